This is an optimization exercise on Yosys and OpenROAD, whose aim is small area, a short achievable clock period and few clock cycles per item, not a production implementation. At most, simulation tests tie the RTL to the original design; equivalence was not proved. The runs stand in the order in which they began. Some may have run side by side, so a run need not build on the results above it, and the first need not be the original design. Some runs may be left out. An edit can pass the tests and still lose a function that they never use. For run 2, only the layout was checked, not whether the RTL still works. Power figures rest on the tool's default switching activity, not on a simulated workload.

$ cat flow/run.sh
#!/bin/bash
# synth_recipe.tcl (not shown) runs the flow's synth.tcl, then flattens the netlist and writes it again
# the make line also repeats each setting of config.mk as NAME=value (left out here)
make -C /OpenROAD-flow-scripts/flow DESIGN_CONFIG=/design/flow/config.mk WORK_HOME=/design/flow/orfs CLKGATE_MAP_FILE= SYNTH_SCRIPT=/design/flow/synth_recipe.tcl finish
$ cat flow/config.mk
export PLATFORM = sky130hd
export DESIGN_NAME = positional_list_engine_unit
export DESIGN_NICKNAME = positional_list_engine_unit
export VERILOG_FILES = /design/flow/design.v
export SDC_FILE = /design/flow/constraint.sdc
export NUM_CORES = 4
export LEC_CHECK = 0
export CAP_MARGIN = 20
export CORE_MARGIN = 2
export CORE_UTILIZATION = 30
export PLACE_DENSITY = 0.5
export SLEW_MARGIN = 20
$ cat flow/design.v
`timescale 1ns / 1ps
package ple_pkg;
   localparam int CAPACITY   = 64;
   localparam int DATA_WIDTH = 32;
   localparam int POS_W     = 7;
   localparam int VAL_W     = 32;
   localparam int CNT_OUT_W = 7;
   localparam int SLOT_W = $clog2(CAPACITY);
   localparam int CNT_W  = $clog2(CAPACITY + 1);
   localparam int CMP_W  = ((CNT_W > POS_W) ? CNT_W : POS_W) + 1;
   localparam int RD_W   = (DATA_WIDTH < VAL_W) ? DATA_WIDTH : VAL_W;
   typedef logic [SLOT_W-1:0]     ple_slot_type;
   typedef logic [CNT_W-1:0]      ple_cnt_type;
   typedef logic [DATA_WIDTH-1:0] ple_data_type;
   typedef enum logic [2:0] {
      OP_INS_FIRST = 3'd0,
      OP_INS_LAST  = 3'd1,
      OP_INS_POS   = 3'd2,
      OP_DEL_FIRST = 3'd3,
      OP_DEL_LAST  = 3'd4,
      OP_DEL_POS   = 3'd5,
      OP_READ      = 3'd6
   } ple_op_type;
   typedef enum logic [1:0] {
      STS_OK     = 2'd0,
      STS_BADPOS = 2'd1,
      STS_EMPTY  = 2'd2,
      STS_FULL   = 2'd3
   } ple_status_type;
   typedef enum logic [3:0] {
      ST_IDLE,
      ST_CHECK,
      ST_SCAN,
      ST_PRIME,
      ST_WALK,
      ST_LINK_A,
      ST_LINK_B,
      ST_UNLINK,
      ST_DONE
   } ple_state_type;
   typedef struct packed {
      logic         nxt_we;
      ple_slot_type nxt_addr;
      ple_slot_type nxt_data;
      logic         prv_we;
      ple_slot_type prv_addr;
      ple_slot_type prv_data;
      logic         elm_we;
      ple_slot_type elm_addr;
      ple_data_type elm_data;
   } ple_wr_type;
   typedef struct packed {
      ple_slot_type nxt;
      ple_slot_type prv;
      ple_data_type elm;
   } ple_rd_type;
endpackage
`timescale 1ns / 1ps
module ple_store
(
   input  logic         clock,
   input  ple_pkg::ple_slot_type rd_addr,
   input  ple_pkg::ple_wr_type   wr,
   output ple_pkg::ple_rd_type   rd_data
);
   ple_pkg::ple_slot_type nxt_mem [0:ple_pkg::CAPACITY-1];
   ple_pkg::ple_slot_type prv_mem [0:ple_pkg::CAPACITY-1];
   ple_pkg::ple_data_type elm_mem [0:ple_pkg::CAPACITY-1];
   ple_pkg::ple_rd_type   rd_ff;
   always_ff @(posedge clock) begin
      if (wr.nxt_we) begin
         nxt_mem[wr.nxt_addr] <= wr.nxt_data;
      end
      if (wr.prv_we) begin
         prv_mem[wr.prv_addr] <= wr.prv_data;
      end
      if (wr.elm_we) begin
         elm_mem[wr.elm_addr] <= wr.elm_data;
      end
   end
   always_ff @(posedge clock) begin
      rd_ff.nxt <= nxt_mem[rd_addr];
      rd_ff.prv <= prv_mem[rd_addr];
      rd_ff.elm <= elm_mem[rd_addr];
   end
   assign rd_data = rd_ff;
endmodule
`timescale 1ns / 1ps
module positional_list_engine_unit
(
   input  logic                        clock,
   input  logic                        reset,
   input  logic                        req_valid,
   output logic                        req_ready,
   input  logic [2:0]                  req_opcode,
   input  logic signed [ple_pkg::VAL_W-1:0]     req_value,
   input  logic [ple_pkg::POS_W-1:0]            req_position,
   output logic                        rsp_valid,
   input  logic                        rsp_ready,
   output logic [1:0]                  rsp_status,
   output logic [ple_pkg::CNT_OUT_W-1:0]        rsp_element_count,
   output logic signed [ple_pkg::VAL_W-1:0]     rsp_read_value
);
   ple_pkg::ple_state_type  state_ff, state_in;
   ple_pkg::ple_op_type     op_ff, op_in;
   ple_pkg::ple_data_type   val_ff, val_in;
   logic [ple_pkg::POS_W-1:0] pos_ff, pos_in;
   ple_pkg::ple_status_type sts_ff, sts_in;
   logic [ple_pkg::VAL_W-1:0] rd_ff, rd_in;
   ple_pkg::ple_cnt_type    count_ff, count_in;
   ple_pkg::ple_slot_type   head_ff, head_in;
   logic [ple_pkg::CAPACITY-1:0] free_ff, free_in;
   ple_pkg::ple_cnt_type    step_ff, step_in;
   ple_pkg::ple_cnt_type    tgt_ff, tgt_in;
   logic           front_ff, front_in;
   ple_pkg::ple_slot_type   n_ff, n_in;
   ple_pkg::ple_slot_type   a_ff, a_in;
   ple_pkg::ple_slot_type   b_ff, b_in;
   ple_pkg::ple_slot_type   cur_ff, cur_in;
   ple_pkg::ple_slot_type   rd_addr;
   ple_pkg::ple_wr_type     wr;
   ple_pkg::ple_rd_type     rd_data;
   logic           is_ins, is_del, is_read;
   logic           chk_act;
   ple_pkg::ple_status_type chk_status;
   ple_pkg::ple_cnt_type    chk_epos;
   ple_pkg::ple_cnt_type    chk_tgt;
   ple_pkg::ple_cnt_type    count_inc;
   logic [ple_pkg::CMP_W-1:0] pos_ext, cnt_ext;
   logic           full, empty, ins_bad, acc_bad;
   logic           step_hit;
   logic           scan_hit;
   logic [ple_pkg::VAL_W-1:0] elm_out;
   ple_store u_store (
      .clock   (clock),
      .rd_addr (rd_addr),
      .wr      (wr),
      .rd_data (rd_data)
   );
   always_comb begin
      is_ins  = (op_ff == ple_pkg::OP_INS_FIRST) || (op_ff == ple_pkg::OP_INS_LAST) ||
                (op_ff == ple_pkg::OP_INS_POS);
      is_del  = (op_ff == ple_pkg::OP_DEL_FIRST) || (op_ff == ple_pkg::OP_DEL_LAST) ||
                (op_ff == ple_pkg::OP_DEL_POS);
      is_read = (op_ff == ple_pkg::OP_READ);
   end
   always_comb begin
      count_inc  = count_ff + 1'b1;
      pos_ext    = ple_pkg::CMP_W'(pos_ff);
      cnt_ext    = ple_pkg::CMP_W'(count_ff);
      full       = (count_ff == ple_pkg::CNT_W'(ple_pkg::CAPACITY));
      empty      = (count_ff == '0);
      ins_bad    = (pos_ext == '0) || (pos_ext > (cnt_ext + ple_pkg::CMP_W'(1)));
      acc_bad    = (pos_ext == '0) || (pos_ext > cnt_ext);
      chk_status = ple_pkg::STS_OK;
      chk_act    = 1'b0;
      chk_epos   = ple_pkg::CNT_W'(1);
      unique case (op_ff)
         ple_pkg::OP_INS_FIRST: begin
            if (full) chk_status = ple_pkg::STS_FULL;
            else      chk_act    = 1'b1;
         end
         ple_pkg::OP_INS_LAST: begin
            chk_epos = count_inc;
            if (full) chk_status = ple_pkg::STS_FULL;
            else      chk_act    = 1'b1;
         end
         ple_pkg::OP_INS_POS: begin
            chk_epos = ple_pkg::CNT_W'(pos_ff);
            if (ins_bad)   chk_status = ple_pkg::STS_BADPOS;
            else if (full) chk_status = ple_pkg::STS_FULL;
            else           chk_act    = 1'b1;
         end
         ple_pkg::OP_DEL_FIRST: begin
            if (empty) chk_status = ple_pkg::STS_EMPTY;
            else       chk_act    = 1'b1;
         end
         ple_pkg::OP_DEL_LAST: begin
            chk_epos = count_ff;
            if (empty) chk_status = ple_pkg::STS_EMPTY;
            else       chk_act    = 1'b1;
         end
         ple_pkg::OP_DEL_POS, ple_pkg::OP_READ: begin
            chk_epos = ple_pkg::CNT_W'(pos_ff);
            if (acc_bad) chk_status = ple_pkg::STS_BADPOS;
            else         chk_act    = 1'b1;
         end
         default: begin
            chk_act = 1'b0;
         end
      endcase
      chk_tgt = (is_ins && (chk_epos == count_inc)) ? ple_pkg::CNT_W'(1) : chk_epos;
   end
   always_comb begin
      step_hit = (step_ff == tgt_ff);
      scan_hit = free_ff[step_ff[ple_pkg::SLOT_W-1:0]];
      elm_out  = '0;
      elm_out[ple_pkg::RD_W-1:0] = rd_data.elm[ple_pkg::RD_W-1:0];
   end
   always_comb begin
      state_in = state_ff;
      unique case (state_ff)
         ple_pkg::ST_IDLE: begin
            if (req_valid) state_in = ple_pkg::ST_CHECK;
         end
         ple_pkg::ST_CHECK: begin
            if (!chk_act)    state_in = ple_pkg::ST_DONE;
            else if (is_ins) state_in = ple_pkg::ST_SCAN;
            else             state_in = ple_pkg::ST_PRIME;
         end
         ple_pkg::ST_SCAN: begin
            if (scan_hit) state_in = empty ? ple_pkg::ST_LINK_A : ple_pkg::ST_PRIME;
         end
         ple_pkg::ST_PRIME: begin
            state_in = ple_pkg::ST_WALK;
         end
         ple_pkg::ST_WALK: begin
            if (step_hit) begin
               if (is_ins)      state_in = ple_pkg::ST_LINK_A;
               else if (is_del) state_in = ple_pkg::ST_UNLINK;
               else             state_in = ple_pkg::ST_DONE;
            end
         end
         ple_pkg::ST_LINK_A: begin
            state_in = ple_pkg::ST_LINK_B;
         end
         ple_pkg::ST_LINK_B, ple_pkg::ST_UNLINK: begin
            state_in = ple_pkg::ST_DONE;
         end
         ple_pkg::ST_DONE: begin
            if (rsp_ready) state_in = ple_pkg::ST_IDLE;
         end
         default: begin
            state_in = ple_pkg::ST_IDLE;
         end
      endcase
   end
   always_comb begin
      op_in    = op_ff;
      val_in   = val_ff;
      pos_in   = pos_ff;
      sts_in   = sts_ff;
      rd_in    = rd_ff;
      count_in = count_ff;
      head_in  = head_ff;
      free_in  = free_ff;
      step_in  = step_ff;
      tgt_in   = tgt_ff;
      front_in = front_ff;
      n_in     = n_ff;
      a_in     = a_ff;
      b_in     = b_ff;
      cur_in   = cur_ff;
      rd_addr  = cur_ff;
      wr       = '0;
      unique case (state_ff)
         ple_pkg::ST_IDLE: begin
            if (req_valid) begin
               op_in  = ple_pkg::ple_op_type'(req_opcode);
               val_in = ple_pkg::DATA_WIDTH'(req_value);
               pos_in = req_position;
            end
         end
         ple_pkg::ST_CHECK: begin
            sts_in   = chk_status;
            rd_in    = '0;
            tgt_in   = chk_tgt;
            front_in = (chk_epos == ple_pkg::CNT_W'(1));
            step_in  = '0;
         end
         ple_pkg::ST_SCAN: begin
            if (scan_hit) begin
               n_in   = step_ff[ple_pkg::SLOT_W-1:0];
               a_in   = step_ff[ple_pkg::SLOT_W-1:0];
               cur_in = step_ff[ple_pkg::SLOT_W-1:0];
            end else begin
               step_in = step_ff + 1'b1;
            end
         end
         ple_pkg::ST_PRIME: begin
            rd_addr = head_ff;
            cur_in  = head_ff;
            step_in = ple_pkg::CNT_W'(1);
         end
         ple_pkg::ST_WALK: begin
            if (step_hit) begin
               a_in = rd_data.prv;
               b_in = rd_data.nxt;
               if (is_read) rd_in = elm_out;
            end else begin
               cur_in  = rd_data.nxt;
               rd_addr = rd_data.nxt;
               step_in = step_ff + 1'b1;
            end
         end
         ple_pkg::ST_LINK_A: begin
            wr.nxt_we   = 1'b1;
            wr.nxt_addr = a_ff;
            wr.nxt_data = n_ff;
            wr.prv_we   = 1'b1;
            wr.prv_addr = n_ff;
            wr.prv_data = a_ff;
            wr.elm_we   = 1'b1;
            wr.elm_addr = n_ff;
            wr.elm_data = val_ff;
         end
         ple_pkg::ST_LINK_B: begin
            wr.nxt_we   = 1'b1;
            wr.nxt_addr = n_ff;
            wr.nxt_data = cur_ff;
            wr.prv_we   = 1'b1;
            wr.prv_addr = cur_ff;
            wr.prv_data = n_ff;
            if (front_ff) head_in = n_ff;
            free_in[n_ff] = 1'b0;
            count_in      = count_inc;
         end
         ple_pkg::ST_UNLINK: begin
            if (count_ff == ple_pkg::CNT_W'(1)) begin
               head_in = '0;
            end else begin
               wr.nxt_we   = 1'b1;
               wr.nxt_addr = a_ff;
               wr.nxt_data = b_ff;
               wr.prv_we   = 1'b1;
               wr.prv_addr = b_ff;
               wr.prv_data = a_ff;
               if (front_ff) head_in = b_ff;
            end
            free_in[cur_ff] = 1'b1;
            count_in        = count_ff - 1'b1;
         end
         ple_pkg::ST_DONE: begin
            rd_addr = cur_ff;
         end
         default: begin
            rd_addr = cur_ff;
         end
      endcase
   end
   always_ff @(posedge clock) begin
      if (reset) begin
         state_ff <= ple_pkg::ST_IDLE;
         count_ff <= '0;
         head_ff  <= '0;
         free_ff  <= '1;
      end else begin
         state_ff <= state_in;
         count_ff <= count_in;
         head_ff  <= head_in;
         free_ff  <= free_in;
      end
   end
   always_ff @(posedge clock) begin
      op_ff    <= op_in;
      val_ff   <= val_in;
      pos_ff   <= pos_in;
      sts_ff   <= sts_in;
      rd_ff    <= rd_in;
      step_ff  <= step_in;
      tgt_ff   <= tgt_in;
      front_ff <= front_in;
      n_ff     <= n_in;
      a_ff     <= a_in;
      b_ff     <= b_in;
      cur_ff   <= cur_in;
   end
   assign req_ready         = (state_ff == ple_pkg::ST_IDLE);
   assign rsp_valid         = (state_ff == ple_pkg::ST_DONE);
   assign rsp_status        = sts_ff;
   assign rsp_element_count = ple_pkg::CNT_OUT_W'(count_ff);
   assign rsp_read_value    = rd_ff;
endmodule
$ cat flow/constraint.sdc
create_clock -name core_clock -period 8.0 [get_ports {clock}]
set_input_delay 1.6000 -clock core_clock [delete_from_list [all_inputs] [get_ports {clock}]]
set_output_delay 1.6000 -clock core_clock [all_outputs]
set_load 0.01 [all_outputs]
==> results of run 1 <==
layout by cell type (no fill, tap or decap), drive strengths merged, types with 16 or more instances in the layout:
| cell type | n |
|---|---|
| nor2 | 333 |
| edfxtp | 2931 |
| nand4 | 202 |
| xor2 | 18 |
| clkbuf | 442 |
| a32o | 32 |
| nand3 | 636 |
| or3 | 18 |
| dfxtp | 125 |
| clkinv | 119 |
| o22ai | 56 |
| buf | 207 |
| clkdlybuf4s50 | 88 |
| a21oi | 461 |
| a31oi | 215 |
| a221oi | 35 |
| nor3 | 53 |
| a22oi | 16 |
| mux4 | 44 |
| a2111oi | 96 |
| and3 | 78 |
| bufinv | 22 |
| mux2i | 192 |
| nand2 | 2540 |
| a32oi | 39 |
| ha | 25 |
| and2 | 76 |
| nor4 | 30 |
| o21ai | 92 |
| inv | 45 |
cell type report:
cell class,count,area [um^2],share of cell area
clock inverter,157,1520,0.0109
timing repair buffer,295,3030,0.0218
inverter,35,131,0.000943
tap,5265,6590,0.0473
clock buffer,442,9060,0.0650
sequential,3056,90500,0.650
antenna,13,32.5,0.000234
multi-input combinational,5407,28400,0.204
cell families after synthesis:
logic type      Yosys count  synth area share
flops                  3056             0.750
buf+inv                 602            0.0214
fa+ha+maj                25           0.00259
xor+xnor                 32           0.00243
mux                     238            0.0243
compound gates         1109            0.0584
simple gates           4003             0.141
stage by stage:
stage	hold WS, ps	total power [uW]
floorplan	403	21200
CTS	491	38600
detailed placement	474	23600
global route	514	39500
global placement	475	23600
finish	495	38300
registers in the layout (all words and copies together), names as in the netlist, 7 cells and up:
| register | count |
|---|---|
| tgt_ff | 7 |
| step_ff | 7 |
| free_ff | 64 |
| pos_ff | 7 |
| u_store.elm_mem | 2048 |
| count_ff | 7 |
| u_store.rd_ff | 44 |
| val_ff | 32 |
| u_store.nxt_mem | 384 |
| rd_ff | 32 |
| u_store.prv_mem | 384 |
report_power, final:
group	total (uW)	switching [uW]	leakage (uW)	internal, uW
Sequential	18100	419	0.0316	17700
Combinational	5170	3790	0.0104	1380
Clock	15100	6370	0.00519	8680
per-layer routing:
layer  routed length [um]  vias to the layer above  part of all wire  track usage
met5                   15                        -          0.000038            0
met4                13100                        2             0.033       0.0603
met3                27100                      608             0.069       0.0233
met2               187000                     3183              0.48        0.309
met1               165000                    39600              0.42        0.253
li1                     -                    33700                 -            -
final timing paths:
kind,start,endpoint,slack [ps],cells past startpoint
worst min-delay path,free_ff[52]$_SDFFE_PP1N_,free_ff[52]$_SDFFE_PP1N_,500,1
worst max register to register,step_ff[4]$_DFFE_PP_,u_store.rd_ff[18]$_DFF_P_,2260,9
worst max-delay path,step_ff[4]$_DFFE_PP_,u_store.rd_ff[18]$_DFF_P_,2260,9
worst min register to register,free_ff[52]$_SDFFE_PP1N_,free_ff[52]$_SDFFE_PP1N_,500,1
worst reg2reg max path: cells and delay by family, from the launching register on:
family	cells	cell delay [ps]
AO/OA/AOI/OAI	4	2210
AND/OR/NAND/NOR	2	1240
buffers and inverters	2	1100
flip-flops	1	820
XOR/XNOR	1	160
==> reports/results.md, run 1 <==
| Group | Item | Value |
|---|---|---|
| logic synthesis | Most instantiated cells after synthesis | edfxtp_1, nand2_1, nand3_1, a21oi_1, nor2_1 |
| place | Worst Setup Slack post-DPL | 2350 ps |
| sta | Setup tns final | 0 ps |
| sta | Worst setup margin | 2260 ps |
| critical path | Dominant delay contributor by cell family on the critical path | compound AO/OA/AOI/OAI gates |
| logic synthesis | Dominant register cell in the synthesized netlist | edfxtp_1 |
| sta | Measured slew at the worst slew-check pin | 1190 ps |
| clock network | TritonCTS clock tree | done |
| route | Via count of the routed design | 77100 |
| sta | Unrepaired setup endpoints after global routing | false |
| place | Number of buffers inserted by port buffering | 88 |
| sta | Max-slew headroom at the worst pin | 0.207 |
| grt | Overall fraction of global-route tracks in use | 0.186 |
| logic synthesis | Synth Warn # | 2 |
| floorplanning | Boundary Pins | 89 |
| critical path | Category of the worst setup path capture point | flip-flop |
| sta | Period utilisation layout | 0.718 |
| route | Routed wire length | 393000 um |
| final layout | Share of the core filled with cells in the final layout | 0.348 |
| critical path | Worst Setup Start Kind | flip-flop |
| clock network | Hold-fix buffers, CTS | 0 |
| sta | Final Max Tran Viols | 0 |
| route | Detail Route Antenna Nets | 0 |
| critical path | Biggest cell delay along the critical path | 1010 ps |
| logic synthesis | Number of cells produced by synthesis | 9065 |
| logic synthesis | Number of library cell types mapped by synthesis | 72 |
| final layout | Fill cell count | 38500 |
| critical path | Crit-path max FO | 89 |
| final layout | Final instance area | 0.139 mm^2 |
| worst hold path | Hold crit path type | reg -> reg |
| place | Post-DP HPWL | 222000 um |
| sta | Setup clock skew after layout | 84.7 ps |
| sta | Final critical delay including setup and external delays | 5740 ps |
| final layout | Area Growth Syn to Fin | 15.4% |
| grt | Initial antenna violation count | 23 |
| sta | Timing-limited maximum frequency | 174 MHz |
| place | Routability congestion estimate | 0.828 |
| floorplanning | Placeable Area | 0.400 mm^2 |
| logic synthesis | Sequential-to-total area share from yosys stat | 0.750 |
| route | Number of remaining DRC errors | 0 |
| clock network | CTS root buf | clkbuf_16 |
| place | Cell count after placement | 14100 |
| grt | Wire length of the first global-routing pass | 554000 um |
| critical path | Cell Chain, Critical Path | xor2_1, nor3_2, and2_1, a311o_2, buf_4, buf_12, a31oi_1, a2111oi_0, a221oi_1 |
| power and ir drop | Worst VDD drop | 0.000218 V |
| route | Final routed wire length divided by cell count | 26.8 um |
| logic synthesis | Dominant cells by area after synthesis | edfxtp_1, nand2_1, nand3_1, dfxtp_1, a21oi_1 |
| final layout | Non-filler instance count after layout | 14700 |
| clock network | Max Root-Sink Buffers | 4 |
| logic synthesis | Async set-reset flop share out of synthesis | 0 |
| grt | Largest net degree at the start of global routing | 168 |
| clock network | Post-CTS setup buffer count | 0 |
| clock network | CTS clock-pin slew for the worst setup and hold paths | 60 ps |
| route | Number of iterations in the first detailed-routing pass | 6 |
| logic synthesis | Top-count cell post-synth | edfxtp_1 |
| grt | Global route total overflow | 0 |
| sta | Count of final setup violators | 0 |
| logic synthesis | Number of synthesized flops with an enable pin | 2931 |
| floorplanning | Chip Width | 638 um |
| floorplanning | Starting density of the core | 0.302 |
| critical path | Critical path buffer and inverter count | 2 |
| clock network | H-tree levels | 5 |
| status | Run status | timing/DRC/antenna clean |
| final layout | # nets final | 9193 |
| job | Max-cap violations | 0 |
| critical path | Critical path arrival | 6490 ps |
| clock network | Count of cells resized by post-cts repair | 0 |
| logic synthesis | Synthesis-stage register bit count | 3056 |
| critical path | Crit-path slowest cell | a2111oi_0 |
| grt | Vias in the first global route | 74300 |
| power and ir drop | Power density normalized to cell area | 275 mW/mm^2 |
| sta | Hold Fails Final Rpt | 0 |
| logic synthesis | Post-synthesis area per instance | 13.3 um^2 |
| power and ir drop | Leakage | 0.0472 uW |
| clock network | Clock network latency to the later pin of the worst-skew pair | 950 ps |
| place | Instance area at placement | 0.129 mm^2 |
| final layout | Fraction of layout instances using a drive strength above 1 | 0.0932 |
| floorplanning | Area of the die | 0.408 mm^2 |
| clock network | Clock buffers created by TritonCTS | 327 |
| clock network | Number of clock sinks seen by CTS | 3056 |
| route | Initial DRC Count | 8757 |
| logic synthesis | Netlist area before placement | 0.121 mm^2 |
| route | Drt via density | 5.25 |
| critical path | Worst setup path class | reg -> reg |
| floorplanning | Chip Height | 638 um |
| floorplanning | Number of placement rows | 232 |
| logic synthesis | Area share of the leading cell type in the synthesized netlist | 0.729 |
| logic synthesis | Number of nets in the synthesized netlist | 9136 |
| logic synthesis | Leading area contributor after synthesis | edfxtp_1 |
| critical path | Endpoint required time on the critical path | 8740 ps |
Testbench counts, summed over its fixed seeds: cycles 320,450, items 12,000.
==> inputs of run 2 (changes only) <==
==> flow/design.v (replaced) <==
`timescale 1ns / 1ps
package ple_pkg;
   localparam int CAPACITY   = 64;
   localparam int DATA_WIDTH = 32;
   localparam int POS_W     = 7;
   localparam int VAL_W     = 32;
   localparam int CNT_OUT_W = 7;
   localparam int CNT_W     = $clog2(CAPACITY + 1);
   localparam logic [2:0] OP_INS_FIRST = 3'd0;
   localparam logic [2:0] OP_INS_LAST  = 3'd1;
   localparam logic [2:0] OP_INS_POS   = 3'd2;
   localparam logic [2:0] OP_DEL_FIRST = 3'd3;
   localparam logic [2:0] OP_DEL_LAST  = 3'd4;
   localparam logic [2:0] OP_DEL_POS   = 3'd5;
   localparam logic [2:0] OP_READ      = 3'd6;
   localparam logic [1:0] STS_OK     = 2'd0;
   localparam logic [1:0] STS_BADPOS = 2'd1;
   localparam logic [1:0] STS_EMPTY  = 2'd2;
   localparam logic [1:0] STS_FULL   = 2'd3;
endpackage
`timescale 1ns / 1ps
module ple_store
(
   input  logic                                clock,
   input  logic                                wr_en,
   input  logic [5:0]                          slot,
   input  logic [ple_pkg::DATA_WIDTH-1:0]      wr_value,
   input  logic                                rd_en,
   output logic [ple_pkg::DATA_WIDTH-1:0]      rd_value
);
   localparam int N = ple_pkg::CAPACITY;
   localparam int W = ple_pkg::DATA_WIDTH;
   logic [N-1:0] dec;
   logic [W-1:0] mem [0:N-1];
   always_comb begin
      for (int k = 0; k < N; k++) dec[k] = (slot == 6'(k));
   end
   genvar i;
   generate
      for (i = 0; i < N; i++) begin : g_slot
         always_ff @(posedge clock) begin
            if (wr_en && dec[i]) mem[i] <= wr_value;
         end
      end
   endgenerate
   always_comb begin
      rd_value = '0;
      for (int k = 0; k < N; k++) begin
         rd_value = rd_value | ({W{rd_en & dec[k]}} & mem[k]);
      end
   end
endmodule
`timescale 1ns / 1ps
module positional_list_engine_unit
(
   input  logic                        clock,
   input  logic                        reset,
   input  logic                        req_valid,
   output logic                        req_ready,
   input  logic [2:0]                  req_opcode,
   input  logic signed [ple_pkg::VAL_W-1:0]     req_value,
   input  logic [ple_pkg::POS_W-1:0]            req_position,
   output logic                        rsp_valid,
   input  logic                        rsp_ready,
   output logic [1:0]                  rsp_status,
   output logic [ple_pkg::CNT_OUT_W-1:0]        rsp_element_count,
   output logic signed [ple_pkg::VAL_W-1:0]     rsp_read_value
);
   localparam int N  = ple_pkg::CAPACITY;
   localparam int W  = ple_pkg::DATA_WIDTH;
   localparam int CW = ple_pkg::CNT_W;
   localparam int PW = ple_pkg::POS_W;
   localparam int RW = 2 + CW + W;
   logic                       s0_valid;
   logic [2:0]                 s0_op;
   logic [W-1:0]               s0_val;
   logic [PW-1:0]              s0_pos;
   logic                       req_ready_ff;
   logic [CW-1:0]              count_ff;
   logic [5:0]                 ptr [0:N-1];
   logic                       b_v, b_wen, b_ren;
   logic [1:0]                 b_sts;
   logic [CW-1:0]              b_cnt;
   logic [5:0]                 b_slot;
   logic [W-1:0]               b_val;
   logic                       out_v, sk_v;
   logic [RW-1:0]              out_ff, sk_ff;
   logic                       enq, exec;
   logic                       op_ins, op_ins_fp, op_del_fp, op_rd;
   logic                       full, empty;
   logic [N-1:0]               oh, th, eq_n, le_n, eq_n1, lt_n1, xsel;
   logic                       q_lt_n, q_le_n;
   logic [N-1:0]               sel_x, sel_r, sel_l;
   logic [5:0]                 x_slot;
   logic [1:0]                 sts;
   logic                       ins_ok, del_ok;
   logic [CW-1:0]              count_new;
   assign enq  = b_v & ~(out_v & sk_v);
   assign exec = s0_valid & (~b_v | ~(out_v & sk_v));
   always_comb begin
      op_ins    = (s0_op == ple_pkg::OP_INS_FIRST) || (s0_op == ple_pkg::OP_INS_LAST) ||
                  (s0_op == ple_pkg::OP_INS_POS);
      op_ins_fp = (s0_op == ple_pkg::OP_INS_FIRST) || (s0_op == ple_pkg::OP_INS_POS);
      op_del_fp = (s0_op == ple_pkg::OP_DEL_FIRST) || (s0_op == ple_pkg::OP_DEL_POS);
      op_rd     = (s0_op == ple_pkg::OP_READ);
      full      = count_ff[CW-1];
      empty     = (count_ff == '0);
      for (int i = 0; i < N; i++) begin
         oh[i]    = (s0_pos == PW'(i + 1));
         th[i]    = (s0_pos != '0) && (s0_pos <= PW'(i + 1));
         eq_n[i]  = (count_ff == CW'(i));
         le_n[i]  = (count_ff >= CW'(i));
         eq_n1[i] = (count_ff == CW'(i + 1));
         lt_n1[i] = (count_ff > CW'(i + 1));
      end
      xsel   = op_ins ? eq_n : oh;
      q_lt_n = (s0_pos != '0) && ({1'b0, s0_pos} <= {1'b0, count_ff});
      q_le_n = (s0_pos != '0) && ({1'b0, s0_pos} <= ({1'b0, count_ff} + 1'b1));
   end
   always_comb begin
      x_slot = '0;
      for (int i = 0; i < N; i++) begin
         x_slot = x_slot | ({6{xsel[i]}} & ptr[i]);
      end
   end
   always_comb begin
      for (int i = 0; i < N; i++) begin
         sel_x[i] = exec & ((op_ins_fp & ~full & oh[i] & le_n[i]) | (op_del_fp & th[i] & eq_n1[i]));
         sel_r[i] = (i == 0) ? 1'b0 : (exec & op_ins_fp & ~full & th[(i == 0) ? 0 : i-1] & le_n[i]);
         sel_l[i] = (i == N - 1) ? 1'b0 : (exec & op_del_fp & th[i] & lt_n1[i]);
      end
   end
   genvar gi;
   generate
      for (gi = 0; gi < N; gi++) begin : g_ptr
         logic [5:0] lower, upper;
         if (gi == 0) begin : g_lo0
            assign lower = ptr[gi];
         end else begin : g_lo
            assign lower = ptr[gi-1];
         end
         if (gi == N - 1) begin : g_upN
            assign upper = ptr[gi];
         end else begin : g_up
            assign upper = ptr[gi+1];
         end
         always_ff @(posedge clock) begin
            if (reset)            ptr[gi] <= 6'(gi);
            else if (sel_x[gi])   ptr[gi] <= x_slot;
            else if (sel_r[gi])   ptr[gi] <= lower;
            else if (sel_l[gi])   ptr[gi] <= upper;
         end
      end
   endgenerate
   always_comb begin
      sts    = ple_pkg::STS_OK;
      ins_ok = 1'b0;
      del_ok = 1'b0;
      unique case (s0_op)
         ple_pkg::OP_INS_FIRST, ple_pkg::OP_INS_LAST: begin
            if (full) sts = ple_pkg::STS_FULL;
            else      ins_ok = 1'b1;
         end
         ple_pkg::OP_INS_POS: begin
            if (!q_le_n)   sts = ple_pkg::STS_BADPOS;
            else if (full) sts = ple_pkg::STS_FULL;
            else           ins_ok = 1'b1;
         end
         ple_pkg::OP_DEL_FIRST, ple_pkg::OP_DEL_LAST: begin
            if (empty) sts = ple_pkg::STS_EMPTY;
            else       del_ok = 1'b1;
         end
         ple_pkg::OP_DEL_POS, ple_pkg::OP_READ: begin
            if (!q_lt_n) sts = ple_pkg::STS_BADPOS;
            else         del_ok = (s0_op == ple_pkg::OP_DEL_POS);
         end
         default: ;
      endcase
      count_new = ins_ok ? (count_ff + 1'b1) : del_ok ? (count_ff - 1'b1) : count_ff;
   end
   logic [W-1:0]  rd_value;
   logic [RW-1:0] rsp_b;
   ple_store u_store (
      .clock    (clock),
      .wr_en    (b_v & b_wen),
      .slot     (b_slot),
      .wr_value (b_val),
      .rd_en    (b_ren),
      .rd_value (rd_value)
   );
   assign rsp_b = {b_sts, b_cnt, rd_value};
   always_ff @(posedge clock) begin
      if (exec) begin
         b_sts  <= sts;
         b_cnt  <= count_new;
         b_slot <= x_slot;
         b_val  <= s0_val;
         b_wen  <= op_ins & ~full;
         b_ren  <= op_rd & q_lt_n;
      end
   end
   logic keep_out, s0_valid_in, b_v_in, out_v_in, sk_v_in;
   always_comb begin
      keep_out    = out_v & ~rsp_ready;
      s0_valid_in = (req_valid & req_ready_ff) | (s0_valid & ~exec);
      b_v_in      = exec | (b_v & ~enq);
      out_v_in    = keep_out | sk_v | enq;
      sk_v_in     = keep_out ? (sk_v | enq) : (sk_v & enq);
   end
   always_ff @(posedge clock) begin
      if (reset) begin
         s0_valid     <= 1'b0;
         b_v          <= 1'b0;
         out_v        <= 1'b0;
         sk_v         <= 1'b0;
         count_ff     <= '0;
         req_ready_ff <= 1'b1;
      end else begin
         s0_valid     <= s0_valid_in;
         b_v          <= b_v_in;
         out_v        <= out_v_in;
         sk_v         <= sk_v_in;
         if (exec) count_ff <= count_new;
         req_ready_ff <= ~s0_valid_in | ~b_v_in | ~(out_v_in & sk_v_in);
      end
   end
   always_ff @(posedge clock) begin
      if (req_ready_ff) begin
         s0_op  <= req_opcode;
         s0_val <= W'(req_value);
         s0_pos <= ((req_opcode == ple_pkg::OP_INS_FIRST) || (req_opcode == ple_pkg::OP_DEL_FIRST)) ?
                   PW'(1) : req_position;
      end
   end
   always_ff @(posedge clock) begin
      if (enq) sk_ff <= rsp_b;
      if (!keep_out) out_ff <= sk_v ? sk_ff : rsp_b;
   end
   assign req_ready         = req_ready_ff;
   assign rsp_valid         = out_v;
   assign rsp_status        = out_ff[RW-1 -: 2];
   assign rsp_element_count = ple_pkg::CNT_OUT_W'(out_ff[W +: CW]);
   assign rsp_read_value    = out_ff[W-1:0];
endmodule
--- a/flow/config.mk
+++ b/flow/config.mk
@@ -8,5 +8,6 @@
 export CAP_MARGIN = 20
 export CORE_MARGIN = 2
-export CORE_UTILIZATION = 30
-export PLACE_DENSITY = 0.5
+export CORE_UTILIZATION = 50
+export PLACE_DENSITY = 0.6
+export SETUP_SLACK_MARGIN = 4.6
 export SLEW_MARGIN = 20
==> reports/results.md, run 2 <==
| Group | Item | Value | Delta |
|---|---|---|---|
| status | Run status | aborted with a tool error |  |
| status | Last stage the flow got to | global routing |  |
| status | Error message | [ERROR GRT-0116] Global routing finished with congestion. Check the congestion regions in the DRC Viewer. |  |
| place | Instance area at placement | 0.120 mm^2 | -6.7% |
| grt | Wire length of the first global-routing pass | 1370000 um |  |
| logic synthesis | Synthesis-stage register bit count | 2617 | -14% |
| grt | Global route total overflow | 3000 |  |
| place | Cell count after placement | 11500 | -18% |
| clock network | Hold-fix buffers, CTS | 0 | unchanged |
| grt | Largest net degree at the start of global routing | 136 |  |
| logic synthesis | Number of cells produced by synthesis | 8526 | -5.9% |
| logic synthesis | Most instantiated cells after synthesis | edfxtp_1, a22oi_1, nand2_1, nor2_1, dfxtp_1 |  |
| logic synthesis | Dominant cells by area after synthesis | edfxtp_1, dfxtp_1, a22oi_1, mux2i_1, nand2_1 |  |
| floorplanning | Chip Height | 478 um | -25% |
| clock network | CTS root buf | clkbuf_16 |  |
| logic synthesis | Leading area contributor after synthesis | edfxtp_1 |  |
| logic synthesis | Async set-reset flop share out of synthesis | 0 | unchanged |
| logic synthesis | Dominant register cell in the synthesized netlist | edfxtp_1 |  |
| logic synthesis | Post-synthesis area per instance | 13.1 um^2 | -1.3% |
| logic synthesis | Area share of the leading cell type in the synthesized netlist | 0.595 | -0.134 |
| logic synthesis | Number of library cell types mapped by synthesis | 109 | +51% |
| clock network | Clock buffers created by TritonCTS | 274 | -16% |
| floorplanning | Starting density of the core | 0.504 | +0.202 |
| grt | Vias in the first global route | 131000 |  |
| place | Post-DP HPWL | 490000 um | +120% |
| floorplanning | Boundary Pins | 89 | unchanged |
| logic synthesis | Sequential-to-total area share from yosys stat | 0.666 | -0.0839 |
| clock network | Max Root-Sink Buffers | 4 | unchanged |
| place | Number of buffers inserted by port buffering | 88 | unchanged |
| clock network | H-tree levels | 5 | unchanged |
| place | Routability congestion estimate | 1.17 | +41% |
| grt | Overall fraction of global-route tracks in use | 0.859 |  |
| logic synthesis | Synth Warn # | 4 | +2 |
| logic synthesis | Top-count cell post-synth | edfxtp_1 |  |
| logic synthesis | Netlist area before placement | 0.112 mm^2 | -7.2% |
| clock network | Number of clock sinks seen by CTS | 2617 | -14% |
| floorplanning | Number of placement rows | 173 | -25% |
| floorplanning | Chip Width | 478 um | -25% |
| logic synthesis | Number of synthesized flops with an enable pin | 2221 | -24% |
| logic synthesis | Number of nets in the synthesized netlist | 8591 | -6.0% |
[run 2: worst max-delay path by stage]
stage | from | end | slack, ps
2_1_floorplan | count_ff[0]$_SDFFE_PP0P_ | ptr[23][2]$_SDFFE_PP1P_ | 4580
4_1_cts | count_ff[1]$_SDFFE_PP0P_ | ptr[31][0]$_SDFFE_PP1P_ | 3840
3_5_place_dp | count_ff[6]$_SDFFE_PP0P_ | ptr[16][5]$_SDFFE_PP0P_ | 2010
3_3_place_gp | count_ff[6]$_SDFFE_PP0P_ | ptr[27][5]$_SDFFE_PP0P_ | 1870
[run 2: layer usage]
layer  global-route usage  overflow
met4                0.868      1089
met3                0.775       235
met1                0.850       175
met5                0.539        30
met2                0.963      1471
[run 2: stage by stage]
step	worst slack [ps]	utilization	power, uW	hold WS, ps
2_1_floorplan	4580	-	16200	400
3_3_place_gp	1870	0.539	17600	401
3_5_place_dp	2010	0.539	17700	405
4_1_cts	3840	0.628	31000	411
[run 2: cells by family after synthesis]
group | after synthesis | synth area share
AND/OR/NAND/NOR | 2062 | 0.0945
multiplexers | 382 | 0.0354
buffers and inverters | 672 | 0.0253
flip-flops | 2617 | 0.666
XOR/XNOR | 15 | 0.00117
AO/OA/AOI/OAI | 2759 | 0.176
adder cells (fa/ha/maj) | 19 | 0.00212
[run 2: what timing repair did]
action,4_1_cts
gates resized for setup,1285
setup buffers,497
setup endpoints to repair,1685
cloned,60
pin swaps,246
[run 2: power by group through the flow]
stage                     registers (uW)  logic [uW]  clock network [uW]
after CTS                          14900        3570               12500
after detailed placement           15200        2410                   0
after global placement             15200        2380                   0
after floorplan                    15200         917                   0
==> inputs of run 3 (changes only) <==
--- a/flow/design.v
+++ b/flow/design.v
@@ -23,22 +23,18 @@
 (
    input  logic                                clock,
-   input  logic                                wr_en,
-   input  logic [5:0]                          slot,
+   input  logic [7:0]                          wr_hi,
+   input  logic [7:0]                          rd_hi,
+   input  logic [7:0]                          slot_lo,
    input  logic [ple_pkg::DATA_WIDTH-1:0]      wr_value,
-   input  logic                                rd_en,
    output logic [ple_pkg::DATA_WIDTH-1:0]      rd_value
 );
    localparam int N = ple_pkg::CAPACITY;
    localparam int W = ple_pkg::DATA_WIDTH;
-   logic [N-1:0] dec;
    logic [W-1:0] mem [0:N-1];
-   always_comb begin
-      for (int k = 0; k < N; k++) dec[k] = (slot == 6'(k));
-   end
    genvar i;
    generate
       for (i = 0; i < N; i++) begin : g_slot
          always_ff @(posedge clock) begin
-            if (wr_en && dec[i]) mem[i] <= wr_value;
+            if (wr_hi[i / 8] && slot_lo[i % 8]) mem[i] <= wr_value;
          end
       end
@@ -47,5 +43,5 @@
       rd_value = '0;
       for (int k = 0; k < N; k++) begin
-         rd_value = rd_value | ({W{rd_en & dec[k]}} & mem[k]);
+         rd_value = rd_value | ({W{rd_hi[k / 8] & slot_lo[k % 8]}} & mem[k]);
       end
    end
@@ -77,20 +73,23 @@
    logic [PW-1:0]              s0_pos;
    logic                       req_ready_ff;
+   logic                       s0_ins, s0_il, s0_ins_fp, s0_del_fp, s0_rd;
+   logic [8:0]                 s0_hi_eq, s0_hi_lt;
+   logic [7:0]                 s0_lo_eq, s0_lo_le;
    logic [CW-1:0]              count_ff;
    logic [5:0]                 ptr [0:N-1];
-   logic                       b_v, b_wen, b_ren;
+   logic                       b_v;
    logic [1:0]                 b_sts;
    logic [CW-1:0]              b_cnt;
-   logic [5:0]                 b_slot;
+   logic [7:0]                 b_wr_hi, b_rd_hi, b_slot_lo;
    logic [W-1:0]               b_val;
    logic                       out_v, sk_v;
    logic [RW-1:0]              out_ff, sk_ff;
    logic                       enq, exec;
-   logic                       op_ins, op_ins_fp, op_del_fp, op_rd;
+   logic                       op_ins, op_il, op_ins_fp, op_del_fp, op_rd;
    logic                       full, empty;
-   logic [N-1:0]               oh, th, eq_n, le_n, eq_n1, lt_n1, xsel;
+   logic [N-1:0]               oh, th, eq_n, xsel;
    logic                       q_lt_n, q_le_n;
-   logic [N-1:0]               sel_x, sel_r, sel_l;
-   logic [5:0]                 x_slot;
+   logic                       e_ins, e_del;
+   logic [5:0]                 x_slot, b_slot_in;
    logic [1:0]                 sts;
    logic                       ins_ok, del_ok;
@@ -99,22 +98,21 @@
    assign exec = s0_valid & (~b_v | ~(out_v & sk_v));
    always_comb begin
-      op_ins    = (s0_op == ple_pkg::OP_INS_FIRST) || (s0_op == ple_pkg::OP_INS_LAST) ||
-                  (s0_op == ple_pkg::OP_INS_POS);
-      op_ins_fp = (s0_op == ple_pkg::OP_INS_FIRST) || (s0_op == ple_pkg::OP_INS_POS);
-      op_del_fp = (s0_op == ple_pkg::OP_DEL_FIRST) || (s0_op == ple_pkg::OP_DEL_POS);
-      op_rd     = (s0_op == ple_pkg::OP_READ);
+      op_ins    = s0_ins;
+      op_il     = s0_il;
+      op_ins_fp = s0_ins_fp;
+      op_del_fp = s0_del_fp;
+      op_rd     = s0_rd;
       full      = count_ff[CW-1];
       empty     = (count_ff == '0);
       for (int i = 0; i < N; i++) begin
-         oh[i]    = (s0_pos == PW'(i + 1));
-         th[i]    = (s0_pos != '0) && (s0_pos <= PW'(i + 1));
-         eq_n[i]  = (count_ff == CW'(i));
-         le_n[i]  = (count_ff >= CW'(i));
-         eq_n1[i] = (count_ff == CW'(i + 1));
-         lt_n1[i] = (count_ff > CW'(i + 1));
-      end
-      xsel   = op_ins ? eq_n : oh;
+         oh[i]   = s0_hi_eq[(i + 1) / 8] & s0_lo_eq[(i + 1) % 8];
+         th[i]   = s0_hi_lt[(i + 1) / 8] | (s0_hi_eq[(i + 1) / 8] & s0_lo_le[(i + 1) % 8]);
+         eq_n[i] = (count_ff == CW'(i));
+      end
+      xsel   = op_il ? eq_n : oh;
       q_lt_n = (s0_pos != '0) && ({1'b0, s0_pos} <= {1'b0, count_ff});
       q_le_n = (s0_pos != '0) && ({1'b0, s0_pos} <= ({1'b0, count_ff} + 1'b1));
+      e_ins  = exec & op_ins_fp & ~full;
+      e_del  = exec & op_del_fp;
    end
    always_comb begin
@@ -123,11 +121,5 @@
          x_slot = x_slot | ({6{xsel[i]}} & ptr[i]);
       end
-   end
-   always_comb begin
-      for (int i = 0; i < N; i++) begin
-         sel_x[i] = exec & ((op_ins_fp & ~full & oh[i] & le_n[i]) | (op_del_fp & th[i] & eq_n1[i]));
-         sel_r[i] = (i == 0) ? 1'b0 : (exec & op_ins_fp & ~full & th[(i == 0) ? 0 : i-1] & le_n[i]);
-         sel_l[i] = (i == N - 1) ? 1'b0 : (exec & op_del_fp & th[i] & lt_n1[i]);
-      end
+      b_slot_in = op_ins_fp ? ptr[N-1] : x_slot;
    end
    genvar gi;
@@ -135,19 +127,24 @@
       for (gi = 0; gi < N; gi++) begin : g_ptr
          logic [5:0] lower, upper;
+         logic       sel_v, sel_r, sel_l;
          if (gi == 0) begin : g_lo0
             assign lower = ptr[gi];
+            assign sel_r = 1'b0;
          end else begin : g_lo
             assign lower = ptr[gi-1];
+            assign sel_r = e_ins & th[gi-1];
          end
          if (gi == N - 1) begin : g_upN
-            assign upper = ptr[gi];
+            assign upper = x_slot;
          end else begin : g_up
             assign upper = ptr[gi+1];
          end
+         assign sel_v = e_ins & oh[gi];
+         assign sel_l = e_del & th[gi];
          always_ff @(posedge clock) begin
-            if (reset)            ptr[gi] <= 6'(gi);
-            else if (sel_x[gi])   ptr[gi] <= x_slot;
-            else if (sel_r[gi])   ptr[gi] <= lower;
-            else if (sel_l[gi])   ptr[gi] <= upper;
+            if (reset)      ptr[gi] <= 6'(gi);
+            else if (sel_v) ptr[gi] <= ptr[N-1];
+            else if (sel_r) ptr[gi] <= lower;
+            else if (sel_l) ptr[gi] <= upper;
          end
       end
@@ -183,8 +180,8 @@
    ple_store u_store (
       .clock    (clock),
-      .wr_en    (b_v & b_wen),
-      .slot     (b_slot),
+      .wr_hi    (b_wr_hi & {8{b_v}}),
+      .rd_hi    (b_rd_hi),
+      .slot_lo  (b_slot_lo),
       .wr_value (b_val),
-      .rd_en    (b_ren),
       .rd_value (rd_value)
    );
@@ -194,8 +191,10 @@
          b_sts  <= sts;
          b_cnt  <= count_new;
-         b_slot <= x_slot;
          b_val  <= s0_val;
-         b_wen  <= op_ins & ~full;
-         b_ren  <= op_rd & q_lt_n;
+         for (int k = 0; k < 8; k++) begin
+            b_wr_hi[k]   <= op_ins & ~full & (b_slot_in[5:3] == 3'(k));
+            b_rd_hi[k]   <= op_rd & q_lt_n & (b_slot_in[5:3] == 3'(k));
+            b_slot_lo[k] <= (b_slot_in[2:0] == 3'(k));
+         end
       end
    end
@@ -225,10 +224,30 @@
       end
    end
+   logic          first_op, pos_inr;
+   logic [PW-1:0] pos_in;
+   always_comb begin
+      first_op = (req_opcode == ple_pkg::OP_INS_FIRST) || (req_opcode == ple_pkg::OP_DEL_FIRST);
+      pos_in   = first_op ? PW'(1) : req_position;
+      pos_inr  = (pos_in != '0) && (pos_in <= PW'(N));
+   end
    always_ff @(posedge clock) begin
       if (req_ready_ff) begin
-         s0_op  <= req_opcode;
-         s0_val <= W'(req_value);
-         s0_pos <= ((req_opcode == ple_pkg::OP_INS_FIRST) || (req_opcode == ple_pkg::OP_DEL_FIRST)) ?
-                   PW'(1) : req_position;
+         s0_op     <= req_opcode;
+         s0_val    <= W'(req_value);
+         s0_pos    <= pos_in;
+         s0_ins    <= (req_opcode == ple_pkg::OP_INS_FIRST) || (req_opcode == ple_pkg::OP_INS_LAST) ||
+                      (req_opcode == ple_pkg::OP_INS_POS);
+         s0_il     <= (req_opcode == ple_pkg::OP_INS_LAST);
+         s0_ins_fp <= (req_opcode == ple_pkg::OP_INS_FIRST) || (req_opcode == ple_pkg::OP_INS_POS);
+         s0_del_fp <= (req_opcode == ple_pkg::OP_DEL_FIRST) || (req_opcode == ple_pkg::OP_DEL_POS);
+         s0_rd     <= (req_opcode == ple_pkg::OP_READ);
+         for (int k = 0; k < 9; k++) begin
+            s0_hi_eq[k] <= pos_inr && (pos_in[6:3] == 4'(k));
+            s0_hi_lt[k] <= pos_inr && (pos_in[6:3] < 4'(k));
+         end
+         for (int k = 0; k < 8; k++) begin
+            s0_lo_eq[k] <= (pos_in[2:0] == 3'(k));
+            s0_lo_le[k] <= (pos_in[2:0] <= 3'(k));
+         end
       end
    end
==> reports/results.md, run 3 <==
| Group | Item | Value | Delta |
|---|---|---|---|
| place | Routability congestion estimate | 1.13 | -3.1% |
| logic synthesis | Dominant cells by area after synthesis | edfxtp_1, dfxtp_1, a22o_1, a221oi_1, mux2i_1 |  |
| logic synthesis | Post-synthesis area per instance | 13.8 um^2 | +5.0% |
| critical path | Crit-path max FO | 5 |  |
| sta | Period utilisation layout | 0.471 |  |
| clock network | Number of clock sinks seen by CTS | 2670 | +2.0% |
| logic synthesis | Number of library cell types mapped by synthesis | 98 | -10% |
| logic synthesis | Leading area contributor after synthesis | edfxtp_1 |  |
| route | Number of remaining DRC errors | 0 |  |
| clock network | Clock buffers created by TritonCTS | 289 | +5.5% |
| floorplanning | Starting density of the core | 0.504 | about the same |
| route | Via count of the routed design | 87300 |  |
| logic synthesis | Async set-reset flop share out of synthesis | 0 | unchanged |
| logic synthesis | Top-count cell post-synth | edfxtp_1 |  |
| critical path | Crit-path slowest cell | a222oi_1 |  |
| critical path | Endpoint required time on the critical path | 8630 ps |  |
| power and ir drop | Leakage | 0.0437 uW |  |
| floorplanning | Area of the die | 0.226 mm^2 |  |
| clock network | CTS root buf | clkbuf_16 |  |
| sta | Setup tns final | 0 ps |  |
| sta | Timing-limited maximum frequency | 265 MHz |  |
| floorplanning | Chip Height | 475 um | -0.53% |
| final layout | Final instance area | 0.127 mm^2 |  |
| grt | Global route total overflow | 0 |  |
| critical path | Launch point of the worst path | s0_lo_eq[2]$_DFFE_PP_ |  |
| logic synthesis | Sequential-to-total area share from yosys stat | 0.687 | +0.0216 |
| sta | Max-slew headroom at the worst pin | 0.0821 |  |
| route | Final routed wire length divided by cell count | 50.3 um |  |
| final layout | Fill cell count | 17300 |  |
| final layout | # nets final | 8223 |  |
| place | Instance area at placement | 0.115 mm^2 | -3.8% |
| sta | Worst setup margin | 4230 ps |  |
| sta | Measured slew at the worst slew-check pin | 1380 ps |  |
| grt | Initial antenna violation count | 40 |  |
| final layout | Most common library cell in the layout ignoring fill and taps | edfxtp_1 |  |
| logic synthesis | Number of cells produced by synthesis | 8032 | -5.8% |
| power and ir drop | Power density normalized to cell area | 240 mW/mm^2 |  |
| logic synthesis | Synth Warn # | 4 | unchanged |
| grt | Wire length of the first global-routing pass | 739000 um |  |
| logic synthesis | Number of synthesized flops with an enable pin | 2274 | +2.4% |
| power and ir drop | Total Power | 30600 uW |  |
| logic synthesis | Netlist area before placement | 0.111 mm^2 | -1.1% |
| floorplanning | Placeable Area | 0.220 mm^2 |  |
| logic synthesis | Number of nets in the synthesized netlist | 8097 | -5.8% |
| grt | Largest net degree at the start of global routing | 140 |  |
| worst hold path | Worst hold start | s0_val[7]$_DFFE_PP_ |  |
| logic synthesis | Dominant register cell in the synthesized netlist | edfxtp_1 |  |
| final layout | Top register by number of flip-flops | u_store.mem |  |
| sta | Final Max Tran Viols | 0 |  |
| critical path | Category of the worst setup path capture point | flip-flop |  |
| final layout | Commonest non-fill, non-tap cells in the layout | edfxtp_1, nand2_1, a22o_1, a221oi_1, mux2i_1 |  |
| floorplanning | Number of placement rows | 172 | -0.58% |
| logic synthesis | Area share of the leading cell type in the synthesized netlist | 0.616 | +0.0208 |
| critical path | Worst Setup Start Kind | flip-flop |  |
| route | Initial DRC Count | 17900 |  |
| sta | Setup clock skew after layout | 97.8 ps |  |
| clock network | Max Root-Sink Buffers | 4 | unchanged |
| job | Max-cap violations | 0 |  |
| floorplanning | Chip Width | 475 um | -0.53% |
| critical path | Cell Chain, Critical Path | buf_12, buf_16, a222oi_1, o32ai_2, a311oi_2, o2111ai_2, nor4_2, buf_4, a2bb2oi_4, nand2_2, nor2_2 |  |
| grt | Vias in the first global route | 78900 |  |
| clock network | TritonCTS clock tree | done |  |
| clock network | CTS clock-pin slew for the worst setup and hold paths | 60 ps |  |
| final layout | FF/Latch Area | 0.0763 mm^2 |  |
| place | Worst Setup Slack post-DPL | 3110 ps | +1110 ps |
| place | Number of buffers inserted by port buffering | 88 | unchanged |
| final layout | Area Growth Syn to Fin | 14.9% |  |
| logic synthesis | Most instantiated cells after synthesis | edfxtp_1, nand2_1, a22o_1, clkbuf_1, a221oi_1 |  |
| grt | Overall fraction of global-route tracks in use | 0.495 |  |
| final layout | Fraction of layout instances using a drive strength above 1 | 0.146 |  |
| sta | Hold Fails Final Rpt | 0 |  |
| final layout | Share of the core filled with cells in the final layout | 0.579 |  |
| final layout | Number of flip-flops under the largest register name | 2048 |  |
| power and ir drop | Worst VDD drop | 0.000258 V |  |
| status | Run status | timing/DRC/antenna clean |  |
| critical path | Biggest cell delay along the critical path | 1150 ps |  |
| route | Number of iterations in the first detailed-routing pass | 10 |  |
| logic synthesis | Synthesis-stage register bit count | 2670 | +2.0% |
| place | Post-DP HPWL | 326000 um | -34% |
| clock network | Hold-fix buffers, CTS | 0 | unchanged |
| clock network | H-tree levels | 5 | unchanged |
| sta | Final critical delay including setup and external delays | 3770 ps |  |
| final layout | Multi-input gate area | 0.0334 mm^2 |  |
| critical path | Critical path arrival | 4400 ps |  |
| critical path | Crit Reg-Reg Startpoint | s0_lo_eq[2]$_DFFE_PP_ |  |
| route | Routed wire length | 572000 um |  |
| sta | Count of final setup violators | 0 |  |
| critical path | Worst setup path class | reg -> reg |  |
| floorplanning | Boundary Pins | 89 | unchanged |
| sta | Unrepaired setup endpoints after global routing | true |  |
| worst hold path | Hold crit path type | reg -> reg |  |
| route | Drt via density | 7.69 |  |
| route | Detail Route Antenna Nets | 0 |  |
| clock network | Clock network latency to the later pin of the worst-skew pair | 940 ps |  |
| final layout | Largest registers in the final layout | u_store.mem x2048, ptr x384 |  |
-- run 3: power by group --
group / total [uW] / switching, uW / internal [uW]
clock network: 13000 / 5560 / 7490
registers: 15500 / 260 / 15200
logic: 2030 / 1470 / 560
-- run 3: critical path, delay by kind of cell (launching register included) --
family	cells	cell delay, ps
buffers and inverters	3	530
AO/OA/AOI/OAI	5	2080
AND/OR/NAND/NOR	3	470
flip-flops	1	410
-- run 3: layout make-up --
type / count / share of cell area
Timing Repair Buffer: 506 / 0.0382
Inverter: 48 / 0.00163
Antenna cell: 30 / 0.000589
Clock buffer: 377 / 0.0614
Tap cell: 2958 / 0.0290
Sequential cell: 2670 / 0.598
Clock inverter: 121 / 0.00871
Multi-Input combinational cell: 4643 / 0.262
-- run 3: cell families (layout without fill, tap and decap cells) --
group	count (synthesis)	in the layout	share of synthesized area
and+or+nand+nor	1783	1783	0.0790
AOI/OAI and AO/OA	2354	2357	0.162
muxes	472	472	0.0434
xor gates and xnor gates	11	11	0.000869
other	1	31	0.0000338
adders and majority gates	19	19	0.00214
buffers and inverters	722	1052	0.0255
DFF	2670	2670	0.687
-- run 3: path summary, 6_finish.rpt --
check | to | slack [ps] | depth (start not counted)
worst min register to register | b_val[7]$_DFFE_PP_ | 410 | 0
worst max-delay path | b_rd_hi[5]$_DFFE_PP_ | 4230 | 11
worst min-delay path | b_val[7]$_DFFE_PP_ | 410 | 0
worst max register to register | b_rd_hi[5]$_DFFE_PP_ | 4230 | 11
-- run 3: repair_timing --
| item | CTS | global route |
|---|---|---|
| resized for setup | 243 | 187 |
| setup endpoints to repair | 393 | 204 |
| hold endpoints to repair | 0 | 0 |
| pin swaps | 44 | 49 |
| cloned | 7 | 5 |
| setup buffers | 83 | 43 |
-- run 3: metal layers --
metal	GRT usage	wire length [um]	up-vias
met1	0.592	185000	43200
met4	0.429	62500	20
met3	0.157	80800	2630
met5	0	163	-
met2	0.724	243000	8751
li1	-	-	32600
-- run 3: per-stage QoR --
stage | hold WS, ps | cells
floorplan | 400 | 8032
global placement | 400 | 10700
detailed placement | 405 | 10700
CTS | 415 | 11300
global route | 418 | 11300
finish | 414 | 11400
Testbench counts for the RTL of run 3, summed over its fixed seeds: cycles 12,024, items 12,000.
==> inputs of run 4 (changes only) <==
--- a/flow/design.v
+++ b/flow/design.v
@@ -24,7 +24,8 @@
    input  logic                                clock,
    input  logic [7:0]                          wr_hi,
+   input  logic [7:0]                          wr_lo,
+   input  logic [ple_pkg::DATA_WIDTH-1:0]      wr_value,
    input  logic [7:0]                          rd_hi,
-   input  logic [7:0]                          slot_lo,
-   input  logic [ple_pkg::DATA_WIDTH-1:0]      wr_value,
+   input  logic [7:0]                          rd_lo,
    output logic [ple_pkg::DATA_WIDTH-1:0]      rd_value
 );
@@ -36,5 +37,5 @@
       for (i = 0; i < N; i++) begin : g_slot
          always_ff @(posedge clock) begin
-            if (wr_hi[i / 8] && slot_lo[i % 8]) mem[i] <= wr_value;
+            if (wr_hi[i / 8] && wr_lo[i % 8]) mem[i] <= wr_value;
          end
       end
@@ -43,5 +44,5 @@
       rd_value = '0;
       for (int k = 0; k < N; k++) begin
-         rd_value = rd_value | ({W{rd_hi[k / 8] & slot_lo[k % 8]}} & mem[k]);
+         rd_value = rd_value | ({W{rd_hi[k / 8] & rd_lo[k % 8]}} & mem[k]);
       end
    end
@@ -73,5 +74,5 @@
    logic [PW-1:0]              s0_pos;
    logic                       req_ready_ff;
-   logic                       s0_ins, s0_il, s0_ins_fp, s0_del_fp, s0_rd;
+   logic                       s0_ins, s0_il, s0_del_fp, s0_rd;
    logic [8:0]                 s0_hi_eq, s0_hi_lt;
    logic [7:0]                 s0_lo_eq, s0_lo_le;
@@ -81,15 +82,15 @@
    logic [1:0]                 b_sts;
    logic [CW-1:0]              b_cnt;
-   logic [7:0]                 b_wr_hi, b_rd_hi, b_slot_lo;
-   logic [W-1:0]               b_val;
+   logic [7:0]                 b_rd_hi, b_rd_lo;
    logic                       out_v, sk_v;
    logic [RW-1:0]              out_ff, sk_ff;
    logic                       enq, exec;
-   logic                       op_ins, op_il, op_ins_fp, op_del_fp, op_rd;
+   logic                       op_ins, op_il, op_del_fp, op_rd;
    logic                       full, empty;
-   logic [N-1:0]               oh, th, eq_n, xsel;
+   logic [N-1:0]               oh, th, eq_n, ge_n, ins_oh, ins_th;
    logic                       q_lt_n, q_le_n;
    logic                       e_ins, e_del;
-   logic [5:0]                 x_slot, b_slot_in;
+   logic [5:0]                 x_slot;
+   logic [7:0]                 wr_hi, wr_lo;
    logic [1:0]                 sts;
    logic                       ins_ok, del_ok;
@@ -100,5 +101,4 @@
       op_ins    = s0_ins;
       op_il     = s0_il;
-      op_ins_fp = s0_ins_fp;
       op_del_fp = s0_del_fp;
       op_rd     = s0_rd;
@@ -109,9 +109,11 @@
          th[i]   = s0_hi_lt[(i + 1) / 8] | (s0_hi_eq[(i + 1) / 8] & s0_lo_le[(i + 1) % 8]);
          eq_n[i] = (count_ff == CW'(i));
-      end
-      xsel   = op_il ? eq_n : oh;
+         ge_n[i] = (count_ff <= CW'(i));
+      end
+      ins_oh = op_il ? eq_n : oh;
+      ins_th = op_il ? ge_n : th;
       q_lt_n = (s0_pos != '0) && ({1'b0, s0_pos} <= {1'b0, count_ff});
       q_le_n = (s0_pos != '0) && ({1'b0, s0_pos} <= ({1'b0, count_ff} + 1'b1));
-      e_ins  = exec & op_ins_fp & ~full;
+      e_ins  = exec & op_ins & ~full;
       e_del  = exec & op_del_fp;
    end
@@ -119,7 +121,10 @@
       x_slot = '0;
       for (int i = 0; i < N; i++) begin
-         x_slot = x_slot | ({6{xsel[i]}} & ptr[i]);
-      end
-      b_slot_in = op_ins_fp ? ptr[N-1] : x_slot;
+         x_slot = x_slot | ({6{oh[i]}} & ptr[i]);
+      end
+      for (int k = 0; k < 8; k++) begin
+         wr_hi[k] = e_ins & (ptr[N-1][5:3] == 3'(k));
+         wr_lo[k] = (ptr[N-1][2:0] == 3'(k));
+      end
    end
    genvar gi;
@@ -133,5 +138,5 @@
          end else begin : g_lo
             assign lower = ptr[gi-1];
-            assign sel_r = e_ins & th[gi-1];
+            assign sel_r = e_ins & ins_th[gi-1];
          end
          if (gi == N - 1) begin : g_upN
@@ -140,5 +145,5 @@
             assign upper = ptr[gi+1];
          end
-         assign sel_v = e_ins & oh[gi];
+         assign sel_v = e_ins & ins_oh[gi];
          assign sel_l = e_del & th[gi];
          always_ff @(posedge clock) begin
@@ -180,8 +185,9 @@
    ple_store u_store (
       .clock    (clock),
-      .wr_hi    (b_wr_hi & {8{b_v}}),
-      .rd_hi    (b_rd_hi),
-      .slot_lo  (b_slot_lo),
-      .wr_value (b_val),
+      .wr_hi    (wr_hi),
+      .wr_lo    (wr_lo),
+      .wr_value (s0_val),
+      .rd_hi    (b_rd_hi & {8{~sk_v}}),
+      .rd_lo    (b_rd_lo),
       .rd_value (rd_value)
    );
@@ -191,9 +197,7 @@
          b_sts  <= sts;
          b_cnt  <= count_new;
-         b_val  <= s0_val;
          for (int k = 0; k < 8; k++) begin
-            b_wr_hi[k]   <= op_ins & ~full & (b_slot_in[5:3] == 3'(k));
-            b_rd_hi[k]   <= op_rd & q_lt_n & (b_slot_in[5:3] == 3'(k));
-            b_slot_lo[k] <= (b_slot_in[2:0] == 3'(k));
+            b_rd_hi[k] <= op_rd & q_lt_n & (x_slot[5:3] == 3'(k));
+            b_rd_lo[k] <= (x_slot[2:0] == 3'(k));
          end
       end
@@ -239,5 +243,4 @@
                       (req_opcode == ple_pkg::OP_INS_POS);
          s0_il     <= (req_opcode == ple_pkg::OP_INS_LAST);
-         s0_ins_fp <= (req_opcode == ple_pkg::OP_INS_FIRST) || (req_opcode == ple_pkg::OP_INS_POS);
          s0_del_fp <= (req_opcode == ple_pkg::OP_DEL_FIRST) || (req_opcode == ple_pkg::OP_DEL_POS);
          s0_rd     <= (req_opcode == ple_pkg::OP_READ);
@@ -254,5 +257,8 @@
    always_ff @(posedge clock) begin
       if (enq) sk_ff <= rsp_b;
-      if (!keep_out) out_ff <= sk_v ? sk_ff : rsp_b;
+      if (!keep_out) begin
+         out_ff[RW-1:W] <= sk_v ? sk_ff[RW-1:W] : rsp_b[RW-1:W];
+         out_ff[W-1:0]  <= ({W{sk_v}} & sk_ff[W-1:0]) | rd_value;
+      end
    end
    assign req_ready         = req_ready_ff;
--- a/flow/config.mk
+++ b/flow/config.mk
@@ -9,5 +9,7 @@
 export CORE_MARGIN = 2
 export CORE_UTILIZATION = 50
-export PLACE_DENSITY = 0.6
+export CTS_CLUSTER_DIAMETER = 80
+export CTS_CLUSTER_SIZE = 30
+export PLACE_DENSITY = 0.55
 export SETUP_SLACK_MARGIN = 4.6
 export SLEW_MARGIN = 20
==> reports/results.md, run 4 <==
| Group | Item | Value | Delta |
|---|---|---|---|
| final layout | Number of flip-flops under the largest register name | 2048 | unchanged |
| sta | Measured slew at the worst slew-check pin | 1290 ps | -83.4 ps |
| place | Cell count after placement | 10500 | -1.3% |
| final layout | Fraction of layout instances using a drive strength above 1 | 0.152 | +0.00588 |
| floorplanning | Boundary Pins | 89 | unchanged |
| route | Routed wire length | 589000 um | +3.0% |
| logic synthesis | Number of nets in the synthesized netlist | 7996 | -1.2% |
| critical path | CP endpoint | out_ff[14]$_DFFE_PN_ |  |
| logic synthesis | Leading area contributor after synthesis | edfxtp_1 |  |
| critical path | Critical path arrival | 4230 ps | -170 ps |
| critical path | Worst setup path class | reg -> reg |  |
| route | Routed length on met2 | 246000 um | +1.2% |
| place | Post-DP HPWL | 349000 um | +7.2% |
| floorplanning | Chip Width | 472 um | -0.63% |
| clock network | CTS clock-pin slew for the worst setup and hold paths | 100 ps | +40 ps |
| logic synthesis | Netlist area before placement | 0.110 mm^2 | -1.3% |
| clock network | CTS root buf | clkbuf_16 |  |
| critical path | Cell Chain, Critical Path | buf_6, buf_16, and3b_4, buf_6, a22oi_1, nand4_1, or4_4, or4_4, a21o_1 |  |
| logic synthesis | Dominant register cell in the synthesized netlist | edfxtp_1 |  |
| grt | Initial antenna violation count | 54 | +35% |
| grt | Global route total overflow | 0 | unchanged |
| place | Routability congestion estimate | 1.09 | -4.2% |
| floorplanning | Placeable Area | 0.217 mm^2 | -1.3% |
| floorplanning | Number of placement rows | 171 | -0.58% |
| sta | Hold WS | 455 ps | +41.5 ps |
| floorplanning | Chip Height | 472 um | -0.63% |
| route | Initial DRC Count | 20000 | +12% |
| final layout | # nets final | 8105 | -1.4% |
| final layout | Multi-input gate area | 0.0337 mm^2 | +0.77% |
| logic synthesis | Area share of the leading cell type in the synthesized netlist | 0.612 | -0.00334 |
| logic synthesis | Number of cells produced by synthesis | 7932 | -1.2% |
| critical path | Reg2reg path depth | 9 | -2 |
| critical path | Endpoint required time on the critical path | 8640 ps | about the same |
| critical path | Launch point of the worst path | sk_v$_SDFF_PP0_ |  |
| clock network | Hold-fix buffers, CTS | 0 | unchanged |
| critical path | Category of the worst setup path capture point | flip-flop |  |
| route | Total length of routed met3 wires | 89700 um | +11% |
| worst hold path | Hold crit path type | reg -> reg |  |
| critical path | Worst Setup Start Kind | flip-flop |  |
| grt | Largest net degree at the start of global routing | 123 | -12% |
| logic synthesis | Number of synthesized flops with an enable pin | 2233 | -1.8% |
| logic synthesis | Dominant cells by area after synthesis | edfxtp_1, dfxtp_1, a22oi_1, mux2i_1, a221oi_1 |  |
| logic synthesis | Most instantiated cells after synthesis | edfxtp_1, a22oi_1, clkbuf_1, nor2_1, dfxtp_1 |  |
| clock network | TritonCTS clock tree | done |  |
| logic synthesis | Top-count cell post-synth | edfxtp_1 |  |
| logic synthesis | Synth Warn # | 4 | unchanged |
| logic synthesis | Sequential-to-total area share from yosys stat | 0.685 | -0.00243 |
| sta | Setup tns final | 0 ps | unchanged |
| status | Run status | timing/DRC/antenna clean |  |
| route | Met1 Wirelength | 184000 um | -0.61% |
| final layout | FF/Latch Area | 0.0750 mm^2 | -1.6% |
| final layout | Commonest non-fill, non-tap cells in the layout | edfxtp_1, a22oi_1, dfxtp_1, buf_4, nor2_1 |  |
| clock network | H-tree levels | 4 | -1 |
| final layout | Largest registers in the final layout | u_store.mem x2048, ptr x384 |  |
| critical path | Register-to-register path setup slack | 4410 ps | +180 ps |
| critical path | Logic depth of the worst path, buffers included | 9 | -2 |
| sta | Count of final setup violators | 0 | unchanged |
| route | Number of remaining DRC errors | 0 | unchanged |
| job | Max-cap violations | 0 | unchanged |
| power and ir drop | Leakage | 0.0396 uW | -9.4% |
| sta | Final Max Tran Viols | 0 | unchanged |
| route | Final routed wire length divided by cell count | 53.3 um | +5.9% |
| logic synthesis | Async set-reset flop share out of synthesis | 0 | unchanged |
| route | Detail Route Antenna Nets | 0 | unchanged |
| route | Via count of the routed design | 87800 | +0.63% |
| sta | Unrepaired setup endpoints after global routing | true |  |
| final layout | Most common library cell in the layout ignoring fill and taps | edfxtp_1 |  |
| sta | Hold Fails Final Rpt | 0 | unchanged |
| floorplanning | Starting density of the core | 0.504 | about the same |
| power and ir drop | Power density normalized to cell area | 212 mW/mm^2 | -11% |
| final layout | Fill cell count | 17400 | +0.69% |
| route | Drt via density | 7.95 | +3.5% |
| grt | Wire length of the first global-routing pass | 756000 um | +2.4% |
| critical path | Crit-path slowest cell | or4_4 |  |
| critical path | FF-to-FF End | out_ff[14]$_DFFE_PN_ |  |
| critical path | Crit Reg-Reg Startpoint | sk_v$_SDFF_PP0_ |  |
| logic synthesis | Number of library cell types mapped by synthesis | 93 | -5.1% |
| critical path | Critical path buffer and inverter count | 3 | unchanged |
| final layout | Area Growth Syn to Fin | 13.1% |  |
| sta | Max-slew headroom at the worst pin | 0.134 | +0.0518 |
| power and ir drop | Worst VDD drop | 0.000205 V | -21% |
| power and ir drop | Total Power | 26300 uW | -14% |
| clock network | Max Root-Sink Buffers | 3 | -1 |
| grt | Overall fraction of global-route tracks in use | 0.512 | +0.0171 |
| critical path | Crit-path max FO | 27 | +22 |
| sta | Period utilisation layout | 0.449 | -0.0224 |
| logic synthesis | Synthesis-stage register bit count | 2629 | -1.5% |
| clock network | Number of clock sinks seen by CTS | 2629 | -1.5% |
| grt | Vias in the first global route | 78900 | +0.033% |
| clock network | Clock network latency to the later pin of the worst-skew pair | 880 ps | -60 ps |
| sta | Timing-limited maximum frequency | 279 MHz | +5.0% |
| place | Number of buffers inserted by port buffering | 88 | unchanged |
| route | Number of iterations in the first detailed-routing pass | 14 | +4 |
| sta | Final critical delay including setup and external delays | 3590 ps | -179 ps |
| floorplanning | Area of the die | 0.223 mm^2 | -1.3% |
| route | Top Metal Used | met5 |  |
| sta | Setup clock skew after layout | 53.0 ps | -44.7 ps |
| final layout | Non-filler instance count after layout | 11000 | -2.8% |
| critical path | Dominant delay contributor by cell family on the critical path | simple AND/OR/NAND/NOR gates |  |
| critical path | Biggest cell delay along the critical path | 620 ps | -530 ps |
| clock network | Clock buffers created by TritonCTS | 137 | -53% |
| final layout | Top register by number of flip-flops | u_store.mem |  |
| logic synthesis | Post-synthesis area per instance | 13.8 um^2 | about the same |
-- run 4: cell types whose count changed after synthesis, moves of 59 or more --
cell / delta
a22o_1: -372
and3_1: -59
mux2i_1: -128
a22oi_1: +487
nand3_1: +120
o21ai_0: -63
nand2_1: -249
a211o_1: +193
a221oi_1: -255
o211ai_1: -87
and3b_1: +63
-- run 4: area by class of cell --
class                           count  area share
Tap cell                         2854      0.0288
Multi-Input combinational cell   4586       0.272
Clock buffer                      151      0.0293
Timing Repair Buffer              635      0.0524
Clock inverter                     87     0.00871
Sequential cell                  2629       0.606
Inverter                           52     0.00187
Antenna cell                       45    0.000909
-- run 4: report_power, final --
| part | switching, uW | total [uW] | leakage, uW | internal [uW] |
|---|---|---|---|---|
| sequential | 247 | 15200 | 0.0234 | 15000 |
| combinational | 1790 | 2410 | 0.0139 | 621 |
| clock | 4980 | 8700 | 0.00226 | 3710 |
-- run 4: cell families after synthesis --
logic type,Yosys count,synth area share
AO/OA/AOI/OAI,2513,0.173
XOR/XNOR,11,0.000880
adder cells (fa/ha/maj),18,0.00206
buffers and inverters,718,0.0254
flip-flops,2629,0.685
multiplexers,341,0.0318
other,1,0.0000342
AND/OR/NAND/NOR,1701,0.0816
-- run 4: routing by layer --
layer  vias up  global-route usage
li1      32400                   -
met1     43500               0.603
met2      9411               0.737
met3      2458               0.179
met4        34               0.466
met5         -                   0
-- run 4: metrics by stage --
stage               cell area, um^2  utilization  worst slack [ps]
floorplan                    110000            -              4230
global placement             115000        0.527              2990
detailed placement           115000        0.528              2970
CTS                          122000        0.563              4260
global route                 124000        0.569              4520
finish                       124000        0.570              4410
-- run 4: worst min path at each step --
stage / startpoint / end / slack [ps] / cells after the start
floorplan: b_cnt[0]$_DFFE_PP_ / sk_ff[32]$_DFFE_PP_ / 420 / 0
global placement: b_sts[0]$_DFFE_PP_ / sk_ff[39]$_DFFE_PP_ / 430 / 0
detailed placement: b_sts[0]$_DFFE_PP_ / sk_ff[39]$_DFFE_PP_ / 440 / 0
CTS: b_cnt[2]$_DFFE_PP_ / sk_ff[34]$_DFFE_PP_ / 460 / 0
global route: b_cnt[2]$_DFFE_PP_ / sk_ff[34]$_DFFE_PP_ / 470 / 0
finish: b_cnt[2]$_DFFE_PP_ / sk_ff[34]$_DFFE_PP_ / 460 / 0
-- run 4: worst register-to-register path, cell delays in order, from the launching register on --
cell	delay, ps
dfxtp_4	360
buf_6	160
buf_16	260
and3b_4	470
buf_6	250
a22oi_1	390
nand4_1	270
or4_4	630
or4_4	440
a21o_1	170
-- run 4: repair_timing --
item,4_1_cts,5_1_grt
gates resized for setup,376,161
cloned,11,8
setup buffers,146,49
pin swaps,80,37
setup endpoints to repair,2388,507
Testbench counts for the RTL of run 4, summed over its fixed seeds: cycles 12,024, items 12,000.
==> inputs of run 5 (changes only) <==
==> flow/flow/run.sh (new file) <==
#!/bin/bash
# The standard layout (standard.sh: the standard flow's synthesis and ORFS flow), with two
# settings changed: timing repair may resize cells across footprints, and the
# port buffers are buf_4 cells instead of the delay buffers buffer_ports picks.
set -o pipefail
export MATCH_CELL_FOOTPRINT=0
export BUFFER_PORTS_ARGS="-buffer_cell sky130_fd_sc_hd__buf_4"
bash standard.sh MATCH_CELL_FOOTPRINT=0 "BUFFER_PORTS_ARGS=-buffer_cell sky130_fd_sc_hd__buf_4" finish > standard_flow.log 2>&1
==> flow/standard.sh (new file) <==
#!/bin/bash
# synth_recipe.tcl (not shown) runs the flow's synth.tcl, then flattens the netlist and writes it again
# the make line also repeats each setting of config.mk as NAME=value (left out here)
make -C /OpenROAD-flow-scripts/flow DESIGN_CONFIG=/design/flow/config.mk WORK_HOME=/design/flow/orfs CLKGATE_MAP_FILE= SYNTH_SCRIPT=/design/flow/synth_recipe.tcl "${@:-finish}"
removed: flow/run.sh
==> reports/results.md, run 5 <==
| Group | Item | Value | Delta |
|---|---|---|---|
| clock network | CTS root buf | clkbuf_16 |  |
| final layout | Number of flip-flops under the largest register name | 2048 | unchanged |
| grt | Overall fraction of global-route tracks in use | 0.514 | +0.00153 |
| power and ir drop | Total Power | 26200 uW | -0.40% |
| sta | Setup clock skew after layout | 69.3 ps | +16.2 ps |
| logic synthesis | Top-count cell post-synth | edfxtp_1 |  |
| sta | Measured slew at the worst slew-check pin | 1320 ps | +22.8 ps |
| grt | Initial antenna violation count | 59 | +9.3% |
| final layout | Top register by number of flip-flops | u_store.mem |  |
| power and ir drop | Power density normalized to cell area | 211 mW/mm^2 | -0.66% |
| clock network | TritonCTS clock tree | done |  |
| logic synthesis | Number of cells produced by synthesis | 7932 | unchanged |
| final layout | Most common library cell in the layout ignoring fill and taps | edfxtp_1 |  |
| logic synthesis | Leading area contributor after synthesis | edfxtp_1 |  |
| sta | Hold Fails Final Rpt | 0 | unchanged |
| critical path | Crit-path max FO | 33 | +22% |
| sta | Timing-limited maximum frequency | 281 MHz | +0.89% |
| route | Detail Route Antenna Nets | 0 | unchanged |
| place | Cell count after placement | 10600 | +0.14% |
| floorplanning | Starting density of the core | 0.504 | unchanged |
| logic synthesis | Sequential-to-total area share from yosys stat | 0.685 | unchanged |
| sta | Final Max Tran Viols | 0 | unchanged |
| critical path | Biggest cell delay along the critical path | 580 ps | -40 ps |
| sta | Unrepaired setup endpoints after global routing | true |  |
| logic synthesis | Synth Warn # | 4 | unchanged |
| floorplanning | Area of the die | 0.223 mm^2 | unchanged |
| floorplanning | Boundary Pins | 89 | unchanged |
| grt | Vias in the first global route | 78800 | -0.087% |
| sta | Max-slew headroom at the worst pin | 0.119 | -0.0147 |
| logic synthesis | Dominant register cell in the synthesized netlist | edfxtp_1 |  |
| critical path | Critical path buffer and inverter count | 1 | -2 |
| route | Total length of routed met3 wires | 90500 um | +0.87% |
| place | Routability congestion estimate | 1.07 | -1.3% |
| clock network | H-tree levels | 4 | unchanged |
| logic synthesis | Dominant cells by area after synthesis | edfxtp_1, dfxtp_1, a22oi_1, mux2i_1, a221oi_1 |  |
| route | Number of iterations in the first detailed-routing pass | 9 | -5 |
| sta | Setup tns final | 0 ps | unchanged |
| final layout | Largest registers in the final layout | u_store.mem x2048, ptr x384 |  |
| final layout | Fraction of layout instances using a drive strength above 1 | 0.166 | +0.0143 |
| floorplanning | Number of placement rows | 171 | unchanged |
| logic synthesis | Number of library cell types mapped by synthesis | 93 | unchanged |
| job | Max-cap violations | 0 | unchanged |
| route | Routed length on met2 | 246000 um | about the same |
| worst hold path | Hold crit path type | reg -> reg |  |
| route | Via count of the routed design | 89000 | +1.4% |
| critical path | Worst setup path class | reg -> reg |  |
| sta | Period utilisation layout | 0.445 | -0.00396 |
| place | Number of buffers inserted by port buffering | 88 | unchanged |
| logic synthesis | Most instantiated cells after synthesis | edfxtp_1, a22oi_1, clkbuf_1, nor2_1, dfxtp_1 |  |
| final layout | # nets final | 8129 | +0.30% |
| final layout | Commonest non-fill, non-tap cells in the layout | edfxtp_1, a22oi_1, buf_4, dfxtp_1, nor2_1 |  |
| clock network | CTS clock-pin slew for the worst setup and hold paths | 100 ps | about the same |
| critical path | Cell Chain, Critical Path | and3b_2, nand2_8, nor2_2, nand3_2, nor2_4, clkbuf_8 |  |
| grt | Largest net degree at the start of global routing | 141 | +15% |
| route | Final routed wire length divided by cell count | 53.4 um | about the same |
| route | Initial DRC Count | 20000 | -0.18% |
| logic synthesis | Async set-reset flop share out of synthesis | 0 | unchanged |
| place | Post-DP HPWL | 351000 um | +0.46% |
| critical path | Endpoint required time on the critical path | 8470 ps | -170 ps |
| status | Run status | timing/DRC/antenna clean |  |
| logic synthesis | Synthesis-stage register bit count | 2629 | unchanged |
| route | Top Metal Used | met5 |  |
| critical path | Category of the worst setup path capture point | flip-flop |  |
| route | Number of remaining DRC errors | 0 | unchanged |
| floorplanning | Placeable Area | 0.217 mm^2 | unchanged |
| clock network | Clock buffers created by TritonCTS | 135 | -1.5% |
| clock network | Max Root-Sink Buffers | 3 | unchanged |
| sta | Final critical delay including setup and external delays | 3560 ps | -31.7 ps |
| critical path | Critical path arrival | 4020 ps | -210 ps |
| final layout | Non-filler instance count after layout | 11100 | +0.35% |
| route | Routed wire length | 591000 um | +0.40% |
| logic synthesis | Number of nets in the synthesized netlist | 7996 | unchanged |
| logic synthesis | Netlist area before placement | 0.110 mm^2 | unchanged |
| clock network | Clock network latency to the later pin of the worst-skew pair | 890 ps | about the same |
| logic synthesis | Post-synthesis area per instance | 13.8 um^2 | unchanged |
| critical path | Worst Setup Start Kind | flip-flop |  |
| grt | Wire length of the first global-routing pass | 758000 um | +0.24% |
| clock network | Hold-fix buffers, CTS | 0 | unchanged |
| logic synthesis | Area share of the leading cell type in the synthesized netlist | 0.612 | unchanged |
| sta | Count of final setup violators | 0 | unchanged |
| clock network | Number of clock sinks seen by CTS | 2629 | unchanged |
| final layout | Area Growth Syn to Fin | 13.4% |  |
| power and ir drop | Worst VDD drop | 0.000242 V | +18% |
| route | Met1 Wirelength | 186000 um | +1.3% |
| grt | Global route total overflow | 0 | unchanged |
| critical path | Crit-path slowest cell | clkbuf_8 |  |
| floorplanning | Chip Height | 472 um | unchanged |
| power and ir drop | Leakage | 0.0398 uW | +0.68% |
| critical path | Dominant delay contributor by cell family on the critical path | simple AND/OR/NAND/NOR gates |  |
| route | Drt via density | 8.04 | +1.1% |
| logic synthesis | Number of synthesized flops with an enable pin | 2233 | unchanged |
| floorplanning | Chip Width | 472 um | unchanged |
[run 5: cell counts after synthesis]
Identical to the previous run, type by type.
[run 5: report_power, final]
group / leakage [uW] / internal [uW] / switching, uW
registers: 0.0234 / 15000 / 247
logic: 0.0142 / 601 / 1780
clock network: 0.00223 / 3730 / 4890
[run 5: logic make-up (layout without fill, tap and decap cells)]
| group | Yosys count | count (layout) | share of synthesized area |
|---|---|---|---|
| other | 1 | 68 | 0.0000342 |
| XOR/XNOR | 11 | 11 | 0.000880 |
| AND/OR/NAND/NOR | 1701 | 1704 | 0.0816 |
| AO/OA/AOI/OAI | 2513 | 2513 | 0.173 |
| multiplexers | 341 | 341 | 0.0318 |
| buffers and inverters | 718 | 940 | 0.0254 |
| flip-flops | 2629 | 2629 | 0.685 |
| adder cells (fa/ha/maj) | 18 | 18 | 0.00206 |
[run 5: through the flow]
stage	hold WS, ps	util	cell area [um^2]	setup slack [ps]
3_5_place_dp	434	0.527	115000	3160
6_report	458	0.571	124000	4440
3_3_place_gp	430	0.527	114000	3200
4_1_cts	463	0.562	122000	4430
2_1_floorplan	422	-	110000	4230
5_1_grt	472	0.570	124000	4390
[run 5: final timing paths]
kind / slack, ps / endpoint / from / depth (start not counted)
hold / removal: 460 / sk_ff[37]$_DFFE_PP_ / b_cnt[5]$_DFFE_PP_ / 0
hold reg to reg: 460 / sk_ff[37]$_DFFE_PP_ / b_cnt[5]$_DFFE_PP_ / 0
setup reg to reg: 4440 / u_store.mem[31][26]$_DFFE_PP_ / s0_valid$_SDFF_PP0_ / 6
setup / recovery: 4440 / u_store.mem[31][26]$_DFFE_PP_ / s0_valid$_SDFF_PP0_ / 6
[run 5: metal layers]
layer  vias up  global-route usage
met2      9876               0.740
li1      32500                   -
met4        30               0.448
met5         -                   0
met1     43800               0.605
met3      2826               0.190
[run 5: area by class of cell]
class                   count  area [um^2]
multi-input cells        4588        33900
clock inverters            82         1110
repair buffers            659         6720
well taps                2854         3570
flip-flops and latches   2629        75000
diodes                     67          168
clock buffers             147         3500
fillers                 17400        93200
inverters                  52          215
[run 5: timing repair]
action | 4_1_cts | 5_1_grt
setup endpoints to repair | 2206 | 441
hold endpoints to repair | 0 | 0
pin swaps | 59 | 29
setup buffers | 118 | 79
resized for setup | 398 | 166
gates cloned | 16 | 11
==> inputs of run 6 (changes only) <==
--- a/flow/design.v
+++ b/flow/design.v
@@ -83,4 +83,5 @@
    logic [CW-1:0]              b_cnt;
    logic [7:0]                 b_rd_hi, b_rd_lo;
+   logic [7:0]                 b_rd_hi_g;
    logic                       out_v, sk_v;
    logic [RW-1:0]              out_ff, sk_ff;
@@ -181,4 +182,5 @@
       count_new = ins_ok ? (count_ff + 1'b1) : del_ok ? (count_ff - 1'b1) : count_ff;
    end
+   logic keep_out, s0_valid_in, b_v_in, out_v_in, sk_v_in;
    logic [W-1:0]  rd_value;
    logic [RW-1:0] rsp_b;
@@ -188,20 +190,26 @@
       .wr_lo    (wr_lo),
       .wr_value (s0_val),
-      .rd_hi    (b_rd_hi & {8{~sk_v}}),
+      .rd_hi    (b_rd_hi_g),
       .rd_lo    (b_rd_lo),
       .rd_value (rd_value)
    );
    assign rsp_b = {b_sts, b_cnt, rd_value};
-   always_ff @(posedge clock) begin
+   logic [7:0] b_rd_hi_in;
+   always_comb begin
+      for (int k = 0; k < 8; k++) begin
+         b_rd_hi_in[k] = exec ? (op_rd & q_lt_n & (x_slot[5:3] == 3'(k))) : b_rd_hi[k];
+      end
+   end
+   always_ff @(posedge clock) begin
+      b_rd_hi   <= b_rd_hi_in;
+      b_rd_hi_g <= b_rd_hi_in & {8{~sk_v_in}};
       if (exec) begin
          b_sts  <= sts;
          b_cnt  <= count_new;
          for (int k = 0; k < 8; k++) begin
-            b_rd_hi[k] <= op_rd & q_lt_n & (x_slot[5:3] == 3'(k));
             b_rd_lo[k] <= (x_slot[2:0] == 3'(k));
          end
       end
    end
-   logic keep_out, s0_valid_in, b_v_in, out_v_in, sk_v_in;
    always_comb begin
       keep_out    = out_v & ~rsp_ready;
==> flow/run.sh (new file) <==
#!/bin/bash
# synth_recipe.tcl (not shown) runs the flow's synth.tcl, then flattens the netlist and writes it again
# the make line also repeats each setting of config.mk as NAME=value (left out here)
make -C /OpenROAD-flow-scripts/flow DESIGN_CONFIG=/design/flow/config.mk WORK_HOME=/design/flow/orfs CLKGATE_MAP_FILE= SYNTH_SCRIPT=/design/flow/synth_recipe.tcl finish
removed: flow/flow/run.sh
removed: flow/standard.sh
==> reports/results.md, run 6 <==
| Group | Item | Value | Delta |
|---|---|---|---|
| sta | Count of final setup violators | 0 | unchanged |
| grt | Vias in the first global route | 76500 | -3.0% |
| final layout | Number of flip-flops under the largest register name | 2048 | unchanged |
| grt | Met2 Track Usage GR | 0.703 | -0.0372 |
| logic synthesis | Most instantiated cells after synthesis | edfxtp_1, a22oi_1, clkbuf_1, nor2_1, dfxtp_1 |  |
| power and ir drop | Share of total power in sequential cells | 0.595 | +0.015 |
| clock network | H-tree levels | 4 | unchanged |
| worst hold path | Hold crit path type | reg -> reg |  |
| critical path | Worst setup path class | reg -> reg |  |
| sta | Setup clock skew after layout | 62.0 ps | -7.25 ps |
| sta | Period utilisation layout | 0.442 | -0.00290 |
| final layout | Share of the core filled with cells in the final layout | 0.559 | -0.0118 |
| sta | Measured slew at the worst slew-check pin | 1390 ps | +69.2 ps |
| floorplanning | Area of the die | 0.222 mm^2 | -0.32% |
| logic synthesis | Number of nets in the synthesized netlist | 7991 | -0.063% |
| logic synthesis | Number of synthesized flops with an enable pin | 2225 | -0.36% |
| critical path | Crit-path max FO | 30 | -9.1% |
| floorplanning | Chip Height | 471 um | -0.16% |
| grt | Global route total overflow | 0 | unchanged |
| floorplanning | Boundary Pins | 89 | unchanged |
| job | Max-cap violations | 0 | unchanged |
| logic synthesis | Number of cells produced by synthesis | 7927 | -0.063% |
| sta | Worst setup margin | 4470 ps | +23.2 ps |
| power and ir drop | Power density normalized to cell area | 212 mW/mm^2 | +0.28% |
| sta | Setup tns final | 0 ps | unchanged |
| final layout | # nets final | 8051 | -0.96% |
| final layout | Most common library cell in the layout ignoring fill and taps | edfxtp_1 |  |
| logic synthesis | Synth Warn # | 4 | unchanged |
| sta | Hold Fails Final Rpt | 0 | unchanged |
| power and ir drop | Combinational cell fraction of total power | 0.078 | -0.013 |
| place | Routability congestion estimate | 1.05 | -2.3% |
| critical path | Category of the worst setup path capture point | flip-flop |  |
| clock network | CTS root buf | clkbuf_16 |  |
| final layout | Fill cell count | 17600 | +0.94% |
| grt | Wire length of the first global-routing pass | 717000 um | -5.4% |
| sta | Max-slew headroom at the worst pin | 0.0764 | -0.0429 |
| route | Number of iterations in the first detailed-routing pass | 10 | +1 |
| floorplanning | Starting density of the core | 0.503 | -0.00112 |
| sta | Unrepaired setup endpoints after global routing | true |  |
| clock network | Max Root-Sink Buffers | 3 | unchanged |
| floorplanning | Placeable Area | 0.217 mm^2 | about the same |
| route | Drt via density | 7.80 | -3.0% |
| route | Routed wire length | 550000 um | -6.9% |
| route | Via count of the routed design | 85600 | -3.9% |
| power and ir drop | Clock group share of total power | 0.328 | about the same |
| logic synthesis | Netlist area before placement | 0.109 mm^2 | -0.32% |
| logic synthesis | Async set-reset flop share out of synthesis | 0 | unchanged |
| grt | GR met1 Demand/Resource | 0.591 | -0.0147 |
| clock network | Number of clock sinks seen by CTS | 2637 | +0.30% |
| final layout | Final instance area | 0.121 mm^2 | -2.2% |
| place | Instance area at placement | 0.114 mm^2 | -0.39% |
| logic synthesis | Top-count cell post-synth | edfxtp_1 |  |
| grt | Overall fraction of global-route tracks in use | 0.483 | -0.0308 |
| sta | Final critical delay including setup and external delays | 3530 ps | -23.2 ps |
| floorplanning | Number of placement rows | 171 | unchanged |
| power and ir drop | Int Pwr | 19100 uW | -0.84% |
| grt | Met3 track demand over resource | 0.157 | -0.0328 |
| critical path | Critical path arrival | 4170 ps | +150 ps |
| logic synthesis | Number of library cell types mapped by synthesis | 103 | +11% |
| place | Number of buffers inserted by port buffering | 88 | unchanged |
| power and ir drop | Leakage | 0.0393 uW | -1.2% |
| logic synthesis | Dominant register cell in the synthesized netlist | edfxtp_1 |  |
| logic synthesis | Area share of the leading cell type in the synthesized netlist | 0.612 | about the same |
| final layout | Top register by number of flip-flops | u_store.mem |  |
| logic synthesis | Synthesis-stage register bit count | 2637 | +0.30% |
| clock network | Clock buffers created by TritonCTS | 135 | unchanged |
| final layout | Area Growth Syn to Fin | 11.3% |  |
| final layout | FF/Latch Area | 0.0751 mm^2 | +0.11% |
| power and ir drop | Switching share of total power | 0.256 | -0.00791 |
| critical path | Register-to-register path setup slack | 4470 ps | +20 ps |
| grt | Initial antenna violation count | 41 | -31% |
| route | Detail Route Antenna Nets | 0 | unchanged |
| grt | Largest net degree at the start of global routing | 195 | +38% |
| critical path | Worst Setup Start Kind | flip-flop |  |
| clock network | Clock network latency to the later pin of the worst-skew pair | 880 ps | about the same |
| power and ir drop | Net switching power | 6580 uW | -4.8% |
| place | Post-DP HPWL | 329000 um | -6.2% |
| final layout | Non-filler instance count after layout | 11000 | -0.96% |
| clock network | CTS clock-pin slew for the worst setup and hold paths | 100 ps | about the same |
| power and ir drop | Worst VDD drop | 0.000251 V | +3.5% |
| final layout | Largest registers in the final layout | u_store.mem x2048, ptr x384 |  |
| route | Number of remaining DRC errors | 0 | unchanged |
| clock network | TritonCTS clock tree | done |  |
| sta | Final Max Tran Viols | 0 | unchanged |
| final layout | Commonest non-fill, non-tap cells in the layout | edfxtp_1, a22oi_1, nand2_1, dfxtp_1, buf_4 |  |
| sta | Timing-limited maximum frequency | 283 MHz | +0.66% |
| logic synthesis | Sequential-to-total area share from yosys stat | 0.688 | +0.00294 |
| status | Run status | timing/DRC/antenna clean |  |
| logic synthesis | Dominant cells by area after synthesis | edfxtp_1, dfxtp_1, a22oi_1, mux2i_1, a22o_1 |  |
| final layout | Multi-input gate area | 0.0326 mm^2 | -3.6% |
| logic synthesis | Leading area contributor after synthesis | edfxtp_1 |  |
| logic synthesis | Post-synthesis area per instance | 13.8 um^2 | -0.26% |
| final layout | Fraction of layout instances using a drive strength above 1 | 0.136 | -0.0297 |
| place | Worst Setup Slack post-DPL | 3370 ps | +212 ps |
| grt | Top Usage Layer GRT | met2 |  |
| place | Cell count after placement | 10600 | +0.0095% |
| route | Final routed wire length divided by cell count | 50.1 um | -6.0% |
| critical path | Endpoint required time on the critical path | 8630 ps | +160 ps |
| route | Initial DRC Count | 19000 | -4.9% |
| floorplanning | Chip Width | 471 um | -0.16% |
run 6: cell types whose count changed after synthesis, sizes merged, moves of 46 or more:
cell,before,now
and3b,81,7
and2,34,108
o2bb2ai,49,2
a21oi,304,392
mux2i,284,346
a22o,204,325
nand2,350,410
a22oi,624,503
a222oi,68,161
nand3,246,176
a211o,207,119
clkbuf,520,466
o21ai,208,302
and4b,46,0
run 6: worst paths after layout:
kind         depth (start not counted)                    to                  from
min                                  0   sk_ff[38]$_DFFE_PP_    b_cnt[6]$_DFFE_PP_
max                                  9  out_ff[29]$_DFFE_PN_  b_rd_lo[7]$_DFFE_PP_
min reg2reg                          0   sk_ff[38]$_DFFE_PP_    b_cnt[6]$_DFFE_PP_
max reg2reg                          9  out_ff[29]$_DFFE_PN_  b_rd_lo[7]$_DFFE_PP_
run 6: final cells by class:
cell class / count / area share
well taps: 2854 / 0.0294
diodes: 45 / 0.000927
flip-flops and latches: 2637 / 0.618
clock inverters: 73 / 0.00784
multi-input cells: 4566 / 0.269
inverters: 74 / 0.00258
clock buffers: 150 / 0.0288
repair buffers: 573 / 0.0434
run 6: metrics by stage:
step                power (uW)  hold WS [ps]
floorplan                16400           422
global placement         17400           442
detailed placement       17400           438
CTS                      25500           458
global route             26100           463
finish                   25700           460
run 6: kinds of logic (layout without fill, tap and decap cells):
| group | count (synthesis) | after routing | synth area share |
|---|---|---|---|
| multiplexers | 376 | 376 | 0.0348 |
| flip-flops | 2637 | 2637 | 0.688 |
| buffers and inverters | 725 | 870 | 0.0267 |
| XOR/XNOR | 12 | 12 | 0.000963 |
| adder cells (fa/ha/maj) | 18 | 18 | 0.00206 |
| AND/OR/NAND/NOR | 1551 | 1552 | 0.0683 |
| other | 1 | 46 | 0.0000344 |
| AO/OA/AOI/OAI | 2607 | 2607 | 0.179 |
run 6: repair_timing:
item,CTS,global route
hold buffers,0,0
cloned,3,3
gates resized for setup,226,120
setup buffers,97,43
pin swaps,43,15
setup endpoints to repair,2428,859
run 6: power groups by stage:
stage | clock [uW] | sequential, uW | combinational, uW
2_1_floorplan | 0 | 15500 | 843
3_3_place_gp | 0 | 15600 | 1750
3_5_place_dp | 0 | 15600 | 1770
4_1_cts | 8350 | 15300 | 1840
5_1_grt | 8790 | 15300 | 2010
6_report | 8420 | 15300 | 1990
run 6: routing by layer:
layer	part of all wire	wire (um)	vias to the layer above
li1	-	-	32100
met1	0.33	180000	42800
met2	0.43	235000	8611
met3	0.15	80200	2095
met4	0.10	54800	28
met5	0.00045	250	-
run 6: worst max-delay path, stage by stage, from the launching register on:
cell,delay (ps)
edfxtp_1,440
buf_6,260
and2_4,310
buf_4,310
a22o_1,270
a221oi_2,250
nand4_1,450
nor4_1,410
nand3_1,260
a21o_1,230
Testbench counts for the RTL of run 6, summed over its fixed seeds: cycles 12,024, items 12,000.

[afterwards: timing with drivers on the ports]
The results above use ideal ports. As a check the final layouts listed here were re-extracted and re-timed, cells and wires unchanged.
Step 1 sets driving cells, clkbuf_16 on the clock port and buf_2 on the other inputs (assumed; they add their load-dependent delay and slew).
Step 2 times the ports against the registers' clock, not the clock port: input delays grow and output delays shrink by t, the midpoint of the rising clock arrivals with the driver on.
Slacks: no drivers / after step 1 / after step 2; pairs: no drivers / after step 1.
run	t (ns)	setup WS [ns]	latest minus earliest clock arrival (ns)
run 1	1.006	2.259 / 2.259 / 2.259	0.085 / 0.085
run 3	1.007	4.231 / 4.231 / 3.757	0.126 / 0.126
run 4	0.954	4.411 / 4.411 / 3.836	0.065 / 0.065
run 5	0.944	4.442 / 4.434 / 3.775	0.092 / 0.092
run 6	0.947	4.465 / 4.465 / 3.756	0.062 / 0.062
After both steps setup and hold are still met in every run listed. The setup slack of run 6, which loses most, moves by 0.000 ns with the drivers and by -0.709 ns with both steps.
